This is an optimization exercise on Yosys and OpenROAD, whose aim is a short achievable clock period and few clock cycles, not a production implementation.
The RTL was checked by simulation tests, not by an equivalence proof against the original design.
The runs stand in the order in which they began. Some may have run side by side, so a run need not build on the results above it, and the first need not be the original design.
The series may have gaps, and a smaller design here may also do less where the tests do not look.
Power is estimated from default activity; no workload was simulated.

<file path="flow/config.mk">
export PLATFORM = sky130hd
export DESIGN_NAME = multi_cycle_mips
export DESIGN_NICKNAME = multi_cycle_mips
export VERILOG_FILES = /design/flow/design.v
export SDC_FILE = /design/flow/constraint.sdc
export NUM_CORES = 4
export LEC_CHECK = 0
export CAP_MARGIN = 20
export CORE_MARGIN = 2
export CORE_UTILIZATION = 40
export SLEW_MARGIN = 20
</file>
<file path="flow/constraint.sdc">
create_clock -name core_clock -period 10.0 [get_ports {clk}]
set_input_delay 2.0000 -clock core_clock [delete_from_list [all_inputs] [get_ports {clk}]]
set_output_delay 2.0000 -clock core_clock [all_outputs]
set_load 0.01 [all_outputs]
</file>
<file path="flow/design.v">
package mips_pkg;
  localparam logic [5:0] OP_RTYPE = 6'h00;
  localparam logic [5:0] OP_J     = 6'h02;
  localparam logic [5:0] OP_JAL   = 6'h03;
  localparam logic [5:0] OP_BEQ   = 6'h04;
  localparam logic [5:0] OP_BNE   = 6'h05;
  localparam logic [5:0] OP_ADDI  = 6'h08;
  localparam logic [5:0] OP_ADDIU = 6'h09;
  localparam logic [5:0] OP_SLTI  = 6'h0A;
  localparam logic [5:0] OP_SLTIU = 6'h0B;
  localparam logic [5:0] OP_ANDI  = 6'h0C;
  localparam logic [5:0] OP_ORI   = 6'h0D;
  localparam logic [5:0] OP_XORI  = 6'h0E;
  localparam logic [5:0] OP_LUI   = 6'h0F;
  localparam logic [5:0] OP_LW    = 6'h23;
  localparam logic [5:0] OP_SW    = 6'h2B;
  localparam logic [5:0] FN_ADD  = 6'h20;
  localparam logic [5:0] FN_ADDU = 6'h21;
  localparam logic [5:0] FN_SUB  = 6'h22;
  localparam logic [5:0] FN_SUBU = 6'h23;
  localparam logic [5:0] FN_AND  = 6'h24;
  localparam logic [5:0] FN_OR   = 6'h25;
  localparam logic [5:0] FN_XOR  = 6'h26;
  localparam logic [5:0] FN_NOR  = 6'h27;
  localparam logic [5:0] FN_SLT  = 6'h2A;
  localparam logic [5:0] FN_SLTU = 6'h2B;
  localparam logic [3:0] ALU_ADD  = 4'd0;
  localparam logic [3:0] ALU_SUB  = 4'd1;
  localparam logic [3:0] ALU_SLT  = 4'd2;
  localparam logic [3:0] ALU_SLTU = 4'd3;
  localparam logic [3:0] ALU_AND  = 4'd4;
  localparam logic [3:0] ALU_OR   = 4'd5;
  localparam logic [3:0] ALU_NOR  = 4'd6;
  localparam logic [3:0] ALU_XOR  = 4'd7;
  localparam logic [3:0] ALU_LUI  = 4'd8;
  localparam logic [2:0] FETCH  = 3'd0;
  localparam logic [2:0] DECODE = 3'd1;
  localparam logic [2:0] EXEC   = 3'd2;
  localparam logic [2:0] MEM    = 3'd3;
  localparam logic [2:0] WB     = 3'd4;
  localparam logic [2:0] HALT   = 3'd5;
  localparam logic [3:0] C_RALU = 4'd0;
  localparam logic [3:0] C_IALU = 4'd1;
  localparam logic [3:0] C_LW   = 4'd2;
  localparam logic [3:0] C_SW   = 4'd3;
  localparam logic [3:0] C_BEQ  = 4'd4;
  localparam logic [3:0] C_BNE  = 4'd5;
  localparam logic [3:0] C_J    = 4'd6;
  localparam logic [3:0] C_JAL  = 4'd7;
  localparam logic [3:0] C_ILL  = 4'd8;
endpackage
module mips_alu (
  input  logic [3:0]  op,
  input  logic [31:0] a,
  input  logic [31:0] b,
  output logic [31:0] y,
  output logic        zero
);
  always_comb begin
    y = '0;
    case (op)
      mips_pkg::ALU_ADD:  y = a + b;
      mips_pkg::ALU_SUB:  y = a - b;
      mips_pkg::ALU_SLT:  y = {31'd0, $signed(a) < $signed(b)};
      mips_pkg::ALU_SLTU: y = {31'd0, a < b};
      mips_pkg::ALU_AND:  y = a & b;
      mips_pkg::ALU_OR:   y = a | b;
      mips_pkg::ALU_NOR:  y = ~(a | b);
      mips_pkg::ALU_XOR:  y = a ^ b;
      mips_pkg::ALU_LUI:  y = {b[15:0], 16'd0};
      default:  y = '0;
    endcase
    zero = (y == 32'd0);
  end
endmodule
module multi_cycle_mips #(
  parameter logic [31:0] RESET_PC        = 32'h0000_0000,
  parameter int          MEM_AW          = 32,
  parameter bit          TRAP_ON_ILLEGAL = 1'b1
) (
  input  logic              clk,
  input  logic              reset,
  output logic              mem_req,
  output logic              mem_we,
  output logic [MEM_AW-1:0] mem_addr,
  output logic [31:0]       mem_wdata,
  input  logic              mem_ready,
  input  logic [31:0]       mem_rdata,
  output logic              halted,
  output logic              retire
);
  logic [2:0]  state;
  logic [31:0] pc, ir, a_q, b_q, alu_out, mdr;
  logic [31:0] rf [32];
  logic [3:0]  dec_cls, dec_op;
  logic        dec_zext;
  logic [31:0] sign_imm, zero_imm, alu_b, alu_y;
  logic        alu_zero;
  logic [31:0] pc_branch, pc_jump, rs_val, rt_val;
  logic [29:0] word_addr;
  logic        rf_we;
  logic [4:0]  rf_waddr;
  logic [31:0] rf_wdata;
  always_comb begin
    dec_cls  = mips_pkg::C_ILL;
    dec_op   = mips_pkg::ALU_ADD;
    dec_zext = 1'b0;
    case (ir[31:26])
      mips_pkg::OP_RTYPE: begin
        dec_cls = mips_pkg::C_RALU;
        case (ir[5:0])
          mips_pkg::FN_ADD, mips_pkg::FN_ADDU: dec_op = mips_pkg::ALU_ADD;
          mips_pkg::FN_SUB, mips_pkg::FN_SUBU: dec_op = mips_pkg::ALU_SUB;
          mips_pkg::FN_AND:  dec_op = mips_pkg::ALU_AND;
          mips_pkg::FN_OR:   dec_op = mips_pkg::ALU_OR;
          mips_pkg::FN_XOR:  dec_op = mips_pkg::ALU_XOR;
          mips_pkg::FN_NOR:  dec_op = mips_pkg::ALU_NOR;
          mips_pkg::FN_SLT:  dec_op = mips_pkg::ALU_SLT;
          mips_pkg::FN_SLTU: dec_op = mips_pkg::ALU_SLTU;
          default: dec_cls = mips_pkg::C_ILL;
        endcase
      end
      mips_pkg::OP_J:   dec_cls = mips_pkg::C_J;
      mips_pkg::OP_JAL: dec_cls = mips_pkg::C_JAL;
      mips_pkg::OP_BEQ: begin dec_cls = mips_pkg::C_BEQ; dec_op = mips_pkg::ALU_SUB; end
      mips_pkg::OP_BNE: begin dec_cls = mips_pkg::C_BNE; dec_op = mips_pkg::ALU_SUB; end
      mips_pkg::OP_ADDI, mips_pkg::OP_ADDIU: dec_cls = mips_pkg::C_IALU;
      mips_pkg::OP_SLTI:  begin dec_cls = mips_pkg::C_IALU; dec_op = mips_pkg::ALU_SLT; end
      mips_pkg::OP_SLTIU: begin dec_cls = mips_pkg::C_IALU; dec_op = mips_pkg::ALU_SLTU; end
      mips_pkg::OP_ANDI:  begin dec_cls = mips_pkg::C_IALU; dec_op = mips_pkg::ALU_AND; dec_zext = 1'b1; end
      mips_pkg::OP_ORI:   begin dec_cls = mips_pkg::C_IALU; dec_op = mips_pkg::ALU_OR;  dec_zext = 1'b1; end
      mips_pkg::OP_XORI:  begin dec_cls = mips_pkg::C_IALU; dec_op = mips_pkg::ALU_XOR; dec_zext = 1'b1; end
      mips_pkg::OP_LUI:   begin dec_cls = mips_pkg::C_IALU; dec_op = mips_pkg::ALU_LUI; dec_zext = 1'b1; end
      mips_pkg::OP_LW:    dec_cls = mips_pkg::C_LW;
      mips_pkg::OP_SW:    dec_cls = mips_pkg::C_SW;
      default:            dec_cls = mips_pkg::C_ILL;
    endcase
  end
  assign sign_imm = {{16{ir[15]}}, ir[15:0]};
  assign zero_imm = {16'd0, ir[15:0]};
  assign alu_b    = (dec_cls == mips_pkg::C_RALU || dec_cls == mips_pkg::C_BEQ || dec_cls == mips_pkg::C_BNE) ? b_q :
                    (dec_zext ? zero_imm : sign_imm);
  assign pc_branch = pc + {sign_imm[29:0], 2'b00};
  assign pc_jump   = {pc[31:28], ir[25:0], 2'b00};
  assign rs_val = (ir[25:21] == 5'd0) ? 32'd0 : rf[ir[25:21]];
  assign rt_val = (ir[20:16] == 5'd0) ? 32'd0 : rf[ir[20:16]];
  mips_alu u_alu (
    .op   (dec_op),
    .a    (a_q),
    .b    (alu_b),
    .y    (alu_y),
    .zero (alu_zero)
  );
  assign word_addr = (state == mips_pkg::MEM) ? alu_out[31:2] : pc[31:2];
  assign mem_addr  = {word_addr[MEM_AW-3:0], 2'b00};
  assign mem_req   = !reset && (state == mips_pkg::FETCH || state == mips_pkg::MEM);
  assign mem_we    = (state == mips_pkg::MEM) && (dec_cls == mips_pkg::C_SW);
  assign mem_wdata = b_q;
  always_comb begin
    rf_we    = 1'b0;
    rf_waddr = ir[20:16];
    rf_wdata = alu_out;
    if (state == mips_pkg::EXEC && dec_cls == mips_pkg::C_JAL) begin
      rf_we    = 1'b1;
      rf_waddr = 5'd31;
      rf_wdata = pc;
    end else if (state == mips_pkg::WB) begin
      rf_we = 1'b1;
      if (dec_cls == mips_pkg::C_RALU) rf_waddr = ir[15:11];
      if (dec_cls == mips_pkg::C_LW)   rf_wdata = mdr;
    end
  end
  always_ff @(posedge clk) begin
    if (rf_we && rf_waddr != 5'd0) rf[rf_waddr] <= rf_wdata;
  end
  always_ff @(posedge clk or posedge reset) begin
    if (reset) begin
      state   <= mips_pkg::FETCH;
      pc      <= RESET_PC;
      ir      <= '0;
      a_q     <= '0;
      b_q     <= '0;
      alu_out <= '0;
      mdr     <= '0;
      halted  <= 1'b0;
      retire  <= 1'b0;
    end else begin
      retire <= 1'b0;
      case (state)
        mips_pkg::FETCH: begin
          if (mem_ready) begin
            ir    <= mem_rdata;
            pc    <= pc + 32'd4;
            state <= mips_pkg::DECODE;
          end
        end
        mips_pkg::DECODE: begin
          a_q <= rs_val;
          b_q <= rt_val;
          if (dec_cls == mips_pkg::C_ILL) begin
            if (TRAP_ON_ILLEGAL) begin
              state  <= mips_pkg::HALT;
              halted <= 1'b1;
            end else begin
              retire <= 1'b1;
              state  <= mips_pkg::FETCH;
            end
          end else begin
            state <= mips_pkg::EXEC;
          end
        end
        mips_pkg::EXEC: begin
          alu_out <= alu_y;
          case (dec_cls)
            mips_pkg::C_LW, mips_pkg::C_SW: state <= mips_pkg::MEM;
            mips_pkg::C_BEQ: begin
              if (alu_zero) pc <= pc_branch;
              retire <= 1'b1;
              state  <= mips_pkg::FETCH;
            end
            mips_pkg::C_BNE: begin
              if (!alu_zero) pc <= pc_branch;
              retire <= 1'b1;
              state  <= mips_pkg::FETCH;
            end
            mips_pkg::C_J, mips_pkg::C_JAL: begin
              pc     <= pc_jump;
              retire <= 1'b1;
              state  <= mips_pkg::FETCH;
            end
            default: state <= mips_pkg::WB;
          endcase
        end
        mips_pkg::MEM: begin
          if (mem_ready) begin
            if (dec_cls == mips_pkg::C_SW) begin
              retire <= 1'b1;
              state  <= mips_pkg::FETCH;
            end else begin
              mdr   <= mem_rdata;
              state <= mips_pkg::WB;
            end
          end
        end
        mips_pkg::WB: begin
          retire <= 1'b1;
          state  <= mips_pkg::FETCH;
        end
        mips_pkg::HALT:    halted <= 1'b1;
        default: state  <= mips_pkg::HALT;
      endcase
    end
  end
endmodule
</file>
<file path="flow/run.sh">
#!/bin/bash
# synth_recipe.tcl (not shown) runs the flow's synth.tcl, then flattens the netlist and writes it again
# the make line also repeats each setting of config.mk as NAME=value (left out here)
make -C /OpenROAD-flow-scripts/flow DESIGN_CONFIG=/design/flow/config.mk WORK_HOME=/design/flow/orfs CLKGATE_MAP_FILE= SYNTH_SCRIPT=/design/flow/synth_recipe.tcl finish
</file>
==> metrics.md, run 1 <==
| Metric | Value |
|---|---|
| Status | complete, no violations |
| Synth warn | 2 |
| Top-count cell post-synth | edfxtp_1 |
| DR top layer | met5 |
| First-pass GRT wire length | 315.5 mm |
| Initial core utilization | 40.36% |
| Post-Synthesis Cells | 4391 |
| Flops & latches, synth | 1219 |
| Synth Cell Area | 64070 µm² |
| Crit path time final | 8506 ps |
| F_max | 117.6 MHz |
| Commonest register cell after synthesis | edfxtp_1 |
| Final core occ | 45.54% |
| RSZ-0062 raised after global routing | false |
| DRC viols | 0 |
| Relative slew margins | 23.64% |
| Finished Cell Area | 72290 µm² |
| Layout cell share with drive strength beyond 1 | 23.81% |
| Reg2Reg Setup Slack | 1490 ps |
| CP Capture Type | register |
| Hold/Removal Path Class | register to register |
| # hold bufs at CTS | 0 |
| Post-CTS setup buffer count | 0 |
| DR vias/cell | 6.531 |
| CTS tree | done |
| Die height | 404.2 µm |
| DP HPWL | 136.1 mm |
| Final Cycle Share | 85.06% |
| Total I/O pin count | 103 |
| Area after DPL | 68090 µm² |
| Vias in the first global route | 42300 |
| Root buf cell | clkbuf_16 |
| Final nets | 4628 |
| Largest net degree at the start of global routing | 86 |
| Initial antenna violation count | 6 |
| H-tree Lvls | 4 |
| Global route overflow | 0 |
| # diodes | 0 |
| Commonest cells post-synth | edfxtp_1, mux4_2, clkbuf_1 |
| Setup TNS | 0 ps |
| Layout area overhead | 12.84% |
| Met2 wire length | 103.0 mm |
| CP Launch Type | register |
| Worst-path maximum fanout | 24 |
| Ys async rst share | 16.00% |
| TritonCTS Buffers | 132 |
| Routed WL | 224.4 mm |
| Worst-skew pair later-pin latency | 780 ps |
| Final Slew Violations | 0 |
| Fin cells | 6638 |
| Initial detailed-routing violation count | 5563 |
| First drt pass iteration count | 6 |
| Core box area | 158700 µm² |
| CTS resizes | 0 |
| Syn Area/Cell | 14.59 µm² |
| Placer Congestion | 0.9890 |
| Layout fillers | 13890 |
| Routed Antenna Nets | 0 |
| GRT Resource Usage Total | 27.20% |
| Dpl cells | 6401 |
| Reg area | 35670 µm² |
| Final worst clock skew | 25.23 ps |
| Sequential element share of the synthesized area | 55.61% |
| Clock slew at reported path FFs | 60 ps |
| Final hold vios | 0 |
| Footprint of the multi-input gates | 27360 µm² |
| Die ar. | 163400 µm² |
| Worst-margin pin slew | 1141 ps |
| Synth unique cells | 90 |
| Met3 WL post-DR | 21.29 mm |
| Avg WL per Cell | 33.80 µm |
| Ranking of synthesized cells by area | edfxtp_1, mux4_2, dfrtp_1 |
| Metal-1 WL | 89.70 mm |
| I/O Buffers | 100 |
| Core Rows | 146 |
| Worst EP arrival | 9170 ps |
| Die width | 404.2 µm |
| Top cell type's share of synthesized area | 48.00% |
| Max_cap viols | 0 |
| Final setup viols | 0 |
| Post-synth EDFFs | 1024 |
| Post-synth top area cell | edfxtp_1 |
| Worst EP required | 10660 ps |
| Longest Clk Path Bufs | 3 |
| Crit Path Class | register to register |
| Clock sink count | 1219 |
| Via count | 43360 |
flip-flops by register name (all words and copies together) (netlist names):
name	count
rf	1024
a_q	32
alu_out	32
b_q	32
ir	32
mdr	32
pc	30
state	3
halted	1
retire	1
kinds of logic after synthesis:
logic type,Yosys count,share of synthesized area (%)
xor gates and xnor gates,46,0.6289
other,1,0.005853
buffers and inverters,440,2.654
muxes,861,23.10
adders and majority gates,129,2.554
and+or+nand+nor,761,5.572
DFF,1219,55.61
AOI/OAI and AO/OA,934,9.870
worst max-delay path, stage by stage, from the launching register on:
cell      delay, ps
dfrtp_1         580
or3_1           480
or2_2           350
or2_2           350
a31oi_4         520
buf_4           460
o21ai_1         120
buf_4           230
o21a_1          160
inv_1            80
ha_1            420
a21oi_1         340
o21ai_0         190
a31oi_1         220
nand3_1         210
o21ai_0         540
nand2_1         160
a2111o_1        440
o31a_1          120
or4_1           520
or4_1           450
nor2_2          290
mux2_4          460
nor2_4          280
mux2_4          330
area by class of cell:
class	instances	share of cell area (%)
Timing Repair Buffer	235	2.856
Multi-Input combinational cell	2765	37.85
Inverter	111	0.5867
Clock inverter	44	0.6231
Sequential cell	1219	49.34
Clock buffer	192	5.163
Tap cell	2072	3.586
path summary, 6_finish.rpt:
check,from,end,depth (start not counted)
worst min-delay path,halted$_DFFE_PP0P_,halted$_DFFE_PP0P_,1
max in group asynchronous,reset,ir[18]$_DFFE_PP0P_,3
worst min register to register,halted$_DFFE_PP0P_,halted$_DFFE_PP0P_,1
min in group asynchronous,reset,pc[5]$_DFFE_PP0P_,2
worst max register to register,ir[29]$_DFFE_PP0P_,pc[2]$_DFFE_PP0P_,24
worst max-delay path,ir[29]$_DFFE_PP0P_,pc[2]$_DFFE_PP0P_,24
cell usage in the layout (no fill, tap or decap), drive strengths merged, types with 169 or more instances in the layout:
cell,synthesis,routed
edfxtp,1024,1024
mux4,476,476
nand2,237,237
o21ai,219,219
mux2i,216,216
nor2,216,216
dfrtp,195,195
clkbuf,240,193
a21oi,184,184
mux2,169,169
layer usage:
| layer | track usage [%] | up-vias |
|---|---|---|
| li1 | - | 17860 |
| met1 | 36.90 | 22710 |
| met2 | 42.31 | 2353 |
| met3 | 5.639 | 440 |
| met4 | 12.01 | 2 |
| met5 | 0 | - |
stage by stage:
| stage | hold slack, ps | setup WS, ps |
|---|---|---|
| final | 463.9 | 1494 |
| after detailed placement | 452.1 | 1753 |
| after floorplan | 449.6 | 2688 |
| after global placement | 451.6 | 1896 |
| after CTS | 468.4 | 1697 |
| after global routing | 483.6 | 1245 |
Testbench counts, summed over its fixed seeds: cycles 402,144.
Power of run 1 is not shown: the default activity estimate is doubtful for this run.
==> inputs of run 2 (changes only) <==
==> flow/design.v (replaced) <==
package mips_pkg;
  localparam logic [5:0] OP_RTYPE = 6'h00;
  localparam logic [5:0] OP_J     = 6'h02;
  localparam logic [5:0] OP_JAL   = 6'h03;
  localparam logic [5:0] OP_BEQ   = 6'h04;
  localparam logic [5:0] OP_BNE   = 6'h05;
  localparam logic [5:0] OP_ADDI  = 6'h08;
  localparam logic [5:0] OP_ADDIU = 6'h09;
  localparam logic [5:0] OP_SLTI  = 6'h0A;
  localparam logic [5:0] OP_SLTIU = 6'h0B;
  localparam logic [5:0] OP_ANDI  = 6'h0C;
  localparam logic [5:0] OP_ORI   = 6'h0D;
  localparam logic [5:0] OP_XORI  = 6'h0E;
  localparam logic [5:0] OP_LUI   = 6'h0F;
  localparam logic [5:0] OP_LW    = 6'h23;
  localparam logic [5:0] OP_SW    = 6'h2B;
  localparam logic [5:0] FN_ADD  = 6'h20;
  localparam logic [5:0] FN_ADDU = 6'h21;
  localparam logic [5:0] FN_SUB  = 6'h22;
  localparam logic [5:0] FN_SUBU = 6'h23;
  localparam logic [5:0] FN_AND  = 6'h24;
  localparam logic [5:0] FN_OR   = 6'h25;
  localparam logic [5:0] FN_XOR  = 6'h26;
  localparam logic [5:0] FN_NOR  = 6'h27;
  localparam logic [5:0] FN_SLT  = 6'h2A;
  localparam logic [5:0] FN_SLTU = 6'h2B;
  localparam logic [3:0] ALU_ADD  = 4'd0;
  localparam logic [3:0] ALU_SUB  = 4'd1;
  localparam logic [3:0] ALU_SLT  = 4'd2;
  localparam logic [3:0] ALU_SLTU = 4'd3;
  localparam logic [3:0] ALU_AND  = 4'd4;
  localparam logic [3:0] ALU_OR   = 4'd5;
  localparam logic [3:0] ALU_NOR  = 4'd6;
  localparam logic [3:0] ALU_XOR  = 4'd7;
  localparam logic [3:0] ALU_LUI  = 4'd8;
  localparam logic [2:0] FETCH  = 3'd0;
  localparam logic [2:0] DECODE = 3'd1;
  localparam logic [2:0] EXEC   = 3'd2;
  localparam logic [2:0] MEM    = 3'd3;
  localparam logic [2:0] WB     = 3'd4;
  localparam logic [2:0] HALT   = 3'd5;
  localparam logic [3:0] C_RALU = 4'd0;
  localparam logic [3:0] C_IALU = 4'd1;
  localparam logic [3:0] C_LW   = 4'd2;
  localparam logic [3:0] C_SW   = 4'd3;
  localparam logic [3:0] C_BEQ  = 4'd4;
  localparam logic [3:0] C_BNE  = 4'd5;
  localparam logic [3:0] C_J    = 4'd6;
  localparam logic [3:0] C_JAL  = 4'd7;
  localparam logic [3:0] C_ILL  = 4'd8;
endpackage
module mips_alu (
  input  logic [9:0]  sel,    
  input  logic [31:0] a,
  input  logic [31:0] b,
  input  logic [31:0] link,
  output logic [31:0] y,
  output logic [31:0] sum
);
  logic [32:0] diff;
  logic        lt_s, lt_u;
  assign sum  = a + b;
  assign diff = {1'b0, a} - {1'b0, b};
  assign lt_u = diff[32];
  assign lt_s = (a[31] ^ b[31]) ? a[31] : diff[31];
  always_comb begin
    y = ({32{sel[0]}} & sum)
      | ({32{sel[1]}} & diff[31:0])
      | ({32{sel[2]}} & {31'd0, lt_s})
      | ({32{sel[3]}} & {31'd0, lt_u})
      | ({32{sel[4]}} & (a & b))
      | ({32{sel[5]}} & (a | b))
      | ({32{sel[6]}} & (a ^ b))
      | ({32{sel[7]}} & ~(a | b))
      | ({32{sel[8]}} & b)
      | ({32{sel[9]}} & link);
  end
endmodule
module multi_cycle_mips #(
  parameter logic [31:0] RESET_PC        = 32'h0000_0000,
  parameter int          MEM_AW          = 32,
  parameter bit          TRAP_ON_ILLEGAL = 1'b1
) (
  input  logic              clk,
  input  logic              reset,
  output logic              mem_req,
  output logic              mem_we,
  output logic [MEM_AW-1:0] mem_addr,
  output logic [31:0]       mem_wdata,
  input  logic              mem_ready,
  input  logic [31:0]       mem_rdata,
  output logic              halted,
  output logic              retire
);
  logic        req_q, isd_q, we_q, kill_q;
  logic [29:0] addr_q;           
  logic [31:0] wdata_q;
  logic [4:0]  ldrd_q;           
  logic [29:0] fpc_q;            
  logic        halted_q, retire_q;
  logic        iv_q;             
  logic [29:0] pc4_q;            
  logic [4:0]  rs_q, rt_q, dst_q;
  logic        wen_q, use_rs_q, use_rt_q, use_imm_q;
  logic        lw_q, sw_q, beq_q, bne_q, ill_q, pt_q;
  logic [9:0]  sel_q;
  logic [31:0] imm_q;            
  logic [29:0] boff_q;           
  logic [31:0] a_q, b_q, r_q, l_q;
  logic        fax_q, fal_q, fbx_q, fbl_q;
  logic [31:0] rf [32];
  logic done, busy, fetch_done, fetch_ok, ld_done;
  assign done       = req_q & mem_ready;
  assign busy       = req_q & ~mem_ready;
  assign fetch_done = done & ~isd_q;
  assign fetch_ok   = fetch_done & ~kill_q;
  assign ld_done    = done & isd_q & ~we_q;
  assign mem_req   = req_q;
  assign mem_we    = we_q;
  assign mem_addr  = {addr_q[MEM_AW-3:0], 2'b00};
  assign mem_wdata = wdata_q;
  assign halted    = halted_q;
  assign retire    = retire_q;
  logic [31:0] w;
  assign w = mem_rdata;
  logic [5:0] f_op, f_fn;
  logic [4:0] f_rs, f_rt, f_rd;
  assign f_op = w[31:26];
  assign f_fn = w[5:0];
  assign f_rs = w[25:21];
  assign f_rt = w[20:16];
  assign f_rd = w[15:11];
  logic [4:0]  d_dst;
  logic        d_wen, d_use_rs, d_use_rt, d_use_imm, d_lw, d_sw, d_beq, d_bne;
  logic        d_j, d_ill;
  logic [9:0]  d_sel;
  logic [31:0] d_imm;
  always_comb begin
    d_dst = f_rt; d_wen = 1'b0; d_use_rs = 1'b0; d_use_rt = 1'b0;
    d_use_imm = 1'b1; d_lw = 1'b0; d_sw = 1'b0; d_beq = 1'b0; d_bne = 1'b0;
    d_j = 1'b0; d_ill = 1'b0; d_sel = 10'b0000000001;
    d_imm = {{16{w[15]}}, w[15:0]};
    case (f_op)
      mips_pkg::OP_RTYPE: begin
        d_dst = f_rd; d_wen = 1'b1; d_use_rs = 1'b1; d_use_rt = 1'b1;
        d_use_imm = 1'b0;
        case (f_fn)
          mips_pkg::FN_ADD, mips_pkg::FN_ADDU: d_sel = 10'b0000000001;
          mips_pkg::FN_SUB, mips_pkg::FN_SUBU: d_sel = 10'b0000000010;
          mips_pkg::FN_SLT:  d_sel = 10'b0000000100;
          mips_pkg::FN_SLTU: d_sel = 10'b0000001000;
          mips_pkg::FN_AND:  d_sel = 10'b0000010000;
          mips_pkg::FN_OR:   d_sel = 10'b0000100000;
          mips_pkg::FN_XOR:  d_sel = 10'b0001000000;
          mips_pkg::FN_NOR:  d_sel = 10'b0010000000;
          default: begin d_ill = 1'b1; d_wen = 1'b0; end
        endcase
      end
      mips_pkg::OP_J:   d_j = 1'b1;
      mips_pkg::OP_JAL: begin d_j = 1'b1; d_wen = 1'b1; d_dst = 5'd31; d_sel = 10'b1000000000; end
      mips_pkg::OP_BEQ: begin d_beq = 1'b1; d_use_rs = 1'b1; d_use_rt = 1'b1; d_use_imm = 1'b0; end
      mips_pkg::OP_BNE: begin d_bne = 1'b1; d_use_rs = 1'b1; d_use_rt = 1'b1; d_use_imm = 1'b0; end
      mips_pkg::OP_ADDI, mips_pkg::OP_ADDIU: begin d_wen = 1'b1; d_use_rs = 1'b1; end
      mips_pkg::OP_SLTI:  begin d_wen = 1'b1; d_use_rs = 1'b1; d_sel = 10'b0000000100; end
      mips_pkg::OP_SLTIU: begin d_wen = 1'b1; d_use_rs = 1'b1; d_sel = 10'b0000001000; end
      mips_pkg::OP_ANDI: begin d_wen = 1'b1; d_use_rs = 1'b1; d_sel = 10'b0000010000; d_imm = {16'd0, w[15:0]}; end
      mips_pkg::OP_ORI:  begin d_wen = 1'b1; d_use_rs = 1'b1; d_sel = 10'b0000100000; d_imm = {16'd0, w[15:0]}; end
      mips_pkg::OP_XORI: begin d_wen = 1'b1; d_use_rs = 1'b1; d_sel = 10'b0001000000; d_imm = {16'd0, w[15:0]}; end
      mips_pkg::OP_LUI:  begin d_wen = 1'b1; d_sel = 10'b0100000000; d_imm = {w[15:0], 16'd0}; end
      mips_pkg::OP_LW:   begin d_lw = 1'b1; d_use_rs = 1'b1; end
      mips_pkg::OP_SW:   begin d_sw = 1'b1; d_use_rs = 1'b1; d_use_rt = 1'b1; end
      default: d_ill = 1'b1;
    endcase
  end
  logic d_same, d_pt;
  assign d_same = (f_rs == f_rt);
  assign d_pt   = (d_beq | d_bne) & (w[15] ? ~(d_bne & d_same) : (d_beq & d_same));
  logic [29:0] a4;
  logic [13:0] a4_hi_p1, a4_hi_m1;
  logic [16:0] bt_lo;
  logic [13:0] bt_hi;
  logic [29:0] f_bt, f_next;
  assign a4       = addr_q + 30'd1;
  assign a4_hi_p1 = a4[29:16] + 14'd1;
  assign a4_hi_m1 = a4[29:16] - 14'd1;
  assign bt_lo    = {1'b0, a4[15:0]} + {1'b0, w[15:0]};
  always_comb begin
    case ({w[15], bt_lo[16]})
      2'b00: bt_hi = a4[29:16];
      2'b01: bt_hi = a4_hi_p1;
      2'b10: bt_hi = a4_hi_m1;
      default: bt_hi = a4[29:16];
    endcase
  end
  assign f_bt   = {bt_hi, bt_lo[15:0]};
  assign f_next = d_j ? {a4[29:26], w[25:0]} : (d_pt ? f_bt : a4);
  logic [31:0] f_ra, f_rb;
  assign f_ra = (f_rs == 5'd0) ? 32'd0 : rf[f_rs];
  assign f_rb = (f_rt == 5'd0) ? 32'd0 : rf[f_rt];
  logic [31:0] x_a, x_b, x_bop, x_y, x_sum;
  assign x_a   = fax_q ? r_q : (fal_q ? l_q : a_q);
  assign x_b   = fbx_q ? r_q : (fbl_q ? l_q : b_q);
  assign x_bop = use_imm_q ? imm_q : x_b;
  mips_alu u_alu (
    .sel  (sel_q),
    .a    (x_a),
    .b    (x_bop),
    .link ({pc4_q, 2'b00}),
    .y    (x_y),
    .sum  (x_sum)
  );
  logic s_lu, s_mem, ex, x_mem, x_we, x_eq, x_taken, redirect, halt_now;
  logic [29:0] x_bt, x_target;
  assign s_lu  = req_q & isd_q & ~we_q & (ldrd_q != 5'd0) &
                 ((use_rs_q & (rs_q == ldrd_q)) | (use_rt_q & (rt_q == ldrd_q)));
  assign x_mem = lw_q | sw_q;
  assign s_mem = (x_mem | (wen_q & isd_q & ~we_q & (dst_q == ldrd_q))) & busy;
  assign ex    = iv_q & ~ill_q & ~halted_q & ~s_lu & ~s_mem;
  assign x_we  = ex & wen_q & (dst_q != 5'd0);
  assign x_eq  = (x_a == x_b);
  assign x_taken  = (beq_q & x_eq) | (bne_q & ~x_eq);
  assign redirect = ex & (beq_q | bne_q) & (x_taken != pt_q);
  assign x_bt     = pc4_q + boff_q;
  assign x_target = x_taken ? x_bt : pc4_q;
  assign halt_now = iv_q & ill_q & ~halted_q & ~(req_q & isd_q & ~mem_ready);
  logic [29:0] nf;
  assign nf = redirect ? x_target : (fetch_ok ? f_next : fpc_q);
  always_ff @(posedge clk) begin
    if (ld_done && ldrd_q != 5'd0) rf[ldrd_q] <= mem_rdata;
    if (x_we) rf[dst_q] <= x_y;
  end
  always_ff @(posedge clk) begin
    if (ex) r_q <= x_y;
    if (ld_done) l_q <= mem_rdata;
  end
  always_ff @(posedge clk or posedge reset) begin
    if (reset) begin
      req_q    <= 1'b0;
      isd_q    <= 1'b0;
      we_q     <= 1'b0;
      kill_q   <= 1'b0;
      addr_q   <= RESET_PC[31:2];
      wdata_q  <= '0;
      ldrd_q   <= '0;
      fpc_q    <= RESET_PC[31:2];
      halted_q <= 1'b0;
      retire_q <= 1'b0;
      iv_q     <= 1'b0;
    end else begin
      retire_q <= ex;
      if (halt_now) halted_q <= 1'b1;
      if (redirect) fpc_q <= x_target;
      else if (fetch_ok) fpc_q <= f_next;
      if (busy) begin
        if (redirect && !isd_q) kill_q <= 1'b1;
      end else if (ex && x_mem) begin
        req_q   <= 1'b1;
        isd_q   <= 1'b1;
        we_q    <= sw_q;
        addr_q  <= x_sum[31:2];
        wdata_q <= x_b;
        ldrd_q  <= lw_q ? rt_q : 5'd0;
      end else if (halted_q || halt_now) begin
        req_q <= 1'b0;
      end else begin
        req_q  <= 1'b1;
        isd_q  <= 1'b0;
        we_q   <= 1'b0;
        kill_q <= 1'b0;
        addr_q <= nf;
        ldrd_q <= 5'd0;
      end
      if (fetch_ok && !redirect) iv_q <= 1'b1;
      else if (ex) iv_q <= 1'b0;
    end
  end
  always_ff @(posedge clk) begin
    if (fetch_ok && !redirect) begin
      pc4_q     <= a4;
      rs_q      <= f_rs;
      rt_q      <= f_rt;
      dst_q     <= d_dst;
      wen_q     <= d_wen;
      use_rs_q  <= d_use_rs;
      use_rt_q  <= d_use_rt;
      use_imm_q <= d_use_imm;
      lw_q      <= d_lw;
      sw_q      <= d_sw;
      beq_q     <= d_beq;
      bne_q     <= d_bne;
      ill_q     <= d_ill;
      pt_q      <= d_pt;
      sel_q     <= d_sel;
      imm_q     <= d_imm;
      boff_q    <= {{14{w[15]}}, w[15:0]};
      a_q       <= f_ra;
      b_q       <= f_rb;
      fax_q     <= x_we & (dst_q == f_rs);
      fbx_q     <= x_we & (dst_q == f_rt);
      fal_q     <= 1'b0;
      fbl_q     <= 1'b0;
    end else if (!ex) begin
      a_q   <= x_a;
      b_q   <= x_b;
      fax_q <= 1'b0;
      fbx_q <= 1'b0;
      fal_q <= ld_done & (ldrd_q != 5'd0) & (ldrd_q == rs_q);
      fbl_q <= ld_done & (ldrd_q != 5'd0) & (ldrd_q == rt_q);
    end
  end
endmodule
==> run 2 against run 1 <==
Net effect: final area increased by 27%; final cell count increased by 45%; die area increased by 29%; critical path depth decreased by 1; largest cell class unchanged; critical endpoint is now addr_q[26]$_DFFE_PP0P_; area after synthesis increased by 29%.
==> metrics.md, run 2 <==
| Metric | Value |
|---|---|
| Worst-skew pair later-pin latency | 840 ps (+60 ps) |
| Synth warn | 2 (unchanged) |
| Top cell type's share of synthesized area | 46.09% (-1.9 points) |
| Commonest cells post-synth | edfxtp_1, nor2_1, a21oi_1 |
| Final Slew Violations | 0 (unchanged) |
| CTS resizes | 0 (unchanged) |
| Register share of total power | 39.9% |
| CP cell instances | buf_2 > ha_1 > o21a_1 > o21ai_0 > a211oi_1 > nand3b_1 > o211ai_1 > o21ai_0 > a21o_1 > a21oi_1 > ha_1 > buf_4 > inv_1 > or4_1 > a32o_1 > o32ai_2 > nand4_1 > a21oi_2 > mux2_2 > a2111oi_0 > a21oi_1 > mux2i_1 > a221o_1 |
| First-pass GRT wire length | 435.8 mm (+38%) |
| Relative slew margins | 15.69% (-8.0 points) |
| Clock sink count | 1373 (+13%) |
| First drt pass iteration count | 6 (unchanged) |
| Most frequent cells in the layout | edfxtp_1, a21oi_1, nor2_1 |
| Initial core utilization | 40.30% (-0.054 points) |
| Commonest register cell after synthesis | edfxtp_1 |
| Longest Clk Path Bufs | 3 (unchanged) |
| CTS tree | done |
| Crit Path Class | input pin to register |
| Synth unique cells | 92 (+2.2%) |
| Worst EP arrival | 8280 ps (-890 ps) |
| Die height | 458.3 µm (+13%) |
| Layout area overhead | 11.10% |
| Most flop-heavy register | rf |
| Final setup viols | 0 (unchanged) |
| Post-synth EDFFs | 1267 (+24%) |
| Layout fillers | 18330 (+32%) |
| Pleak | 30.95 nW |
| Max_cap viols | 0 (unchanged) |
| Finished Cell Area | 91700 µm² (+27%) |
| CP Capture Type | register |
| Post-Synthesis Cells | 7088 (+61%) |
| Final nets | 6997 (+51%) |
| Global route overflow | 0 (unchanged) |
| Ranking of synthesized cells by area | edfxtp_1, mux4_2, a21oi_1 |
| Crit path time final | 7535 ps (-971.2 ps) |
| DR top layer | met5 |
| Place WS | 1636 ps (-116.8 ps) |
| Final Cycle Share | 75.35% (-9.7 points) |
| I/O Buffers | 100 (unchanged) |
| Sw power | 5.437 mW |
| Avg WL per Cell | 32.03 µm (-5.2%) |
| Flops & latches, synth | 1373 (+13%) |
| Worst path top cell family by delay | compound AO/OA/AOI/OAI gates |
| Pwr/cell area | 182.3 nW/µm² |
| Area after DPL | 86800 µm² (+27%) |
| Total I/O pin count | 103 (unchanged) |
| Placer Congestion | 0.8980 (-9.2%) |
| Via count | 62390 (+44%) |
| Die width | 458.3 µm (+13%) |
| Worst EP required | 10750 ps (+90 ps) |
| Ys async rst share | 7.575% (-8.4 points) |
| # hold bufs at CTS | 0 (unchanged) |
| Largest net degree at the start of global routing | 105 (+22%) |
| CP max stage cell | buf_2 |
| Worst-path maximum fanout | 44 (+83%) |
| Core box area | 204800 µm² (+29%) |
| Status | complete, no violations |
| Final hold vios | 0 (unchanged) |
| Post-synth top area cell | edfxtp_1 |
| RSZ-0062 raised after global routing | false |
| Die ar. | 210000 µm² (+29%) |
| Initial antenna violation count | 15 (+9) |
| Metal-1 WL | 108.4 mm (+21%) |
| DRC viols | 0 (unchanged) |
| Maximum VDD drop | 0.0001961 V |
| Syn Area/Cell | 11.65 µm² (-20%) |
| Largest register FFs | 1024 (unchanged) |
| # diodes | 0 (unchanged) |
| Clock share of power | 33.5% |
| TritonCTS Buffers | 151 (+14%) |
| Synth Cell Area | 82540 µm² (+29%) |
| Final worst clock skew | 32.14 ps (+6.909 ps) |
| Top-count cell post-synth | edfxtp_1 |
| Clock slew at reported path FFs | 60 ps (about the same) |
| GRT Resource Usage Total | 28.76% (+1.6 points) |
| Met3 WL post-DR | 33.59 mm (+58%) |
| Internal | 11.28 mW |
| Routed Antenna Nets | 0 (unchanged) |
| Routed WL | 307.9 mm (+37%) |
| Vias in the first global route | 60770 (+44%) |
| H-tree Lvls | 4 (unchanged) |
| DP HPWL | 188.3 mm (+38%) |
| Root buf cell | clkbuf_16 |
| CP Launch Type | input pin |
| Gate power share | 26.5% |
| Most common cell after layout, fill and taps aside | edfxtp_1 |
| F_max | 132.7 MHz (+13%) |
| CP max stage delay | 710 ps (+130 ps) |
| Initial detailed-routing violation count | 9295 (+67%) |
| Final core occ | 44.78% (-0.76 points) |
| DR vias/cell | 6.490 (-0.63%) |
| Layout cell share with drive strength beyond 1 | 18.53% (-5.3 points) |
| Sequential element share of the synthesized area | 49.30% (-6.3 points) |
| Hold/Removal Path Class | register to register |
| Met2 wire length | 144.0 mm (+40%) |
| Sw frac | 32.53% |
| Worst-margin pin slew | 1265 ps (+123.5 ps) |
| Worst setup margin | 2465 ps (+971.2 ps) |
| Total buffers and inverters traversed by the critical path | 3 (unchanged) |
| Setup TNS | 0 ps (unchanged) |
| Hold slack final | 475.4 ps (+11.43 ps) |
| Post-CTS setup buffer count | 0 (unchanged) |
| Core Rows | 166 (+14%) |
==> run 2: worst paths after layout <==
check	from	end	slack, ps	depth (start not counted)
setup / recovery	mem_rdata[3]	addr_q[26]$_DFFE_PP0P_	2470	23
hold / removal	wdata_q[30]$_DFFE_PP0P_	wdata_q[30]$_DFFE_PP0P_	480	2
setup reg to reg	addr_q[0]$_DFFE_PP0P_	addr_q[26]$_DFFE_PP0P_	2600	26
hold reg to reg	wdata_q[30]$_DFFE_PP0P_	wdata_q[30]$_DFFE_PP0P_	480	2
max in group asynchronous	reset	wdata_q[5]$_DFFE_PP0P_	7010	3
min in group asynchronous	reset	wdata_q[27]$_DFFE_PP0P_	1640	2
==> run 2: final cells by class <==
| class | count | area (µm²) | share of cell area [%] |
|---|---|---|---|
| flip-flops and latches | 1373 | 40690 | 44.37 |
| multi-input cells | 4809 | 39470 | 43.05 |
| repair buffers | 307 | 2720 | 2.966 |
| clock buffers | 199 | 4083 | 4.452 |
| inverters | 166 | 630.6 | 0.6877 |
| well taps | 2688 | 3363 | 3.668 |
| clock inverters | 71 | 738.2 | 0.8050 |
==> run 2: power groups by stage <==
stage,sequential [mW],combinational [mW],clock (mW)
5_1_grt,6.70,4.74,5.84
2_1_floorplan,6.75,2.89,0
6_report,6.67,4.44,5.61
3_5_place_dp,6.79,4.34,0
3_3_place_gp,6.78,4.30,0
4_1_cts,6.67,4.36,5.65
==> run 2: per-stage QoR <==
step / std cells / total power [mW]
global route: 9613 / 17.28
floorplan: 7121 / 9.642
global placement: 9332 / 11.08
detailed placement: 9340 / 11.13
finish: 9613 / 16.72
CTS: 9610 / 16.69
==> run 2: worst min-delay path: stages, from the launching register on <==
cell and delay (ps):
dfrtp_1 340, nand2_1 50, o21ai_0 60
==> run 2: cell families (layout without fill, tap and decap cells) <==
logic type               count (synthesis)  after routing  synth area share (%)
flip-flops                            1373           1373                 49.30
multiplexers                           895            895                 20.64
AO/OA/AOI/OAI                         1756           1756                 12.09
buffers and inverters                  939            743                 4.349
adder cells (fa/ha/maj)                154            154                 2.380
other                                    1             34              0.004543
AND/OR/NAND/NOR                       1783           1783                 9.254
XOR/XNOR                               187            187                 1.993
==> run 2: layer usage <==
| layer | track usage (%) | vias up |
|---|---|---|
| li1 | - | 26170 |
| met1 | 35.11 | 31140 |
| met2 | 46.64 | 4170 |
| met3 | 6.414 | 918 |
| met4 | 17.34 | 2 |
| met5 | 0 | - |
Testbench counts for the RTL of run 2, summed over its fixed seeds: cycles 129,726.
==> inputs of run 3 (changes only) <==
==> flow/design.v (replaced) <==
package mips_pkg;
  localparam logic [5:0] OP_RTYPE = 6'h00;
  localparam logic [5:0] OP_J     = 6'h02;
  localparam logic [5:0] OP_JAL   = 6'h03;
  localparam logic [5:0] OP_BEQ   = 6'h04;
  localparam logic [5:0] OP_BNE   = 6'h05;
  localparam logic [5:0] OP_ADDI  = 6'h08;
  localparam logic [5:0] OP_ADDIU = 6'h09;
  localparam logic [5:0] OP_SLTI  = 6'h0A;
  localparam logic [5:0] OP_SLTIU = 6'h0B;
  localparam logic [5:0] OP_ANDI  = 6'h0C;
  localparam logic [5:0] OP_ORI   = 6'h0D;
  localparam logic [5:0] OP_XORI  = 6'h0E;
  localparam logic [5:0] OP_LUI   = 6'h0F;
  localparam logic [5:0] OP_LW    = 6'h23;
  localparam logic [5:0] OP_SW    = 6'h2B;
  localparam logic [5:0] FN_ADD  = 6'h20;
  localparam logic [5:0] FN_ADDU = 6'h21;
  localparam logic [5:0] FN_SUB  = 6'h22;
  localparam logic [5:0] FN_SUBU = 6'h23;
  localparam logic [5:0] FN_AND  = 6'h24;
  localparam logic [5:0] FN_OR   = 6'h25;
  localparam logic [5:0] FN_XOR  = 6'h26;
  localparam logic [5:0] FN_NOR  = 6'h27;
  localparam logic [5:0] FN_SLT  = 6'h2A;
  localparam logic [5:0] FN_SLTU = 6'h2B;
  localparam logic [3:0] ALU_ADD  = 4'd0;
  localparam logic [3:0] ALU_SUB  = 4'd1;
  localparam logic [3:0] ALU_SLT  = 4'd2;
  localparam logic [3:0] ALU_SLTU = 4'd3;
  localparam logic [3:0] ALU_AND  = 4'd4;
  localparam logic [3:0] ALU_OR   = 4'd5;
  localparam logic [3:0] ALU_NOR  = 4'd6;
  localparam logic [3:0] ALU_XOR  = 4'd7;
  localparam logic [3:0] ALU_LUI  = 4'd8;
  localparam logic [2:0] FETCH  = 3'd0;
  localparam logic [2:0] DECODE = 3'd1;
  localparam logic [2:0] EXEC   = 3'd2;
  localparam logic [2:0] MEM    = 3'd3;
  localparam logic [2:0] WB     = 3'd4;
  localparam logic [2:0] HALT   = 3'd5;
  localparam logic [3:0] C_RALU = 4'd0;
  localparam logic [3:0] C_IALU = 4'd1;
  localparam logic [3:0] C_LW   = 4'd2;
  localparam logic [3:0] C_SW   = 4'd3;
  localparam logic [3:0] C_BEQ  = 4'd4;
  localparam logic [3:0] C_BNE  = 4'd5;
  localparam logic [3:0] C_J    = 4'd6;
  localparam logic [3:0] C_JAL  = 4'd7;
  localparam logic [3:0] C_ILL  = 4'd8;
endpackage
module mips_alu (
  input  logic [9:0]  sel,    
  input  logic [31:0] a,
  input  logic [31:0] b,
  input  logic [31:0] link,
  output logic [31:0] y,
  output logic [31:0] sum
);
  logic [32:0] diff;
  logic        lt_s, lt_u;
  assign sum  = a + b;
  assign diff = {1'b0, a} - {1'b0, b};
  assign lt_u = diff[32];
  assign lt_s = (a[31] ^ b[31]) ? a[31] : diff[31];
  always_comb begin
    y = ({32{sel[0]}} & sum)
      | ({32{sel[1]}} & diff[31:0])
      | ({32{sel[2]}} & {31'd0, lt_s})
      | ({32{sel[3]}} & {31'd0, lt_u})
      | ({32{sel[4]}} & (a & b))
      | ({32{sel[5]}} & (a | b))
      | ({32{sel[6]}} & (a ^ b))
      | ({32{sel[7]}} & ~(a | b))
      | ({32{sel[8]}} & b)
      | ({32{sel[9]}} & link);
  end
endmodule
module multi_cycle_mips #(
  parameter logic [31:0] RESET_PC        = 32'h0000_0000,
  parameter int          MEM_AW          = 32,
  parameter bit          TRAP_ON_ILLEGAL = 1'b1
) (
  input  logic              clk,
  input  logic              reset,
  output logic              mem_req,
  output logic              mem_we,
  output logic [MEM_AW-1:0] mem_addr,
  output logic [31:0]       mem_wdata,
  input  logic              mem_ready,
  input  logic [31:0]       mem_rdata,
  output logic              halted,
  output logic              retire
);
  logic        req_q, isd_q, we_q, kill_q;
  logic [29:0] addr_q;           
  logic [31:0] wdata_q;
  logic [4:0]  ldrd_q;           
  logic [29:0] st_a_q;           
  logic        halted_q, retire_q;
  logic [29:0] fpc_q;            
  logic        dv_q, d_pf_q, d_hit_q;
  logic [31:0] d_ir_q;
  logic [29:0] d_pc_q;
  logic        xv_q;
  logic [29:0] x_pc1_q, x_bt_q;
  logic [4:0]  x_idx_q;
  logic [4:0]  x_rs_q, x_rt_q, x_dst_q;
  logic        x_wen_q, x_urs_q, x_urt_q, x_uimm_q;
  logic        x_lw_q, x_sw_q, x_beq_q, x_bne_q, x_ill_q, x_pf_q;
  logic [9:0]  x_sel_q;
  logic [31:0] x_imm_q, a_q, b_q;
  logic        fax_q, fal_q, fbx_q, fbl_q;
  logic [31:0] r_q, l_q;
  logic        w_we_q;
  logic [4:0]  w_rd_q;
  logic [31:0] rf [32];
  localparam int CI = 5;                
  localparam int CT = 14 - CI;          
  localparam int CN = 1 << CI;
  logic [CN-1:0] cv_q;
  logic [15:0]   creg_q;
  logic [CT-1:0] ctag [CN];
  logic [31:0]   cins [CN];
  logic          cj   [CN];          
  logic          cbr  [CN];          
  logic          cdyn [CN];          
  logic [13:0]   ctgt [CN];
  logic done, busy, port_fetch, fetch_ok, ld_done, st_done;
  assign done       = req_q & mem_ready;
  assign busy       = req_q & ~mem_ready;
  assign port_fetch = req_q & ~isd_q;
  assign fetch_ok   = port_fetch & mem_ready & ~kill_q;
  assign ld_done    = done & isd_q & ~we_q;
  assign st_done    = done & isd_q & we_q;
  assign mem_req   = req_q;
  assign mem_we    = we_q;
  assign mem_addr  = {addr_q[MEM_AW-3:0], 2'b00};
  assign mem_wdata = wdata_q;
  assign halted    = halted_q;
  assign retire    = retire_q;
  logic [31:0] x_a, x_b, x_bop, x_y, x_sum;
  assign x_a   = fax_q ? r_q : (fal_q ? l_q : a_q);
  assign x_b   = fbx_q ? r_q : (fbl_q ? l_q : b_q);
  assign x_bop = x_uimm_q ? x_imm_q : x_b;
  mips_alu u_alu (
    .sel  (x_sel_q),
    .a    (x_a),
    .b    (x_bop),
    .link ({x_pc1_q, 2'b00}),
    .y    (x_y),
    .sum  (x_sum)
  );
  logic s_lu, s_mem, ex, x_mem, x_we, x_eq, x_taken, redirect, halt_now;
  logic [29:0] x_target;
  assign s_lu  = req_q & isd_q & ~we_q & (ldrd_q != 5'd0) &
                 ((x_urs_q & (x_rs_q == ldrd_q)) | (x_urt_q & (x_rt_q == ldrd_q)));
  assign x_mem = x_lw_q | x_sw_q;
  assign s_mem = (x_mem | (x_wen_q & isd_q & ~we_q & (x_dst_q == ldrd_q))) & busy;
  assign ex    = xv_q & ~x_ill_q & ~halted_q & ~s_lu & ~s_mem;
  assign x_we  = ex & x_wen_q & (x_dst_q != 5'd0);
  assign x_eq  = (x_a == x_b);
  assign x_taken  = (x_beq_q & x_eq) | (x_bne_q & ~x_eq);
  assign redirect = ex & (x_beq_q | x_bne_q) & (x_taken != x_pf_q);
  assign x_target = x_taken ? x_bt_q : x_pc1_q;
  assign halt_now = xv_q & x_ill_q & ~halted_q & ~(req_q & isd_q & ~mem_ready);
  logic x_free;
  assign x_free = ~xv_q | ex;
  logic [5:0] d_op, d_fn;
  logic [4:0] d_rs, d_rt, d_rd;
  assign d_op = d_ir_q[31:26];
  assign d_fn = d_ir_q[5:0];
  assign d_rs = d_ir_q[25:21];
  assign d_rt = d_ir_q[20:16];
  assign d_rd = d_ir_q[15:11];
  logic [4:0]  d_dst;
  logic        d_wen, d_urs, d_urt, d_uimm, d_lw, d_sw, d_beq, d_bne;
  logic        d_j, d_ill;
  logic [9:0]  d_sel;
  logic [31:0] d_imm;
  always_comb begin
    d_dst = d_rt; d_wen = 1'b0; d_urs = 1'b0; d_urt = 1'b0;
    d_uimm = 1'b1; d_lw = 1'b0; d_sw = 1'b0; d_beq = 1'b0; d_bne = 1'b0;
    d_j = 1'b0; d_ill = 1'b0; d_sel = 10'b0000000001;
    d_imm = {{16{d_ir_q[15]}}, d_ir_q[15:0]};
    case (d_op)
      mips_pkg::OP_RTYPE: begin
        d_dst = d_rd; d_wen = 1'b1; d_urs = 1'b1; d_urt = 1'b1; d_uimm = 1'b0;
        case (d_fn)
          mips_pkg::FN_ADD, mips_pkg::FN_ADDU: d_sel = 10'b0000000001;
          mips_pkg::FN_SUB, mips_pkg::FN_SUBU: d_sel = 10'b0000000010;
          mips_pkg::FN_SLT:  d_sel = 10'b0000000100;
          mips_pkg::FN_SLTU: d_sel = 10'b0000001000;
          mips_pkg::FN_AND:  d_sel = 10'b0000010000;
          mips_pkg::FN_OR:   d_sel = 10'b0000100000;
          mips_pkg::FN_XOR:  d_sel = 10'b0001000000;
          mips_pkg::FN_NOR:  d_sel = 10'b0010000000;
          default: begin d_ill = 1'b1; d_wen = 1'b0; end
        endcase
      end
      mips_pkg::OP_J:   d_j = 1'b1;
      mips_pkg::OP_JAL: begin d_j = 1'b1; d_wen = 1'b1; d_dst = 5'd31; d_sel = 10'b1000000000; end
      mips_pkg::OP_BEQ: begin d_beq = 1'b1; d_urs = 1'b1; d_urt = 1'b1; d_uimm = 1'b0; end
      mips_pkg::OP_BNE: begin d_bne = 1'b1; d_urs = 1'b1; d_urt = 1'b1; d_uimm = 1'b0; end
      mips_pkg::OP_ADDI, mips_pkg::OP_ADDIU: begin d_wen = 1'b1; d_urs = 1'b1; end
      mips_pkg::OP_SLTI:  begin d_wen = 1'b1; d_urs = 1'b1; d_sel = 10'b0000000100; end
      mips_pkg::OP_SLTIU: begin d_wen = 1'b1; d_urs = 1'b1; d_sel = 10'b0000001000; end
      mips_pkg::OP_ANDI: begin d_wen = 1'b1; d_urs = 1'b1; d_sel = 10'b0000010000; d_imm = {16'd0, d_ir_q[15:0]}; end
      mips_pkg::OP_ORI:  begin d_wen = 1'b1; d_urs = 1'b1; d_sel = 10'b0000100000; d_imm = {16'd0, d_ir_q[15:0]}; end
      mips_pkg::OP_XORI: begin d_wen = 1'b1; d_urs = 1'b1; d_sel = 10'b0001000000; d_imm = {16'd0, d_ir_q[15:0]}; end
      mips_pkg::OP_LUI:  begin d_wen = 1'b1; d_sel = 10'b0100000000; d_imm = {d_ir_q[15:0], 16'd0}; end
      mips_pkg::OP_LW:   begin d_lw = 1'b1; d_urs = 1'b1; end
      mips_pkg::OP_SW:   begin d_sw = 1'b1; d_urs = 1'b1; d_urt = 1'b1; end
      default: d_ill = 1'b1;
    endcase
  end
  logic [29:0] d_pc1, d_bt, d_jt, d_tgt;
  logic        d_same, d_pt;
  assign d_pc1  = d_pc_q + 30'd1;
  assign d_bt   = d_pc1 + {{14{d_ir_q[15]}}, d_ir_q[15:0]};
  assign d_jt   = {d_pc1[29:26], d_ir_q[25:0]};
  assign d_tgt  = d_j ? d_jt : d_bt;
  assign d_same = (d_rs == d_rt);
  assign d_pt   = d_j | ((d_beq | d_bne) &
                         (d_ir_q[15] ? ~(d_bne & d_same) : (d_beq & d_same)));
  logic [31:0] d_ra, d_rb;
  always_comb begin
    d_ra = (d_rs == 5'd0) ? 32'd0 : rf[d_rs];
    d_rb = (d_rt == 5'd0) ? 32'd0 : rf[d_rt];
    if (w_we_q && w_rd_q == d_rs) d_ra = r_q;
    if (w_we_q && w_rd_q == d_rt) d_rb = r_q;
  end
  logic d_adv;
  assign d_adv = dv_q & x_free & ~redirect;
  logic d_redirect;
  assign d_redirect = dv_q & ~d_hit_q & d_pt & ~d_pf_q & ~redirect;
  logic [CI-1:0] c_idx;
  logic          c_hit, c_ok, f_ok, d_free;
  logic [29:0]   f_pc1, m_next, c_next, f_next, nf;
  logic          m_j;
  assign c_idx  = fpc_q[CI-1:0];
  assign c_hit  = cv_q[c_idx] & (ctag[c_idx] == fpc_q[13:CI]) & (creg_q == fpc_q[29:14]);
  assign d_free = ~dv_q | x_free;
  assign c_ok   = ~port_fetch & c_hit & d_free & ~halted_q;
  assign f_ok   = (fetch_ok | c_ok) & ~redirect & ~d_redirect;
  assign f_pc1  = fpc_q + 30'd1;
  assign m_j    = (mem_rdata[31:27] == 5'b00001);
  assign m_next = m_j ? {f_pc1[29:26], mem_rdata[25:0]} : f_pc1;
  logic c_take;
  assign c_take = cj[c_idx] | (cbr[c_idx] & cdyn[c_idx]);
  assign c_next = c_take ? {fpc_q[29:14], ctgt[c_idx]} : f_pc1;
  assign f_next = c_hit ? c_next : m_next;
  assign nf     = redirect ? x_target : (d_redirect ? d_tgt : (f_ok ? f_next : fpc_q));
  always_ff @(posedge clk) begin
    if (ld_done && ldrd_q != 5'd0) rf[ldrd_q] <= mem_rdata;
    if (w_we_q) rf[w_rd_q] <= r_q;
  end
  always_ff @(posedge clk) begin
    if (ex) r_q <= x_y;
    if (ld_done) l_q <= mem_rdata;
  end
  logic c_fill;
  assign c_fill = dv_q & ~d_hit_q &
                  (~(d_j | d_beq | d_bne) | (d_tgt[29:14] == d_pc_q[29:14]));
  always_ff @(posedge clk) begin
    if (ex && (x_beq_q || x_bne_q)) cdyn[x_idx_q] <= x_taken;
    if (c_fill) begin
      ctag[d_pc_q[CI-1:0]] <= d_pc_q[13:CI];
      cins[d_pc_q[CI-1:0]] <= d_ir_q;
      cj[d_pc_q[CI-1:0]]   <= d_j;
      cbr[d_pc_q[CI-1:0]]  <= d_beq | d_bne;
      cdyn[d_pc_q[CI-1:0]] <= d_pt;
      ctgt[d_pc_q[CI-1:0]] <= d_tgt[13:0];
    end
  end
  logic st_hit;
  assign st_hit = (ctag[st_a_q[CI-1:0]] == st_a_q[13:CI]) & (creg_q == st_a_q[29:14]);
  always_ff @(posedge clk or posedge reset) begin
    if (reset) begin
      cv_q   <= '0;
      creg_q <= '0;
    end else begin
      if (c_fill) begin
        if (creg_q != d_pc_q[29:14]) cv_q <= '0;
        cv_q[d_pc_q[CI-1:0]] <= 1'b1;
        creg_q <= d_pc_q[29:14];
      end
      if (st_done && st_hit) cv_q[st_a_q[CI-1:0]] <= 1'b0;
    end
  end
  always_ff @(posedge clk or posedge reset) begin
    if (reset) begin
      req_q    <= 1'b0;
      isd_q    <= 1'b0;
      we_q     <= 1'b0;
      kill_q   <= 1'b0;
      addr_q   <= RESET_PC[31:2];
      wdata_q  <= '0;
      ldrd_q   <= '0;
      fpc_q    <= RESET_PC[31:2];
      halted_q <= 1'b0;
      retire_q <= 1'b0;
      dv_q     <= 1'b0;
      d_pf_q   <= 1'b0;
      xv_q     <= 1'b0;
      w_we_q   <= 1'b0;
    end else begin
      retire_q <= ex;
      if (halt_now) halted_q <= 1'b1;
      fpc_q <= nf;
      if (busy) begin
        if ((redirect || d_redirect) && port_fetch) kill_q <= 1'b1;
      end else if (ex && x_mem) begin
        req_q   <= 1'b1;
        isd_q   <= 1'b1;
        we_q    <= x_sw_q;
        addr_q  <= x_sum[31:2];
        wdata_q <= x_b;
        ldrd_q  <= x_lw_q ? x_rt_q : 5'd0;
      end else if (halted_q || halt_now) begin
        req_q <= 1'b0;
      end else begin
        req_q  <= 1'b1;
        isd_q  <= 1'b0;
        we_q   <= 1'b0;
        kill_q <= 1'b0;
        addr_q <= nf;
        ldrd_q <= 5'd0;
      end
      if (f_ok) dv_q <= 1'b1;
      else if (d_adv || redirect) dv_q <= 1'b0;
      if (d_redirect) d_pf_q <= 1'b1;
      else if (f_ok) d_pf_q <= c_hit ? c_take : m_j;
      if (d_adv) xv_q <= 1'b1;
      else if (ex || redirect) xv_q <= 1'b0;
      w_we_q <= x_we;
    end
  end
  always_ff @(posedge clk) begin
    if (ex && x_sw_q) st_a_q <= x_sum[31:2];
    w_rd_q <= x_dst_q;
  end
  always_ff @(posedge clk) begin
    if (f_ok) begin
      d_ir_q <= port_fetch ? mem_rdata : cins[c_idx];
      d_pc_q <= fpc_q;
      d_hit_q <= c_hit;
    end
  end
  always_ff @(posedge clk) begin
    if (d_adv) begin
      x_pc1_q  <= d_pc1;
      x_bt_q   <= d_bt;
      x_idx_q  <= d_pc_q[4:0];
      x_rs_q   <= d_rs;
      x_rt_q   <= d_rt;
      x_dst_q  <= d_dst;
      x_wen_q  <= d_wen;
      x_urs_q  <= d_urs;
      x_urt_q  <= d_urt;
      x_uimm_q <= d_uimm;
      x_lw_q   <= d_lw;
      x_sw_q   <= d_sw;
      x_beq_q  <= d_beq;
      x_bne_q  <= d_bne;
      x_ill_q  <= d_ill;
      x_pf_q   <= d_pf_q | d_redirect;
      x_sel_q  <= d_sel;
      x_imm_q  <= d_imm;
      a_q      <= d_ra;
      b_q      <= d_rb;
      fax_q    <= x_we & (x_dst_q == d_rs);
      fbx_q    <= x_we & (x_dst_q == d_rt);
      fal_q    <= ld_done & (ldrd_q != 5'd0) & (ldrd_q == d_rs);
      fbl_q    <= ld_done & (ldrd_q != 5'd0) & (ldrd_q == d_rt);
    end else if (!ex) begin
      a_q   <= x_a;
      b_q   <= x_b;
      fax_q <= 1'b0;
      fbx_q <= 1'b0;
      fal_q <= ld_done & (ldrd_q != 5'd0) & (ldrd_q == x_rs_q);
      fbl_q <= ld_done & (ldrd_q != 5'd0) & (ldrd_q == x_rt_q);
    end
  end
endmodule
--- a/flow/config.mk
+++ b/flow/config.mk
@@ -6,6 +6,8 @@
 export NUM_CORES = 4
 export LEC_CHECK = 0
+export ABC_CLOCK_PERIOD_IN_PS = 5000
 export CAP_MARGIN = 20
 export CORE_MARGIN = 2
 export CORE_UTILIZATION = 40
+export SETUP_SLACK_MARGIN = 4
 export SLEW_MARGIN = 20
==> run 3 against run 2 <==
Net effect: largest cell class unchanged; routed wire length up 87%; clock-buffer cell count up 235; area after synthesis up 100%; power up 90%.
==> metrics.md, run 3 <==
| Metric | Value |
|---|---|
| Layout area overhead | 13.14% |
| Largest net degree at the start of global routing | 156 (+49%) |
| Worst EP required | 10860 ps (+110 ps) |
| CTS tree | done |
| Die width | 650.2 µm (+42%) |
| Register share of total power | 49.1% (+9.2 points) |
| Clock sink count | 3412 (+150%) |
| Worst-path maximum fanout | 77 (+75%) |
| Die height | 650.2 µm (+42%) |
| Top cell type's share of synthesized area | 58.19% (+12 points) |
| Hold slack final | 484.8 ps (+9.423 ps) |
| RSZ-0062 raised after global routing | true |
| Final Cycle Share | 61.38% (-14 points) |
| Final worst clock skew | 107.5 ps (+75.35 ps) |
| Longest Clk Path Bufs | 4 (+1) |
| H-tree Lvls | 5 (+1) |
| Max_cap viols | 0 (unchanged) |
| Ranking of synthesized cells by area | edfxtp_1, mux4_2, mux2_2 |
| Status | complete, no violations |
| Setup TNS | 0 ps (unchanged) |
| Core box area | 416300 µm² (+100%) |
| Synth warn | 2 (unchanged) |
| Root buf cell | clkbuf_16 |
| Worst-skew pair later-pin latency | 1010 ps (+170 ps) |
| Worst-margin pin slew | 1232 ps (-32.50 ps) |
| WHS Endpoint | wdata_q[7]$_DFFE_PP0P_ |
| CP Launch Type | register |
| Layout fillers | 35710 (+95%) |
| Final core occ | 45.40% (+0.62 points) |
| Post-Synthesis Cells | 9884 (+39%) |
| # hold bufs at CTS | 0 (unchanged) |
| Final hold vios | 0 (unchanged) |
| Final setup viols | 0 (unchanged) |
| Gate power share | 9.4% (-17 points) |
| Initial antenna violation count | 40 (+25) |
| Total I/O pin count | 103 (unchanged) |
| Flops & latches, synth | 3412 (+150%) |
| First-pass GRT wire length | 795.2 mm (+82%) |
| Internal | 24.33 mW (+120%) |
| Clock slew at reported path FFs | 60 ps (about the same) |
| Initial detailed-routing violation count | 13610 (+46%) |
| DR vias/cell | 6.396 (-1.5%) |
| Vias in the first global route | 100500 (+65%) |
| DRC viols | 0 (unchanged) |
| Final nets | 10100 (+44%) |
| Relative slew margins | 17.27% (+1.6 points) |
| Avg WL per Cell | 36.60 µm (+14%) |
| Worst Hold Depth | 2 (unchanged) |
| Crit Path Class | register to register |
| First drt pass iteration count | 14 (+8) |
| Pwr/cell area | 168.4 nW/µm² (-7.6%) |
| Final Slew Violations | 0 (unchanged) |
| Global route overflow | 0 (unchanged) |
| Sw frac | 23.55% (-9.0 points) |
| Most frequent cells in the layout | edfxtp_1, mux4_2, mux2_2 |
| Pleak | 61.11 nW (+97%) |
| Syn Area/Cell | 16.90 µm² (+45%) |
| CP most frequent cell | mux4_2 |
| Via count | 100600 (+61%) |
| F_max | 162.9 MHz (+23%) |
| Synth unique cells | 112 (+22%) |
| GRT Resource Usage Total | 26.50% (-2.3 points) |
| Reg2Reg Capture Point | fpc_q[5]$_DFF_PP0_ |
| Core Rows | 237 (+43%) |
| CP max stage delay | 800 ps (+90 ps) |
| Sequential element share of the synthesized area | 60.75% (+11 points) |
| Most common cell after layout, fill and taps aside | edfxtp_1 |
| Synth Cell Area | 167100 µm² (+100%) |
| Crit path time final | 6138 ps (-1396 ps) |
| TritonCTS Buffers | 352 (+130%) |
| I/O Buffers | 100 (unchanged) |
| Tot Pwr | 31.83 mW (+90%) |
| Die ar. | 422800 µm² (+100%) |
| Ys async rst share | 4.543% (-3.0 points) |
| Hold Crit Start | wdata_q[7]$_DFFE_PP0P_ |
| Top-count cell post-synth | edfxtp_1 |
| Commonest cells post-synth | edfxtp_1, mux4_2, mux2_2 |
| Layout cell share with drive strength beyond 1 | 35.79% (+17 points) |
| Clock share of power | 41.5% (+8.0 points) |
| Post-synth top area cell | edfxtp_1 |
| Placer Congestion | 0.9362 (+4.3%) |
| Commonest register cell after synthesis | edfxtp_1 |
| CP Capture Type | register |
| Routed WL | 575.5 mm (+87%) |
| FF-to-FF path depth | 11 (-58%) |
| RR Startpoint | fpc_q[2]$_DFF_PP0_ |
| Initial core utilization | 40.12% (-0.18 points) |
| Routed Antenna Nets | 0 (unchanged) |
| Worst EP arrival | 7000 ps (-1280 ps) |
| DP HPWL | 358.5 mm (+90%) |
| Maximum VDD drop | 0.0001741 V (-11%) |
| CP max stage cell | nand4_1 |
| Reg2Reg Setup Slack | 3860 ps (+1260 ps) |
| CP cell instances | buf_12 > buf_4 > mux4_2 > mux4_2 > mux2i_1 > nand4_1 > nand2_2 > or3_1 > a21oi_1 > a211oi_1 > o22ai_1 |
| Post-synth EDFFs | 3237 (+160%) |
| Sw power | 7.497 mW (+38%) |
| Hold/Removal Path Class | register to register |
-- run 3: changes by cell type in the layout (fill, tap and decap cells not counted), sizes merged, moves of 68 or more --
cell | before | now
clkbuf | 199 | 448
buf | 236 | 477
or3 | 89 | 21
edfxtp | 1267 | 3237
nand2 | 291 | 523
mux2i | 201 | 321
a21oi | 1109 | 171
mux4 | 640 | 1259
nor2 | 1108 | 199
clkinv | 52 | 144
mux2 | 54 | 1123
o21ai | 284 | 372
-- run 3: worst max path at each step --
| stage | depth (start not counted) | to | start |
|---|---|---|---|
| floorplan | 19 | cdyn[15]$_DFFE_PP_ | d_pc_q[8]$_DFFE_PP_ |
| global placement | 18 | cins[27][25]$_DFFE_PP_ | d_pc_q[7]$_DFFE_PP_ |
| detailed placement | 18 | cins[27][27]$_DFFE_PP_ | d_pc_q[7]$_DFFE_PP_ |
| CTS | 20 | cdyn[4]$_DFFE_PP_ | d_pc_q[1]$_DFFE_PP_ |
| global route | 23 | ctgt[3][1]$_DFFE_PP_ | d_pc_q[8]$_DFFE_PP_ |
| finish | 11 | fpc_q[5]$_DFF_PP0_ | fpc_q[2]$_DFF_PP0_ |
-- run 3: layer usage --
metal  track usage [%]  wire (µm)
met1             33.98     216700
met2             43.78     277200
met3             4.212      45960
met4             13.42      35490
met5                 0         72
-- run 3: area by class of cell --
| type | count | area (µm²) | share of cell area, % |
|---|---|---|---|
| Multi-Input combinational cell | 5447 | 63070 | 33.37 |
| Inverter | 145 | 565.5 | 0.2992 |
| Sequential cell | 3412 | 101500 | 53.73 |
| Timing Repair Buffer | 565 | 5570 | 2.947 |
| Clock buffer | 434 | 9348 | 4.946 |
| Clock inverter | 208 | 1982 | 1.049 |
| Tap cell | 5497 | 6878 | 3.639 |
| Antenna cell | 17 | 42.54 | 0.02251 |
-- run 3: per-stage QoR --
stage          cell area, µm²  cells  worst slack (ps)
2_1_floorplan          167500   9885              2801
3_3_place_gp           175400  14950              2097
3_5_place_dp           175700  14960              1964
4_1_cts                187900  15650              3928
5_1_grt                189000  15710              3962
6_report               189000  15730              3862
-- run 3: logic make-up after synthesis --
logic type | share of synthesized area [%]
DFF | 60.75
other | 0.002245
adders and majority gates | 1.082
and+or+nand+nor | 3.564
muxes | 26.47
xor gates and xnor gates | 1.462
AOI/OAI and AO/OA | 4.234
buffers and inverters | 2.437
-- run 3: timing repair --
item / CTS / global route
cloned: 3 / 12
setup buffers: 39 / 45
gates resized for setup: 107 / 110
pin swaps: 15 / 20
endpoints found under the setup margin: 2010 / 1959
-- run 3: power groups by stage --
stage                     combinational (mW)  clock (mW)  sequential (mW)
after floorplan                         2.00           0             15.9
after global placement                  2.94           0             15.9
after detailed placement                2.96           0             15.9
after CTS                               2.98        13.4             15.6
after global routing                    3.12        13.9             15.6
final                                   2.99        13.2             15.6
-- run 3: critical path: cells and delay by family (launching register included) --
family | cells | cell delay [ps]
AOI/OAI and AO/OA | 3 | 700
DFF | 1 | 720
buffers and inverters | 2 | 1260
and+or+nand+nor | 3 | 1550
muxes | 3 | 1540
Testbench counts for the RTL of run 3, summed over its fixed seeds: cycles 110,776.
==> inputs of run 4 (changes only) <==
--- a/flow/design.v
+++ b/flow/design.v
@@ -112,4 +112,5 @@
   logic [31:0] x_imm_q, a_q, b_q;
   logic        fax_q, fal_q, fbx_q, fbl_q;
+  logic        sa_r, sa_l, sa_a, sb_i, sb_r, sb_l, sb_b;    
   logic [31:0] r_q, l_q;
   logic        w_we_q;
@@ -141,7 +142,8 @@
   assign retire    = retire_q;
   logic [31:0] x_a, x_b, x_bop, x_y, x_sum;
-  assign x_a   = fax_q ? r_q : (fal_q ? l_q : a_q);
+  assign x_a   = ({32{sa_r}} & r_q) | ({32{sa_l}} & l_q) | ({32{sa_a}} & a_q);
   assign x_b   = fbx_q ? r_q : (fbl_q ? l_q : b_q);
-  assign x_bop = x_uimm_q ? x_imm_q : x_b;
+  assign x_bop = ({32{sb_i}} & x_imm_q) | ({32{sb_r}} & r_q) | ({32{sb_l}} & l_q) |
+                 ({32{sb_b}} & b_q);
   mips_alu u_alu (
     .sel  (x_sel_q),
@@ -160,5 +162,16 @@
   assign ex    = xv_q & ~x_ill_q & ~halted_q & ~s_lu & ~s_mem;
   assign x_we  = ex & x_wen_q & (x_dst_q != 5'd0);
-  assign x_eq  = (x_a == x_b);
+  logic eq_rl, eq_rb, eq_lb, eq_ar, eq_al, eq_ab;
+  assign eq_rl = (r_q == l_q);
+  assign eq_rb = (r_q == b_q);
+  assign eq_lb = (l_q == b_q);
+  assign eq_ar = (a_q == r_q);
+  assign eq_al = (a_q == l_q);
+  assign eq_ab = (a_q == b_q);
+  always_comb begin
+    if (fax_q)      x_eq = fbx_q ? 1'b1  : (fbl_q ? eq_rl : eq_rb);
+    else if (fal_q) x_eq = fbx_q ? eq_rl : (fbl_q ? 1'b1  : eq_lb);
+    else            x_eq = fbx_q ? eq_ar : (fbl_q ? eq_al : eq_ab);
+  end
   assign x_taken  = (x_beq_q & x_eq) | (x_bne_q & ~x_eq);
   assign redirect = ex & (x_beq_q | x_bne_q) & (x_taken != x_pf_q);
@@ -231,10 +244,11 @@
     if (w_we_q && w_rd_q == d_rt) d_rb = r_q;
   end
-  logic d_adv;
-  assign d_adv = dv_q & x_free & ~redirect;
+  logic d_adv, d_go;
+  assign d_go  = dv_q & x_free;
+  assign d_adv = d_go & ~redirect;
   logic d_redirect;
   assign d_redirect = dv_q & ~d_hit_q & d_pt & ~d_pf_q & ~redirect;
   logic [CI-1:0] c_idx;
-  logic          c_hit, c_ok, f_ok, d_free;
+  logic          c_hit, c_ok, f_ok, f_any, d_free;
   logic [29:0]   f_pc1, m_next, c_next, f_next, nf;
   logic          m_j;
@@ -243,5 +257,6 @@
   assign d_free = ~dv_q | x_free;
   assign c_ok   = ~port_fetch & c_hit & d_free & ~halted_q;
-  assign f_ok   = (fetch_ok | c_ok) & ~redirect & ~d_redirect;
+  assign f_any  = fetch_ok | c_ok;
+  assign f_ok   = f_any & ~redirect & ~d_redirect;
   assign f_pc1  = fpc_q + 30'd1;
   assign m_j    = (mem_rdata[31:27] == 5'b00001);
@@ -260,16 +275,38 @@
     if (ld_done) l_q <= mem_rdata;
   end
+  logic        fl_v, fl_j, fl_br, fl_pt, up_v, up_t;
+  logic [29:0] fl_pc, fl_tgt;
+  logic [31:0] fl_ins;
+  logic [4:0]  up_idx;
+  always_ff @(posedge clk or posedge reset) begin
+    if (reset) begin
+      fl_v <= 1'b0;
+      up_v <= 1'b0;
+    end else begin
+      fl_v <= dv_q & ~d_hit_q;
+      up_v <= ex & (x_beq_q | x_bne_q);
+    end
+  end
+  always_ff @(posedge clk) begin
+    fl_pc  <= d_pc_q;
+    fl_ins <= d_ir_q;
+    fl_j   <= d_j;
+    fl_br  <= d_beq | d_bne;
+    fl_pt  <= d_pt;
+    fl_tgt <= d_tgt;
+    up_idx <= x_idx_q;
+    up_t   <= x_taken;
+  end
   logic c_fill;
-  assign c_fill = dv_q & ~d_hit_q &
-                  (~(d_j | d_beq | d_bne) | (d_tgt[29:14] == d_pc_q[29:14]));
+  assign c_fill = fl_v & (~(fl_j | fl_br) | (fl_tgt[29:14] == fl_pc[29:14]));
   always_ff @(posedge clk) begin
-    if (ex && (x_beq_q || x_bne_q)) cdyn[x_idx_q] <= x_taken;
+    if (up_v) cdyn[up_idx] <= up_t;
     if (c_fill) begin
-      ctag[d_pc_q[CI-1:0]] <= d_pc_q[13:CI];
-      cins[d_pc_q[CI-1:0]] <= d_ir_q;
-      cj[d_pc_q[CI-1:0]]   <= d_j;
-      cbr[d_pc_q[CI-1:0]]  <= d_beq | d_bne;
-      cdyn[d_pc_q[CI-1:0]] <= d_pt;
-      ctgt[d_pc_q[CI-1:0]] <= d_tgt[13:0];
+      ctag[fl_pc[CI-1:0]] <= fl_pc[13:CI];
+      cins[fl_pc[CI-1:0]] <= fl_ins;
+      cj[fl_pc[CI-1:0]]   <= fl_j;
+      cbr[fl_pc[CI-1:0]]  <= fl_br;
+      cdyn[fl_pc[CI-1:0]] <= fl_pt;
+      ctgt[fl_pc[CI-1:0]] <= fl_tgt[13:0];
     end
   end
@@ -282,7 +319,7 @@
     end else begin
       if (c_fill) begin
-        if (creg_q != d_pc_q[29:14]) cv_q <= '0;
-        cv_q[d_pc_q[CI-1:0]] <= 1'b1;
-        creg_q <= d_pc_q[29:14];
+        if (creg_q != fl_pc[29:14]) cv_q <= '0;
+        cv_q[fl_pc[CI-1:0]] <= 1'b1;
+        creg_q <= fl_pc[29:14];
       end
       if (st_done && st_hit) cv_q[st_a_q[CI-1:0]] <= 1'b0;
@@ -342,5 +379,5 @@
   end
   always_ff @(posedge clk) begin
-    if (f_ok) begin
+    if (f_any) begin
       d_ir_q <= port_fetch ? mem_rdata : cins[c_idx];
       d_pc_q <= fpc_q;
@@ -348,6 +385,13 @@
     end
   end
+  logic d_fax, d_fbx, d_fal, d_fbl, h_fal, h_fbl;
+  assign d_fax = x_we & (x_dst_q == d_rs);
+  assign d_fbx = x_we & (x_dst_q == d_rt);
+  assign d_fal = ld_done & (ldrd_q != 5'd0) & (ldrd_q == d_rs);
+  assign d_fbl = ld_done & (ldrd_q != 5'd0) & (ldrd_q == d_rt);
+  assign h_fal = ld_done & (ldrd_q != 5'd0) & (ldrd_q == x_rs_q);
+  assign h_fbl = ld_done & (ldrd_q != 5'd0) & (ldrd_q == x_rt_q);
   always_ff @(posedge clk) begin
-    if (d_adv) begin
+    if (d_go) begin
       x_pc1_q  <= d_pc1;
       x_bt_q   <= d_bt;
@@ -370,8 +414,15 @@
       a_q      <= d_ra;
       b_q      <= d_rb;
-      fax_q    <= x_we & (x_dst_q == d_rs);
-      fbx_q    <= x_we & (x_dst_q == d_rt);
-      fal_q    <= ld_done & (ldrd_q != 5'd0) & (ldrd_q == d_rs);
-      fbl_q    <= ld_done & (ldrd_q != 5'd0) & (ldrd_q == d_rt);
+      fax_q    <= d_fax;
+      fbx_q    <= d_fbx;
+      fal_q    <= d_fal;
+      fbl_q    <= d_fbl;
+      sa_r     <= d_fax;
+      sa_l     <= ~d_fax & d_fal;
+      sa_a     <= ~d_fax & ~d_fal;
+      sb_i     <= d_uimm;
+      sb_r     <= ~d_uimm & d_fbx;
+      sb_l     <= ~d_uimm & ~d_fbx & d_fbl;
+      sb_b     <= ~d_uimm & ~d_fbx & ~d_fbl;
     end else if (!ex) begin
       a_q   <= x_a;
@@ -379,6 +430,12 @@
       fax_q <= 1'b0;
       fbx_q <= 1'b0;
-      fal_q <= ld_done & (ldrd_q != 5'd0) & (ldrd_q == x_rs_q);
-      fbl_q <= ld_done & (ldrd_q != 5'd0) & (ldrd_q == x_rt_q);
+      fal_q <= h_fal;
+      fbl_q <= h_fbl;
+      sa_r  <= 1'b0;
+      sa_l  <= h_fal;
+      sa_a  <= ~h_fal;
+      sb_r  <= 1'b0;
+      sb_l  <= ~x_uimm_q & h_fbl;
+      sb_b  <= ~x_uimm_q & ~h_fbl;
     end
   end
--- a/flow/config.mk
+++ b/flow/config.mk
@@ -6,8 +6,8 @@
 export NUM_CORES = 4
 export LEC_CHECK = 0
-export ABC_CLOCK_PERIOD_IN_PS = 5000
+export ABC_CLOCK_PERIOD_IN_PS = 4500
 export CAP_MARGIN = 20
 export CORE_MARGIN = 2
-export CORE_UTILIZATION = 40
-export SETUP_SLACK_MARGIN = 4
+export CORE_UTILIZATION = 50
+export SETUP_SLACK_MARGIN = 5
 export SLEW_MARGIN = 20
==> run 4 against run 3 <==
Net effect: critical path depth rose by 7; routed wire length rose by 6.3%; synthesized cell count rose by 2.0%; die area fell by 18%; flip-flop and latch count rose by 108; final area rose by 1.4%; non-clock buffer count fell by 2; clock-buffer cell count rose by 78; clock skew fell by 40 ps; power rose by 26%; worst hold slack got worse by 130 ps; global-route usage rose by 8.3 points; critical endpoint is now r_q[31]$_DFFE_PN_; highest routed layer unchanged.
==> metrics.md, run 4 <==
| Metric | Value |
|---|---|
| Status | complete, no violations |
| Die ar. | 344700 µm² (-18%) |
| Synth unique cells | 104 (-7.1%) |
| Placer Congestion | 0.9476 (+1.2%) |
| First-pass GRT wire length | 833.0 mm (+4.8%) |
| F_max | 194.9 MHz (+20%) |
| Tot Pwr | 40.13 mW (+26%) |
| Post-synth top area cell | edfxtp_1 |
| Die width | 587.1 µm (-9.7%) |
| Top-count cell post-synth | edfxtp_1 |
| Met3 WL post-DR | 59.86 mm (+30%) |
| Final Cycle Share | 51.32% (-10 points) |
| Layout cell share with drive strength beyond 1 | 35.76% (about the same) |
| DR top layer | met5 |
| Met2 wire length | 284.4 mm (+2.6%) |
| Metal-1 WL | 226.4 mm (+4.5%) |
| Reg2Reg Setup Slack | 4870 ps (+1010 ps) |
| Root buf cell | clkbuf_16 |
| Most frequent cells in the layout | edfxtp_1, mux4_2, mux2_2 |
| CP cell instances | buf_4 > clkbuf_16 > buf_4 > a222oi_1 > buf_4 > inv_1 > ha_4 > or3_4 > or3_4 > o311ai_4 > a21oi_4 > o31ai_4 > a21oi_2 > o31ai_4 > fa_2 > a22oi_2 > nand3_1 > a221o_1 |
| Sw power | 11.57 mW (+54%) |
| Post-Synthesis Cells | 10080 (+2.0%) |
| Ys async rst share | 4.460% (-0.083 points) |
| Core Rows | 214 (-9.7%) |
| Final nets | 10310 (+2.1%) |
| Synth warn | 2 (unchanged) |
| Worst-path maximum fanout | 8 (-90%) |
| Hold/Removal Path Class | register to register |
| Final Slew Violations | 0 (unchanged) |
| RSZ-0062 raised after global routing | true |
| Gate power share | 22.3% (+13 points) |
| Hold slack final | 358.3 ps (-126.5 ps) |
| CP Capture Type | register |
| Synth Cell Area | 170000 µm² (+1.8%) |
| Worst-margin pin slew | 1343 ps (+111.2 ps) |
| Syn Area/Cell | 16.87 µm² (-0.17%) |
| Sequential element share of the synthesized area | 61.00% (+0.25 points) |
| Global route overflow | 0 (unchanged) |
| Core box area | 339200 µm² (-19%) |
| Register share of total power | 41.8% (-7.3 points) |
| Pleak | 63.35 nW (+3.7%) |
| Crit Path Class | register to register |
| Worst path top cell family by delay | compound AO/OA/AOI/OAI gates |
| I/O Buffers | 100 (unchanged) |
| DRC viols | 0 (unchanged) |
| DR vias/cell | 6.958 (+8.8%) |
| Sw frac | 28.84% (+5.3 points) |
| Max_cap viols | 0 (unchanged) |
| Via count | 104600 (+4.0%) |
| Internal | 28.56 mW (+17%) |
| TritonCTS Buffers | 380 (+8.0%) |
| GRT Resource Usage Total | 34.78% (+8.3 points) |
| Total buffers and inverters traversed by the critical path | 5 (+3) |
| Crit path time final | 5132 ps (-1007 ps) |
| CP max stage cell | a222oi_1 |
| Top cell type's share of synthesized area | 57.26% (-0.93 points) |
| Clock slew at reported path FFs | 70 ps (about the same) |
| Initial detailed-routing violation count | 15050 (+11%) |
| CP Launch Type | register |
| CP max stage delay | 510 ps (-290 ps) |
| Final setup viols | 0 (unchanged) |
| Clock share of power | 35.9% (-5.6 points) |
| First drt pass iteration count | 9 (-5) |
| DP HPWL | 356.7 mm (-0.51%) |
| Relative slew margins | 9.802% (-7.5 points) |
| Commonest register cell after synthesis | edfxtp_1 |
| Setup TNS | 0 ps (unchanged) |
| Routed WL | 611.7 mm (+6.3%) |
| CP most frequent cell | buf_4 |
| Pwr/cell area | 209.5 nW/µm² (+24%) |
| Total I/O pin count | 103 (unchanged) |
| Flops & latches, synth | 3520 (+3.2%) |
| Clock sink count | 3520 (+3.2%) |
| Vias in the first global route | 101500 (+0.99%) |
| Initial core utilization | 50.12% (+10 points) |
| Layout area overhead | 12.68% |
| Ranking of synthesized cells by area | edfxtp_1, mux4_2, mux2_2 |
| Longest Clk Path Bufs | 4 (unchanged) |
| Commonest cells post-synth | edfxtp_1, mux4_2, mux2_2 |
| Initial antenna violation count | 59 (+48%) |
| Final worst clock skew | 67.98 ps (-39.51 ps) |
| Routed Antenna Nets | 0 (unchanged) |
| Die height | 587.1 µm (-9.7%) |
| H-tree Lvls | 5 (unchanged) |
| Avg WL per Cell | 40.70 µm (+11%) |
| Maximum VDD drop | 0.0002236 V (+28%) |
| Most common cell after layout, fill and taps aside | edfxtp_1 |
| Largest net degree at the start of global routing | 126 (-19%) |
| Final hold vios | 0 (unchanged) |
| Worst EP required | 10730 ps (-130 ps) |
| Worst-skew pair later-pin latency | 1010 ps (about the same) |
| CTS tree | done |
| Worst EP arrival | 5860 ps (-1140 ps) |
| Post-synth EDFFs | 3242 (+0.15%) |
==> run 4: changes by cell type in the layout (fill, tap and decap cells not counted), moves of 30 or more <==
cell	change
a21oi_1	+87
a221oi_1	+30
a222oi_1	+30
a22oi_1	+98
buf_4	+48
clkbuf_16	+31
dfxtp_1	+96
mux2_2	+45
mux2i_1	-53
nand2_1	-62
nor2_1	+58
nor3_4	-35
o21ai_0	-129
xor2_1	+93
==> run 4: cells by family (layout without fill, tap and decap cells) <==
kind of cell	Yosys count	in the layout	share of synthesized area, %
AO/OA/AOI/OAI	1130	1130	4.481
XOR/XNOR	362	362	1.865
adder cells (fa/ha/maj)	136	136	1.019
buffers and inverters	1040	1416	2.475
flip-flops	3520	3520	61.00
multiplexers	2663	2664	25.72
other	1	40	0.002206
AND/OR/NAND/NOR	1225	1225	3.440
==> run 4: power by group through the flow <==
stage               Combinational [mW]  Clock [mW]  Sequential [mW]
finish                            8.95        14.4             16.8
floorplan                         5.59           0             16.8
CTS                               8.57        14.5             16.8
global placement                  8.14           0             17.1
global route                      9.39        15.1             16.8
detailed placement                8.18           0             17.2
==> run 4: layout make-up <==
| class | instances | area, µm² |
|---|---|---|
| antenna | 38 | 95.09 |
| clock buffer | 512 | 10640 |
| clock inverter | 185 | 1948 |
| fill | 26180 | 147700 |
| inverter | 156 | 658.1 |
| multi-input combinational | 5519 | 63630 |
| sequential | 3520 | 103800 |
| tap | 4536 | 5675 |
| timing repair buffer | 563 | 5175 |
==> run 4: worst paths after layout <==
path	endpoint	cells past startpoint	startpoint
setup / recovery	r_q[31]$_DFFE_PN_	18	sa_r$_SDFFCE_PN0P_
hold / removal	up_idx[2]$_DFF_P_	0	x_idx_q[2]$_DFFE_PP_
min in group asynchronous	wdata_q[30]$_DFFE_PP0P_	2	reset
hold reg to reg	up_idx[2]$_DFF_P_	0	x_idx_q[2]$_DFFE_PP_
setup reg to reg	r_q[31]$_DFFE_PN_	18	sa_r$_SDFFCE_PN0P_
max in group asynchronous	fpc_q[3]$_DFF_PP0_	3	reset
==> run 4: routing by layer <==
layer,track usage (%),vias up
met5,0,-
met4,19.50,18
met3,6.716,1478
met2,54.16,6486
met1,46.18,55560
li1,-,41040
==> run 4: repair_timing <==
action / CTS / global route
cloned: 5 / 6
resized for setup: 98 / 99
setup endpoints to repair: 287 / 193
pin swaps: 26 / 33
hold buffers: 0 / 0
setup buffers: 59 / 36
==> run 4: metrics by stage <==
step / instance area, µm² / utilization [%] / worst slack, ps / std cells
2_1_floorplan: 170100 / - / 4794 / 10080
3_3_place_gp: 176700 / 52.08 / 3486 / 14180
3_5_place_dp: 176800 / 52.12 / 3351 / 14190
4_1_cts: 190500 / 56.16 / 4606 / 14950
5_1_grt: 191500 / 56.45 / 4642 / 15000
6_report: 191600 / 56.47 / 4868 / 15030
Testbench counts for the RTL of run 4, summed over its fixed seeds: cycles 110,776.
==> inputs of run 5 (changes only) <==
--- a/flow/design.v
+++ b/flow/design.v
@@ -249,10 +249,22 @@
   logic d_redirect;
   assign d_redirect = dv_q & ~d_hit_q & d_pt & ~d_pf_q & ~redirect;
-  logic [CI-1:0] c_idx;
-  logic          c_hit, c_ok, f_ok, f_any, d_free;
+  logic          c_hit, c_ok, f_ok, f_any, d_free, c_take;
   logic [29:0]   f_pc1, m_next, c_next, f_next, nf;
   logic          m_j;
-  assign c_idx  = fpc_q[CI-1:0];
-  assign c_hit  = cv_q[c_idx] & (ctag[c_idx] == fpc_q[13:CI]) & (creg_q == fpc_q[29:14]);
+  logic [CN-1:0] fidx_q, l_hit, l_take;
+  logic [13:0]   c_tgt;
+  logic [31:0]   c_ins;
+  always_comb begin
+    c_tgt = '0;
+    c_ins = '0;
+    for (int i = 0; i < CN; i++) begin
+      l_hit[i]  = cv_q[i] & (ctag[i] == fpc_q[13:CI]);
+      l_take[i] = cj[i] | (cbr[i] & cdyn[i]);
+      c_tgt = c_tgt | ({14{fidx_q[i]}} & ctgt[i]);
+      c_ins = c_ins | ({32{fidx_q[i]}} & cins[i]);
+    end
+  end
+  assign c_hit  = |(fidx_q & l_hit) & (creg_q == fpc_q[29:14]);
+  assign c_take = |(fidx_q & l_take);
   assign d_free = ~dv_q | x_free;
   assign c_ok   = ~port_fetch & c_hit & d_free & ~halted_q;
@@ -262,9 +274,17 @@
   assign m_j    = (mem_rdata[31:27] == 5'b00001);
   assign m_next = m_j ? {f_pc1[29:26], mem_rdata[25:0]} : f_pc1;
-  logic c_take;
-  assign c_take = cj[c_idx] | (cbr[c_idx] & cdyn[c_idx]);
-  assign c_next = c_take ? {fpc_q[29:14], ctgt[c_idx]} : f_pc1;
+  assign c_next = c_take ? {fpc_q[29:14], c_tgt} : f_pc1;
   assign f_next = c_hit ? c_next : m_next;
   assign nf     = redirect ? x_target : (d_redirect ? d_tgt : (f_ok ? f_next : fpc_q));
+  function automatic logic [CN-1:0] onehot(input logic [CI-1:0] v);
+    onehot = '0;
+    onehot[v] = 1'b1;
+  endfunction
+  logic [CN-1:0] oh_pc1, oh_f, oh_n;
+  assign oh_pc1 = {fidx_q[CN-2:0], fidx_q[CN-1]};
+  assign oh_f   = c_hit ? (c_take ? onehot(c_tgt[CI-1:0]) : oh_pc1)
+                        : (m_j ? onehot(mem_rdata[CI-1:0]) : oh_pc1);
+  assign oh_n   = redirect ? (x_taken ? onehot(x_bt_q[CI-1:0]) : onehot(x_pc1_q[CI-1:0]))
+                           : (d_redirect ? onehot(d_tgt[CI-1:0]) : (f_ok ? oh_f : fidx_q));
   always_ff @(posedge clk) begin
     if (ld_done && ldrd_q != 5'd0) rf[ldrd_q] <= mem_rdata;
@@ -336,4 +356,5 @@
       ldrd_q   <= '0;
       fpc_q    <= RESET_PC[31:2];
+      fidx_q   <= onehot(RESET_PC[CI+1:2]);
       halted_q <= 1'b0;
       retire_q <= 1'b0;
@@ -346,4 +367,5 @@
       if (halt_now) halted_q <= 1'b1;
       fpc_q <= nf;
+      fidx_q <= oh_n;
       if (busy) begin
         if ((redirect || d_redirect) && port_fetch) kill_q <= 1'b1;
@@ -380,5 +402,5 @@
   always_ff @(posedge clk) begin
     if (f_any) begin
-      d_ir_q <= port_fetch ? mem_rdata : cins[c_idx];
+      d_ir_q <= port_fetch ? mem_rdata : c_ins;
       d_pc_q <= fpc_q;
       d_hit_q <= c_hit;
==> run 5 against run 4 <==
Net effect: still clean; non-clock buffer count increased by 61; worst hold slack lost 14 ps; setup slack gained 95 ps; clock-buffer cell count is 16 lower; combinational power down 19%; die area is 0.14% lower; via count increased by 11%; power is 3.2% lower; critical path type unchanged; highest routed layer unchanged.
==> metrics.md, run 5 <==
| Metric | Value |
|---|---|
| Syn Area/Cell | 15.03 µm² (-11%) |
| Commonest register cell after synthesis | edfxtp_1 |
| Clock slew at reported path FFs | 60 ps (about the same) |
| Sw power | 12.01 mW (+3.8%) |
| Die width | 586.7 µm (about the same) |
| Worst-path maximum fanout | 43 (+35) |
| Maximum VDD drop | 0.0001735 V (-22%) |
| Post-synthesis simple-gate area fraction | 5.162% (+1.7 points) |
| Final Slew Violations | 0 (unchanged) |
| Sw frac | 30.92% (+2.1 points) |
| Placer Congestion | 0.9534 (+0.61%) |
| Finished Cell Area | 191600 µm² (about the same) |
| Final worst clock skew | 58.74 ps (-9.240 ps) |
| Hold slack final | 344.8 ps (-13.51 ps) |
| H-tree Lvls | 5 (unchanged) |
| Status | complete, no violations |
| Synth unique cells | 94 (-9.6%) |
| Final nets | 11530 (+12%) |
| Largest family of logic cells by synthesized area | multiplexers |
| Routed Antenna Nets | 0 (unchanged) |
| F_max | 198.6 MHz (+1.9%) |
| Initial detailed-routing violation count | 18040 (+20%) |
| Final hold vios | 0 (unchanged) |
| Post-synth top area cell | edfxtp_1 |
| Longest Clk Path Bufs | 4 (unchanged) |
| Layout area overhead | 12.83% |
| Total buffers and inverters traversed by the critical path | 2 (-3) |
| RSZ-0062 raised after global routing | true |
| CP Launch Type | register |
| DR vias/cell | 7.163 (+2.9%) |
| DP HPWL | 403.1 mm (+13%) |
| GRT Resource Usage Total | 38.61% (+3.8 points) |
| DRC viols | 0 (unchanged) |
| Crit path time final | 5036 ps (-95.32 ps) |
| Flops & latches, synth | 3552 (+0.91%) |
| Area after DPL | 177000 µm² (about the same) |
| Worst-margin pin slew | 1305 ps (-37.87 ps) |
| Initial antenna violation count | 52 (-12%) |
| Max_cap viols | 0 (unchanged) |
| Ys async rst share | 5.321% (+0.86 points) |
| Most common cell after layout, fill and taps aside | edfxtp_1 |
| Area fraction in compound gates after synthesis | 8.510% (+4.0 points) |
| Routed WL | 682.5 mm (+12%) |
| XOR/XNOR share of the synthesized area | 3.487% (+1.6 points) |
| TritonCTS Buffers | 382 (+0.53%) |
| Synth warn | 2 (unchanged) |
| Die height | 586.7 µm (about the same) |
| Layout fillers | 26690 (+1.9%) |
| Register share of total power | 45.0% (+3.2 points) |
| Clock sink count | 3552 (+0.91%) |
| Most frequent cells in the layout | edfxtp_1, mux2_2, mux4_2 |
| First drt pass iteration count | 8 (-1) |
| CTS tree | done |
| Post-synth EDFFs | 3242 (unchanged) |
| Total I/O pin count | 103 (unchanged) |
| Core box area | 337400 µm² (-0.55%) |
| Relative slew margins | 12.35% (+2.5 points) |
| Post-synthesis mux area share | 17.59% (-8.1 points) |
| Ranking of synthesized cells by area | edfxtp_1, mux4_2, mux2_2 |
| Worst-skew pair later-pin latency | 1010 ps (about the same) |
| Core Rows | 213 (-0.47%) |
| Global route overflow | 0 (unchanged) |
| Crit Path Class | register to register |
| Synth Cell Area | 169800 µm² (-0.14%) |
| Tot Pwr | 38.84 mW (-3.2%) |
| Final Cycle Share | 50.36% (-0.95 points) |
| Clock share of power | 36.3% (+0.4 points) |
| Pleak | 63.20 nW (-0.23%) |
| Setup TNS | 0 ps (unchanged) |
| Commonest cells post-synth | edfxtp_1, mux2_2, clkbuf_1 |
| Worst path top cell family by delay | simple AND/OR/NAND/NOR gates |
| Internal | 26.83 mW (-6.0%) |
| Die ar. | 344200 µm² (-0.14%) |
| Place WS | 3545 ps (+194.0 ps) |
| Layout cell share with drive strength beyond 1 | 27.66% (-8.1 points) |
| Pwr/cell area | 202.8 nW/µm² (-3.2%) |
| I/O Buffers | 100 (unchanged) |
| CP max stage cell | dfrtp_4 |
| CP max stage delay | 780 ps (+270 ps) |
| Top cell type's share of synthesized area | 57.34% (+0.080 points) |
| Root buf cell | clkbuf_16 |
| Final setup viols | 0 (unchanged) |
| CP cell instances | a22oi_1 > nand4_1 > nor4_4 > buf_6 > clkinv_2 > and2_1 > nor4_1 > xnor2_1 > a211oi_1 > a211o_1 |
| Worst EP arrival | 5930 ps (+70 ps) |
| Avg WL per Cell | 42.14 µm (+3.5%) |
| Adder-Cell Fraction of Synth Area | 1.116% (+0.097 points) |
| First-pass GRT wire length | 922.1 mm (+11%) |
| CP Capture Type | register |
| Initial core utilization | 50.32% (+0.20 points) |
| Worst setup margin | 4964 ps (+95.32 ps) |
| Via count | 116000 (+11%) |
| Sequential element share of the synthesized area | 61.55% (+0.56 points) |
| Gate power share | 18.7% (-3.6 points) |
| Largest net degree at the start of global routing | 138 (+9.5%) |
| Top-count cell post-synth | edfxtp_1 |
| Post-Synthesis Cells | 11300 (+12%) |
| Worst EP required | 10890 ps (+160 ps) |
| Vias in the first global route | 110800 (+9.1%) |
| Hold/Removal Path Class | register to register |
run 5: cell types whose count changed in the layout (fill, tap and decap cells not counted), sizes merged, moves of 62 or more:
| cell | previous run | this run |
|---|---|---|
| nor2 | 273 | 350 |
| mux2 | 1160 | 1040 |
| nor3 | 47 | 109 |
| a221oi | 58 | 124 |
| a22oi | 129 | 661 |
| a22o | 13 | 95 |
| nand2 | 462 | 583 |
| nand3 | 100 | 191 |
| xnor2 | 156 | 469 |
| mux2i | 257 | 168 |
| mux4 | 1247 | 730 |
| nand4 | 53 | 241 |
run 5: layout make-up:
class                   instances  area, µm²  share of cell area [%]
multi-input cells            6607      62690                   32.72
clock inverters               209       1891                  0.9869
inverters                     173      698.2                  0.3645
clock buffers                 496      10390                   5.423
repair inverters                2      12.51                0.006531
flip-flops and latches       3552     104700                   54.66
well taps                    4515       5649                   2.949
repair buffers                624       5499                   2.871
diodes                         17      42.54                 0.02221
run 5: path summary, 6_finish.rpt:
check	cells after the start	to	from	slack [ps]
min reg2reg	0	up_idx[1]$_DFF_P_	x_idx_q[1]$_DFFE_PP_	340
max in group asynchronous	3	fidx_q[1]$_DFFE_PP0P_	reset	7020
max	10	addr_q[29]$_DFFE_PP0P_	fidx_q[8]$_DFFE_PP0P_	4960
min	0	up_idx[1]$_DFF_P_	x_idx_q[1]$_DFFE_PP_	340
min in group asynchronous	2	creg_q[7]$_DFFE_PP0P_	reset	1470
max reg2reg	10	addr_q[29]$_DFFE_PP0P_	fidx_q[8]$_DFFE_PP0P_	4960
run 5: kinds of logic after synthesis:
| logic type | after synthesis |
|---|---|
| AO/OA/AOI/OAI | 2036 |
| XOR/XNOR | 676 |
| adder cells (fa/ha/maj) | 149 |
| buffers and inverters | 1142 |
| flip-flops | 3552 |
| multiplexers | 1938 |
| other | 1 |
| AND/OR/NAND/NOR | 1802 |
run 5: per-stage QoR:
step | util (%) | instances
2_1_floorplan | - | 11300
3_3_place_gp | 52.41 | 15340
3_5_place_dp | 52.45 | 15350
4_1_cts | 56.34 | 16100
5_1_grt | 56.77 | 16180
6_report | 56.78 | 16200
run 5: layer usage:
metal	wire length [µm]	vias up	share of wire (%)	GRT usage (%)
met5	223	-	0.033	0
li1	-	45240	-	-
met3	80070	1778	12	8.232
met2	306200	8430	45	59.07
met4	45840	30	6.7	20.69
met1	250200	60530	37	51.95
run 5: timing repair:
item                       in CTS  in global routing
gates resized for setup        99                121
setup buffers                  44                 68
hold buffers                    0                  0
cloned                          5                  7
pin swaps                      27                 50
setup endpoints to repair    1053                434
run 5: power by group through the flow:
stage / combinational (mW) / clock [mW] / sequential, mW
floorplan: 3.88 / 0 / 17.0
global placement: 6.58 / 0 / 17.7
detailed placement: 6.60 / 0 / 17.7
CTS: 6.77 / 14.2 / 17.4
global route: 7.45 / 14.7 / 17.4
finish: 7.26 / 14.1 / 17.5
Testbench counts for the RTL of run 5, summed over its fixed seeds: cycles 110,776.

==> re-timing with driven ports <==
Ports are ideal in the flow. The routed layouts listed here were re-timed in OpenROAD.
Step 1, drivers: a clkbuf_16 drives clk and a buf_2 each remaining input, both assumed.
Step 2 adds t to the input delays and takes it off the output delays; t is the mean of the earliest and latest rising clock arrival at the registers after step 1. Input paths then give back, and output paths get back, about the clock's delay inside the block.
a / b / c = ideal ports / drivers / drivers and shift; a / b = the first two.
| run | t (ns) | setup WS [ns] | hold slack, ns |
|---|---|---|---|
| run 1 | 0.857 | 1.494 / 1.494 / 1.494 | 0.464 / 0.464 / 0.464 |
| run 2 | 0.913 | 2.465 / 2.527 / 1.613 | 0.475 / 0.475 / 0.475 |
| run 3 | 1.072 | 3.862 / 3.862 / 2.947 | 0.485 / 0.485 / 0.485 |
| run 4 | 1.071 | 4.868 / 4.868 / 4.080 | 0.358 / 0.358 / 0.358 |
| run 5 | 1.085 | 4.964 / 4.964 / 3.959 | 0.345 / 0.345 / 0.345 |
After both steps every run listed still meets setup and hold. For run 5, which loses most, drivers alone change the setup slack by 0.000 ns; drivers and shift together by -1.005 ns.
